This is an optimization exercise on Yosys and OpenROAD, whose aim is small area, a short achievable clock period and few clock cycles per item, not a production implementation. Where RTL was checked, it was by simulation tests only, not by an equivalence proof against the original. Runs are listed by start time; runs that overlapped did not see each other's results, and the first one shown may already differ from the original design. Some runs may be left out. An edit can pass the tests and still lose a function that they never use. Function not checked in runs 3 and 4: the RTL went through the layout flow alone.

<file path="run.sh">
#!/bin/bash
# synth_recipe.tcl (not shown) runs the flow's synth.tcl, then flattens the netlist and writes it again
# the make line also repeats each setting of config.mk as NAME=value (left out here)
make -C /OpenROAD-flow-scripts/flow DESIGN_CONFIG=/design/flow/config.mk WORK_HOME=/design/flow/orfs CLKGATE_MAP_FILE= SYNTH_SCRIPT=/design/flow/synth_recipe.tcl finish
</file>
<file path="constraint.sdc">
create_clock -name core_clock -period 10.0 [get_ports {clk}]
set_input_delay 2.0000 -clock core_clock [delete_from_list [all_inputs] [get_ports {clk}]]
set_output_delay 2.0000 -clock core_clock [all_outputs]
set_load 0.01 [all_outputs]
</file>
<file path="design.v">
package ipcr_pkg;
  localparam int SAMPLES_DEF = 128;
  localparam int SLOTS_DEF = 3;
  localparam logic [14:0] TIMEOUT_RST = 15'd4096;
  localparam logic [15:0] LOW_SAT = 16'h7FFF;
  localparam logic [15:0] HIGH_FLAG = 16'h8000;
  localparam logic [15:0] END_WORD = 16'hFFFF;
  localparam logic [1:0] FUNC_TICK = 2'd0;
  localparam logic [1:0] FUNC_LEARN = 2'd1;
  localparam logic [1:0] FUNC_REPLAY = 2'd2;
  typedef enum logic [1:0] {
    MODE_IDLE,
    MODE_LEARN,
    MODE_REPLAY
  } mode_t;
  typedef enum logic [2:0] {
    ST_IDLE,
    ST_EXEC,
    ST_READ,
    ST_CHECK,
    ST_DONE
  } state_t;
  typedef struct packed {
    logic capture;
    logic exec;
    logic read;
    logic check;
    logic load_out;
  } ctrl_cmd_t;
  typedef struct packed {
    logic fetch_req;
    logic idx_end;
    logic word_end;
    logic word_zero;
    logic out_free;
  } ctrl_sts_t;
endpackage
module ipcr_ctrl (
  input  logic                 clk,
  input  logic                 rst_n,
  input  logic                 in_valid,
  output logic                 in_ready,
  input  ipcr_pkg::ctrl_sts_t  sts,
  output ipcr_pkg::ctrl_cmd_t  cmd
);
  ipcr_pkg::state_t state_r, state_nxt;
  always_ff @(posedge clk) begin
    if (!rst_n) begin
      state_r <= ipcr_pkg::ST_IDLE;
    end else begin
      state_r <= state_nxt;
    end
  end
  always_comb begin
    state_nxt = state_r;
    cmd = '0;
    in_ready = 1'b0;
    case (state_r)
      ipcr_pkg::ST_IDLE: begin
        in_ready = 1'b1;
        if (in_valid) begin
          cmd.capture = 1'b1;
          state_nxt = ipcr_pkg::ST_EXEC;
        end
      end
      ipcr_pkg::ST_EXEC: begin
        cmd.exec = 1'b1;
        state_nxt = sts.fetch_req ? ipcr_pkg::ST_READ : ipcr_pkg::ST_DONE;
      end
      ipcr_pkg::ST_READ: begin
        cmd.read = 1'b1;
        state_nxt = sts.idx_end ? ipcr_pkg::ST_DONE : ipcr_pkg::ST_CHECK;
      end
      ipcr_pkg::ST_CHECK: begin
        cmd.check = 1'b1;
        if (sts.word_end || !sts.word_zero) begin
          state_nxt = ipcr_pkg::ST_DONE;
        end else begin
          state_nxt = ipcr_pkg::ST_READ;
        end
      end
      ipcr_pkg::ST_DONE: begin
        if (sts.out_free) begin
          cmd.load_out = 1'b1;
          state_nxt = ipcr_pkg::ST_IDLE;
        end
      end
      default: begin
        state_nxt = ipcr_pkg::ST_IDLE;
      end
    endcase
  end
endmodule
module ipcr_dp #(
  parameter int SAMPLES = ipcr_pkg::SAMPLES_DEF,
  parameter int SLOTS = ipcr_pkg::SLOTS_DEF
) (
  input  logic                 clk,
  input  logic                 rst_n,
  input  logic [1:0]           in_func,
  input  logic [1:0]           in_slot,
  input  logic                 in_level,
  input  logic                 cfg_wr_en,
  input  logic [14:0]          cfg_wr_data,
  input  ipcr_pkg::ctrl_cmd_t  cmd,
  output ipcr_pkg::ctrl_sts_t  sts,
  input  logic                 out_ready,
  output logic                 out_valid,
  output logic [15:0]          out_data
);
  localparam int IDX_W = $clog2(SAMPLES + 1);
  localparam int SLOT_W = (SLOTS > 1) ? $clog2(SLOTS) : 1;
  localparam int DEPTH = SLOTS * SAMPLES;
  localparam int ADDR_W = $clog2(DEPTH);
  localparam logic [IDX_W-1:0] IDX_END = IDX_W'(SAMPLES);
  logic [1:0]        func_r, func_nxt;
  logic [1:0]        slot_r, slot_nxt;
  logic              level_r, level_nxt;
  logic              carrier_r, carrier_nxt;
  logic              done_r, done_nxt;
  ipcr_pkg::mode_t   mode_r, mode_nxt;
  logic [SLOT_W-1:0] slot_act_r, slot_act_nxt;
  logic [IDX_W-1:0]  idx_r, idx_nxt;
  logic [15:0]       tick_r, tick_nxt;
  logic              phase_r, phase_nxt;
  logic              await_r, await_nxt;
  logic [14:0]       timeout_r;
  logic [IDX_W-1:0]  hwm_r [SLOTS];
  logic [IDX_W-1:0]  hwm_nxt;
  logic              hwm_we;
  logic [15:0]       rd_data_r;
  logic              out_valid_r, out_valid_nxt;
  logic              out_carrier_r;
  logic              out_busy_r;
  logic              out_done_r;
  logic [7:0]        out_index_r;
  logic [15:0]       mem [DEPTH];
  logic [ADDR_W-1:0] addr;
  logic              mem_we;
  logic [15:0]       mem_wdata;
  logic              rd_en;
  logic [IDX_W-1:0]  hwm_cur;
  logic [IDX_W-1:0]  idx_inc;
  logic              idx_full;
  logic              idx_end;
  logic [15:0]       tick_inc;
  logic [15:0]       tick_dec;
  logic [15:0]       word_sel;
  logic              slot_ok;
  logic              fetch_req;
  assign hwm_cur = hwm_r[slot_act_r];
  assign idx_inc = idx_r + 1'b1;
  assign idx_full = (idx_inc >= IDX_END);
  assign idx_end = (idx_r >= IDX_END);
  assign tick_inc = tick_r + 16'd1;
  assign tick_dec = (tick_r != 16'd0) ? tick_r - 16'd1 : 16'd0;
  assign word_sel = (idx_r >= hwm_cur) ? ipcr_pkg::END_WORD : rd_data_r;
  assign slot_ok = (int'(slot_r) < SLOTS);
  assign addr = ADDR_W'(slot_act_r) * ADDR_W'(SAMPLES) + ADDR_W'(idx_r);
  assign rd_en = cmd.read && !idx_end;
  always_comb begin
    func_nxt = func_r;
    slot_nxt = slot_r;
    level_nxt = level_r;
    carrier_nxt = carrier_r;
    done_nxt = done_r;
    mode_nxt = mode_r;
    slot_act_nxt = slot_act_r;
    idx_nxt = idx_r;
    tick_nxt = tick_r;
    phase_nxt = phase_r;
    await_nxt = await_r;
    hwm_nxt = hwm_cur;
    hwm_we = 1'b0;
    mem_we = 1'b0;
    mem_wdata = tick_r & ipcr_pkg::LOW_SAT;
    fetch_req = 1'b0;
    if (cmd.capture) begin
      func_nxt = in_func;
      slot_nxt = in_slot;
      level_nxt = in_level;
      carrier_nxt = 1'b0;
      done_nxt = 1'b0;
    end
    if (cmd.exec) begin
      if ((func_r == ipcr_pkg::FUNC_LEARN || func_r == ipcr_pkg::FUNC_REPLAY) && slot_ok) begin
        slot_act_nxt = SLOT_W'(slot_r);
        idx_nxt = '0;
        tick_nxt = 16'd0;
        phase_nxt = 1'b0;
        await_nxt = 1'b0;
        if (func_r == ipcr_pkg::FUNC_LEARN) begin
          mode_nxt = ipcr_pkg::MODE_LEARN;
          await_nxt = 1'b1;
        end else begin
          mode_nxt = ipcr_pkg::MODE_REPLAY;
          fetch_req = 1'b1;
        end
      end else if (func_r == ipcr_pkg::FUNC_TICK && mode_r == ipcr_pkg::MODE_LEARN) begin
        if (await_r) begin
          if (!level_r) begin
            await_nxt = 1'b0;
            phase_nxt = 1'b0;
            tick_nxt = 16'd1;
          end
        end else if (!phase_r) begin
          if (!level_r) begin
            if (tick_r < ipcr_pkg::LOW_SAT) begin
              tick_nxt = tick_inc;
            end
          end else begin
            mem_we = 1'b1;
            mem_wdata = tick_r & ipcr_pkg::LOW_SAT;
            hwm_we = 1'b1;
            hwm_nxt = (idx_inc > hwm_cur) ? idx_inc : hwm_cur;
            idx_nxt = idx_inc;
            if (idx_full) begin
              mode_nxt = ipcr_pkg::MODE_IDLE;
              done_nxt = 1'b1;
            end else begin
              phase_nxt = 1'b1;
              tick_nxt = 16'd1;
              if (timeout_r == 15'd0) begin
                hwm_nxt = idx_inc;
                idx_nxt = IDX_END;
                mode_nxt = ipcr_pkg::MODE_IDLE;
                done_nxt = 1'b1;
              end
            end
          end
        end else begin
          if (level_r) begin
            tick_nxt = tick_inc;
            if (tick_inc > {1'b0, timeout_r}) begin
              hwm_we = 1'b1;
              hwm_nxt = idx_r;
              idx_nxt = IDX_END;
              mode_nxt = ipcr_pkg::MODE_IDLE;
              done_nxt = 1'b1;
            end
          end else begin
            mem_we = 1'b1;
            mem_wdata = ipcr_pkg::HIGH_FLAG | (tick_r & ipcr_pkg::LOW_SAT);
            hwm_we = 1'b1;
            hwm_nxt = (idx_inc > hwm_cur) ? idx_inc : hwm_cur;
            idx_nxt = idx_inc;
            if (idx_full) begin
              mode_nxt = ipcr_pkg::MODE_IDLE;
              done_nxt = 1'b1;
            end else begin
              phase_nxt = 1'b0;
              tick_nxt = 16'd1;
            end
          end
        end
      end else if (func_r == ipcr_pkg::FUNC_TICK && mode_r == ipcr_pkg::MODE_REPLAY) begin
        carrier_nxt = !phase_r;
        tick_nxt = tick_dec;
        if (tick_dec == 16'd0) begin
          idx_nxt = idx_inc;
          fetch_req = 1'b1;
        end
      end
    end
    if (cmd.read && idx_end) begin
      mode_nxt = ipcr_pkg::MODE_IDLE;
      done_nxt = 1'b1;
    end
    if (cmd.check) begin
      if (word_sel == ipcr_pkg::END_WORD) begin
        mode_nxt = ipcr_pkg::MODE_IDLE;
        done_nxt = 1'b1;
      end else if (word_sel[14:0] != 15'd0) begin
        tick_nxt = {1'b0, word_sel[14:0]};
        phase_nxt = word_sel[15];
      end else begin
        idx_nxt = idx_inc;
      end
    end
    if (cmd.load_out) begin
      out_valid_nxt = 1'b1;
    end else if (out_ready) begin
      out_valid_nxt = 1'b0;
    end else begin
      out_valid_nxt = out_valid_r;
    end
  end
  always_comb begin
    sts.fetch_req = fetch_req;
    sts.idx_end = idx_end;
    sts.word_end = (word_sel == ipcr_pkg::END_WORD);
    sts.word_zero = (word_sel[14:0] == 15'd0);
    sts.out_free = !out_valid_r || out_ready;
  end
  always_ff @(posedge clk) begin
    if (!rst_n) begin
      mode_r <= ipcr_pkg::MODE_IDLE;
      slot_act_r <= '0;
      idx_r <= '0;
      tick_r <= 16'd0;
      phase_r <= 1'b0;
      await_r <= 1'b0;
      timeout_r <= ipcr_pkg::TIMEOUT_RST;
      out_valid_r <= 1'b0;
      for (int i = 0; i < SLOTS; i++) begin
        hwm_r[i] <= '0;
      end
    end else begin
      mode_r <= mode_nxt;
      slot_act_r <= slot_act_nxt;
      idx_r <= idx_nxt;
      tick_r <= tick_nxt;
      phase_r <= phase_nxt;
      await_r <= await_nxt;
      out_valid_r <= out_valid_nxt;
      if (cfg_wr_en) begin
        timeout_r <= cfg_wr_data;
      end
      if (hwm_we) begin
        hwm_r[slot_act_r] <= hwm_nxt;
      end
    end
  end
  always_ff @(posedge clk) begin
    func_r <= func_nxt;
    slot_r <= slot_nxt;
    level_r <= level_nxt;
    carrier_r <= carrier_nxt;
    done_r <= done_nxt;
    if (cmd.load_out) begin
      out_carrier_r <= carrier_r;
      out_busy_r <= (mode_r != ipcr_pkg::MODE_IDLE);
      out_done_r <= done_r;
      out_index_r <= 8'(idx_r);
    end
  end
  always_ff @(posedge clk) begin
    if (mem_we) begin
      mem[addr] <= mem_wdata;
    end
    if (rd_en) begin
      rd_data_r <= mem[addr];
    end
  end
  assign out_valid = out_valid_r;
  assign out_data = {5'b0, out_index_r, out_done_r, out_busy_r, out_carrier_r};
endmodule
module ir_pulse_capture_replay #(
  parameter int SAMPLES = ipcr_pkg::SAMPLES_DEF,
  parameter int SLOTS = ipcr_pkg::SLOTS_DEF
) (
  input  logic        clk,
  input  logic        rst_n,
  input  logic        in_tvalid,
  output logic        in_tready,
  input  logic [7:0]  in_tdata,     
  input  logic [1:0]  in_tuser,     
  output logic        out_tvalid,
  input  logic        out_tready,
  output logic [15:0] out_tdata,    
  input  logic        cfg_wr_en,
  input  logic [14:0] cfg_wr_data
);
  ipcr_pkg::ctrl_cmd_t cmd;
  ipcr_pkg::ctrl_sts_t sts;
  ipcr_ctrl u_ctrl (
    .clk      (clk),
    .rst_n    (rst_n),
    .in_valid (in_tvalid),
    .in_ready (in_tready),
    .sts      (sts),
    .cmd      (cmd)
  );
  ipcr_dp #(
    .SAMPLES (SAMPLES),
    .SLOTS   (SLOTS)
  ) u_dp (
    .clk         (clk),
    .rst_n       (rst_n),
    .in_func     (in_tuser),
    .in_slot     (in_tdata[1:0]),
    .in_level    (in_tdata[2]),
    .cfg_wr_en   (cfg_wr_en),
    .cfg_wr_data (cfg_wr_data),
    .cmd         (cmd),
    .sts         (sts),
    .out_ready   (out_tready),
    .out_valid   (out_tvalid),
    .out_data    (out_tdata)
  );
endmodule
</file>
<file path="config.mk">
export PLATFORM = sky130hd
export DESIGN_NAME = ir_pulse_capture_replay
export DESIGN_NICKNAME = ir_pulse_capture_replay
export VERILOG_FILES = /design/flow/design.v
export SDC_FILE = /design/flow/constraint.sdc
export NUM_CORES = 4
export LEC_CHECK = 0
export CAP_MARGIN = 20
export CORE_MARGIN = 2
export CORE_UTILIZATION = 40
export SLEW_MARGIN = 20
export SYNTH_MEMORY_MAX_BITS = 8192
</file>
==> results of run 1 <==
==> cells in the final DEF (no fill, tap or decap), types with 36 or more instances in the layout <==
cell type	count
sky130_fd_sc_hd__nand2_1	272
sky130_fd_sc_hd__nor3_1	44
sky130_fd_sc_hd__edfxtp_1	6208
sky130_fd_sc_hd__mux4_2	1824
sky130_fd_sc_hd__and3_1	36
sky130_fd_sc_hd__ha_1	42
sky130_fd_sc_hd__mux2i_1	169
sky130_fd_sc_hd__a32oi_1	52
sky130_fd_sc_hd__nor2_1	315
sky130_fd_sc_hd__a21oi_1	129
sky130_fd_sc_hd__clkbuf_16	640
sky130_fd_sc_hd__nand3_1	115
sky130_fd_sc_hd__a22oi_1	95
sky130_fd_sc_hd__clkdlybuf4s50_1	37
sky130_fd_sc_hd__nor2_4	60
sky130_fd_sc_hd__clkbuf_1	122
sky130_fd_sc_hd__nor2_2	140
sky130_fd_sc_hd__buf_4	504
sky130_fd_sc_hd__o21ai_0	87
sky130_fd_sc_hd__clkinv_2	101
sky130_fd_sc_hd__inv_1	47
sky130_fd_sc_hd__clkinv_1	135
sky130_fd_sc_hd__nand4_1	46
sky130_fd_sc_hd__bufinv_16	60
==> per-layer routing <==
| metal | track usage, % | wire, um | vias up |
|---|---|---|---|
| met5 | 0 | 0 | - |
| met1 | 28.8 | 255000 | 64500 |
| met4 | 7.55 | 26800 | 0 |
| met2 | 33.8 | 316000 | 6254 |
| li1 | - | - | 47000 |
| met3 | 4.25 | 62900 | 1028 |
==> kinds of logic after synthesis <==
group,share of synthesized area (%)
muxes,17.6
AOI/OAI and AO/OA,1.55
other,0.00154
and+or+nand+nor,2.18
buffers and inverters,1.42
xor gates and xnor gates,0.0899
DFF,77.0
adders and majority gates,0.216
==> sequential cells by signal, summed over array words and instances, names as in the netlist, named ones only <==
| name | count |
|---|---|
| u_ctrl.state_r | 3 |
| u_dp.mem | 6144 |
| u_dp.hwm_r | 32 |
| u_dp.func_r | 2 |
| u_dp.out_index_r | 8 |
| u_dp.out_busy_r | 1 |
| u_dp.idx_r | 8 |
| u_dp.carrier_r | 1 |
| u_dp.tick_r | 16 |
| u_dp.slot_act_r | 2 |
| u_dp.out_carrier_r | 1 |
| u_dp.phase_r | 1 |
| u_dp.await_r | 1 |
| u_dp.out_valid_r | 1 |
| u_dp.mode_r | 2 |
| u_dp.out_done_r | 1 |
| u_dp.timeout_r | 15 |
| u_dp.done_r | 1 |
| u_dp.rd_data_r | 16 |
| u_dp.slot_r | 2 |
| u_dp.level_r | 1 |
==> area by class of cell <==
class	count	area (um2)
Fill cell	49500	330000
Sequential cell	6261	188000
Multi-Input combinational cell	3811	53700
Clock buffer	762	16500
Tap cell	8064	10100
Timing Repair Buffer	591	5110
Clock inverter	368	3670
Inverter	49	191
Antenna cell	29	72.6
==> worst max-delay path by stage <==
stage / startpoint / end / slack (ns) / cells past startpoint
CTS: u_dp.idx_r[0]$_SDFF_PN0_ / u_dp.rd_data_r[9]$_DFFE_PP_ / 4.01 / 10
global route: u_dp.idx_r[0]$_SDFF_PN0_ / u_dp.rd_data_r[7]$_DFFE_PP_ / 3.78 / 10
detailed placement: u_dp.idx_r[0]$_SDFF_PN0_ / u_dp.rd_data_r[9]$_DFFE_PP_ / 4.04 / 10
floorplan: u_dp.tick_r[7]$_SDFF_PN0_ / u_dp.hwm_r[1][0]$_SDFFCE_PN0P_ / 0.47 / 13
finish: u_dp.idx_r[0]$_SDFF_PN0_ / u_dp.rd_data_r[13]$_DFFE_PP_ / 4.07 / 9
global placement: u_dp.idx_r[0]$_SDFF_PN0_ / u_dp.rd_data_r[9]$_DFFE_PP_ / 4.04 / 10
==> stage by stage <==
stage	setup slack, ns	hold WS, ns	std cells
6_report	4.07	0.458	19900
5_1_grt	3.78	0.466	19900
4_1_cts	4.01	0.461	19900
3_5_place_dp	4.04	0.452	18800
3_3_place_gp	4.04	0.428	18800
2_1_floorplan	0.468	0.409	10800
==> qor.json, run 1 <==
{
  "detail_route.wirelength": {"value": 661, "unit": "mm"},
  "slew_headroom": {"value": 19.5, "unit": "%"},
  "r2r_path_start": {"value": "u_dp.idx_r[0]$_SDFF_PN0_"},
  "clock_tree_from_tritoncts": {"value": "done"},
  "min_path_type": {"value": "register to register"},
  "design.final.nets": {"value": 11400},
  "worstSetupPathType": {"value": "register to register"},
  "ordered_list_of_cells_on_the_worst_path": {"value": "buf_4 > buf_12 > buf_4 > mux4_2 > mux4_2 > a221oi_1 > nand4_1 > nand4b_1 > or3_1"},
  "cts_hold_buffers": {"value": 0},
  "setup.worst_path.start_class": {"value": "register"},
  "syn-cell-area": {"value": 0.244, "unit": "mm2"},
  "ant_nets": {"value": 0},
  "critical_path_top_delay_cell": {"value": "sky130_fd_sc_hd__dfxtp_4"},
  "synth_top_area_cell": {"value": "sky130_fd_sc_hd__edfxtp_1"},
  "max_slew.worst_pin.slew": {"value": 1.21, "unit": "ns"},
  "min_period": {"value": 5.93, "unit": "ns"},
  "cts_post_setup_buffers_inserted": {"value": 0},
  "rrSetupSlack": {"value": 4.07, "unit": "ns"},
  "core_region_area": {"value": 0.607, "unit": "mm2"},
  "critical_path.reg2reg.endpoint": {"value": "u_dp.rd_data_r[13]$_DFFE_PP_"},
  "top_level_ports": {"value": 48},
  "worst_setup_path_end_kind": {"value": "register"},
  "finClkSkew": {"value": 0.0387, "unit": "ns"},
  "syn_to_final_growth": {"value": 13.7, "unit": "%"},
  "fp.dieH": {"value": 784, "unit": "um"},
  "htree_num_levels": {"value": 6},
  "cts_buffer_depth": {"value": 4},
  "routed_wire_length_per_instance": {"value": 33.2, "unit": "um"},
  "setup_tns": {"value": 0, "unit": "ns"},
  "timing.final.setup_violations": {"value": 0},
  "longest_individual_stage_delay_on_the_worst_path": {"value": 0.84, "unit": "ns"},
  "drt-pass1-iter-count": {"value": 7},
  "cp_data_arrival_time": {"value": 6.78, "unit": "ns"},
  "fp-row-count": {"value": 286},
  "post_synth_arst_share": {"value": 0, "unit": "%"},
  "portBuffers": {"value": 37},
  "cts_buffers": {"value": 623},
  "synth_sequential_area_ratio": {"value": 77.0, "unit": "%"},
  "yosys-top-cells-area": {"value": "sky130_fd_sc_hd__edfxtp_1, sky130_fd_sc_hd__mux4_2, sky130_fd_sc_hd__nor2_1, sky130_fd_sc_hd__mux2i_1, sky130_fd_sc_hd__clkbuf_1"},
  "worst_hold_startpoint": {"value": "u_dp.carrier_r$_DFF_P_"},
  "final_layout_size_suffix_gt1_share": {"value": 29.8, "unit": "%"},
  "floorplan.die_area": {"value": 0.615, "unit": "mm2"},
  "syn-mean-instance-area": {"value": 22.6, "unit": "um2"},
  "avgViaCountPerCell": {"value": 5.96},
  "effective_utilization_at_floorplan": {"value": 40.2, "unit": "%"},
  "die-width": {"value": 784, "unit": "um"},
  "finalCritPeriodShare": {"value": 59.3, "unit": "%"},
  "yosysTopAreaCellShare": {"value": 76.5, "unit": "%"},
  "worst_r2r_path_cells": {"value": 9},
  "synthCells": {"value": 10800},
  "timing.fmax": {"value": 169, "unit": "MHz"},
  "synth.cells.most_frequent": {"value": "sky130_fd_sc_hd__edfxtp_1, sky130_fd_sc_hd__mux4_2, sky130_fd_sc_hd__nor2_1"},
  "grt_overflow": {"value": 0},
  "fin_util": {"value": 45.6, "unit": "%"},
  "grt_setup_unrepaired": {"value": "no"},
  "cp_data_required_time": {"value": 10.85, "unit": "ns"},
  "cts_root_buffer": {"value": "sky130_fd_sc_hd__clkbuf_16"},
  "ys_warn_count": {"value": 2},
  "place.detailed.hpwl": {"value": 388, "unit": "mm"},
  "grt_pass1_vias": {"value": 118000},
  "grt_max_degree": {"value": 232},
  "gp_congestion": {"value": 0.877},
  "cp_num_buf_inv": {"value": 3},
  "drc_errors": {"value": 0},
  "drv_slew": {"value": 0},
  "clock_sinks": {"value": 6261},
  "hold_depth": {"value": 0},
  "first_pass_grt_wire_length": {"value": 922, "unit": "mm"},
  "clk_latency": {"value": 1.10, "unit": "ns"},
  "worstPathMaxFanout": {"value": 82},
  "detailroute.via_count": {"value": 119000},
  "final_design_area_no_fill": {"value": 0.277, "unit": "mm2"},
  "gr-usage-all-layers": {"value": 21.1, "unit": "%"},
  "grt_antenna_before_repair": {"value": 34},
  "cts.reportedPaths.clkPinSlew": {"value": 0.07, "unit": "ns"},
  "synth-seq-cells": {"value": 6261},
  "placedInstanceArea": {"value": 0.256, "unit": "mm2"},
  "synth_top_flop_cell": {"value": "sky130_fd_sc_hd__edfxtp_1"},
  "critical_path.top_delay_family": {"value": "buffers and inverters"},
  "synthMostInstantiatedCell": {"value": "sky130_fd_sc_hd__edfxtp_1"},
  "run_status": {"value": "no timing/DRC/antenna violations"},
  "synth-edff-count": {"value": 6208},
  "timing.final.hold_violations": {"value": 0},
  "max_cap_viol_count": {"value": 0},
  "detailedRoute.firstIterationViolations": {"value": 16900},
  "synth_cell_type_count": {"value": 82},
  "min_delay_worst_endpoint": {"value": "u_dp.out_carrier_r$_DFFE_PP_"},
  "post_cts_resized": {"value": 0}
}
Testbench counts, summed over its fixed seeds: cycles 624,237, items 201,555.
Power of run 1 is not shown: the default activity estimate is doubtful for this run.
==> run 2, diff against run 1 <==
==> design.v (replaced) <==
package ipcr_pkg;
  localparam int SAMPLES_DEF = 128;
  localparam int SLOTS_DEF = 3;
  localparam logic [14:0] TIMEOUT_RST = 15'd4096;
  localparam logic [14:0] LOW_SAT = 15'h7FFF;
  localparam logic [1:0] FUNC_TICK = 2'd0;
  localparam logic [1:0] FUNC_LEARN = 2'd1;
  localparam logic [1:0] FUNC_REPLAY = 2'd2;
  localparam logic [1:0] MODE_IDLE = 2'd0;
  localparam logic [1:0] MODE_LEARN = 2'd1;
  localparam logic [1:0] MODE_REPLAY = 2'd2;
  localparam int TAP_SH = 3;
  localparam int WTAP_SH = 5;
endpackage
module ipcr_ctrl (
  input  logic       clk,
  input  logic       rst_n,
  input  logic       in_valid,
  output logic       in_ready,
  input  logic [4:0] in_cmd,      
  input  logic       pop,
  output logic       hd_valid,
  output logic [4:0] hd_cmd
);
  logic       sd_valid;
  logic [4:0] sd_cmd;
  logic       acc;
  logic       hv_nxt, sv_nxt;
  assign acc = in_valid && in_ready;
  always_comb begin
    hv_nxt = hd_valid;
    sv_nxt = sd_valid;
    if (!hd_valid || pop) begin
      hv_nxt = sd_valid || acc;
      sv_nxt = sd_valid && acc;
    end else if (acc) begin
      sv_nxt = 1'b1;
    end
  end
  always_ff @(posedge clk) begin
    if (!rst_n) begin
      hd_valid <= 1'b0;
      sd_valid <= 1'b0;
      in_ready <= 1'b1;
    end else begin
      hd_valid <= hv_nxt;
      sd_valid <= sv_nxt;
      in_ready <= !(hv_nxt && sv_nxt);
    end
  end
  always_ff @(posedge clk) begin
    if (!hd_valid || pop) begin
      hd_cmd <= sd_valid ? sd_cmd : in_cmd;
    end
    if (acc && hd_valid && (sd_valid || !pop)) begin
      sd_cmd <= in_cmd;
    end
  end
endmodule
module ipcr_dp #(
  parameter int SAMPLES = ipcr_pkg::SAMPLES_DEF,
  parameter int TAP_SH = ipcr_pkg::TAP_SH,
  parameter int WTAP_SH = ipcr_pkg::WTAP_SH
) (
  input  logic                          clk,
  input  logic [(SAMPLES>>WTAP_SH)-1:0] wsel,
  input  logic [14:0]                   wdata,
  output logic [(SAMPLES>>TAP_SH)*15-1:0] taps
);
  localparam int NT = SAMPLES >> TAP_SH;
  localparam int SP = 1 << TAP_SH;
  localparam int NW = SAMPLES >> WTAP_SH;
  localparam int WSP = 1 << WTAP_SH;
  logic [SAMPLES*15-1:0] ring;
  logic [SAMPLES*15-1:0] ring_nxt;
  always_comb begin
    ring_nxt = {ring[14:0], ring[SAMPLES*15-1:15]};
    for (int j = 0; j < NW; j++) begin
      if (wsel[j]) begin
        ring_nxt[((j * WSP + SAMPLES - 1) % SAMPLES) * 15 +: 15] = wdata;
      end
    end
  end
  always_ff @(posedge clk) begin
    ring <= ring_nxt;
  end
  always_comb begin
    for (int j = 0; j < NT; j++) begin
      taps[j*15 +: 15] = ring[(j * SP) * 15 +: 15];
    end
  end
endmodule
module ir_pulse_capture_replay #(
  parameter int SAMPLES = ipcr_pkg::SAMPLES_DEF,
  parameter int SLOTS = ipcr_pkg::SLOTS_DEF
) (
  input  logic        clk,
  input  logic        rst_n,
  input  logic        in_tvalid,
  output logic        in_tready,
  input  logic [7:0]  in_tdata,     
  input  logic [1:0]  in_tuser,     
  output logic        out_tvalid,
  input  logic        out_tready,
  output logic [15:0] out_tdata,    
  input  logic        cfg_wr_en,
  input  logic [14:0] cfg_wr_data
);
  localparam int SH = ipcr_pkg::TAP_SH;
  localparam int WN = 1 << SH;          
  localparam int NT = 128 >> SH;        
  localparam int TW = (NT > 1) ? $clog2(NT) : 1;
  localparam int WSH = ipcr_pkg::WTAP_SH;
  localparam int NWT = 128 >> WSH;      
  localparam int WTW = (NWT > 1) ? $clog2(NWT) : 1;
  logic       hd_valid;
  logic [4:0] hd_cmd;
  logic       go;
  ipcr_ctrl u_in (
    .clk      (clk),
    .rst_n    (rst_n),
    .in_valid (in_tvalid),
    .in_ready (in_tready),
    .in_cmd   ({in_tuser, in_tdata[2:0]}),
    .pop      (go),
    .hd_valid (hd_valid),
    .hd_cmd   (hd_cmd)
  );
  logic [1:0] h_func;
  logic       h_lvl;
  logic [1:0] h_slot;
  assign h_func = hd_cmd[4:3];
  assign h_lvl = hd_cmd[2];
  assign h_slot = hd_cmd[1:0];
  logic [1:0]      mode_r, mode_nxt;
  logic [1:0]      act_r, act_nxt;
  logic [7:0]      idx_r, idx_nxt;
  logic [14:0]     tick_r, tick_nxt;
  logic            awt_r, awt_nxt;      
  logic [14:0]     tmo_r;
  logic [2:0][7:0] fill_r;
  logic [7:0]      fill_nxt;
  logic            fill_we;
  logic [6:0]      ring_t;
  logic [6:0]      win_lo;
  logic [WN-1:0][14:0] win_r;
  logic [WN-1:0]   dirty_r;             
  logic [WN-1:0]   vld_r;               
  logic        o0_v, o1_v;
  logic [10:0] o0_d, o1_d;
  logic [2:0][NWT-1:0]   wsel;
  logic [2:0][NT*15-1:0] taps;
  logic [14:0]           flush_word;
  for (genvar s = 0; s < 3; s++) begin : g_slot
    ipcr_dp #(.SAMPLES(128), .TAP_SH(SH), .WTAP_SH(WSH)) u_ring (
      .clk   (clk),
      .wsel  (wsel[s]),
      .wdata (flush_word),
      .taps  (taps[s])
    );
  end
  logic [SH-1:0]   pass_e;
  logic [6-SH:0]   pass_hi;
  logic [TW-1:0]   pass_tap;
  logic [14:0]     pass_word;
  logic [6:0]      pass_d;
  logic            pass_wr;
  logic [WTW-1:0]  pass_wtap;
  logic [SH-1:0]   cur_e;
  logic [14:0]     cur_word;
  assign pass_e = ring_t[SH-1:0];
  assign pass_hi = win_lo[6:SH] + ((pass_e < win_lo[SH-1:0]) ? 1'b1 : 1'b0);
  assign pass_tap = TW'(pass_hi - ring_t[6:SH]);
  assign pass_d = {pass_hi - ring_t[6:SH], SH'(0)};
  assign pass_wr = (pass_d[WSH-1:0] == '0);
  assign pass_wtap = WTW'(pass_d[6:WSH]);
  assign flush_word = win_r[pass_e];
  assign cur_e = win_lo[SH-1:0];
  assign cur_word = win_r[cur_e];
  always_comb begin
    pass_word = '0;
    for (int s = 0; s < 3; s++) begin
      for (int j = 0; j < NT; j++) begin
        if (act_r == 2'(s) && pass_tap == TW'(j)) begin
          pass_word = pass_word | taps[s][j*15 +: 15];
        end
      end
    end
  end
  logic [7:0]  fill_act;
  logic [7:0]  idx_inc;
  logic        phase;
  logic        is_tick, is_start;
  logic        learn_wr;
  logic        fetch;
  logic        stall;
  logic        pf;
  logic        win_adv;
  logic        fetch_end;
  logic        res_car, res_done;
  logic        any_dirty;
  assign fill_act = fill_r[act_r];
  assign idx_inc = idx_r + 8'd1;
  assign phase = idx_r[0];
  assign any_dirty = |dirty_r;
  assign is_tick = (h_func == ipcr_pkg::FUNC_TICK);
  assign is_start = (h_func == ipcr_pkg::FUNC_LEARN || h_func == ipcr_pkg::FUNC_REPLAY) &&
                    (h_slot != 2'd3);
  assign learn_wr = is_tick && mode_r == ipcr_pkg::MODE_LEARN && !awt_r && (phase ? !h_lvl : h_lvl);
  assign fetch = is_tick && mode_r == ipcr_pkg::MODE_REPLAY && tick_r == 15'd1;
  assign stall = (is_start && any_dirty) ||
                 (learn_wr && dirty_r[cur_e]) ||
                 (is_tick && mode_r == ipcr_pkg::MODE_REPLAY && awt_r) ||
                 (fetch && !vld_r[cur_e]);
  assign go = hd_valid && !o1_v && !stall;
  assign pf = mode_r == ipcr_pkg::MODE_REPLAY && awt_r && vld_r[cur_e] && !(go && is_start);
  assign fetch_end = idx_inc[7] || (idx_inc >= fill_act) ||
                     (idx_inc[0] && cur_word == ipcr_pkg::LOW_SAT);
  always_comb begin
    mode_nxt = mode_r;
    act_nxt = act_r;
    idx_nxt = idx_r;
    tick_nxt = tick_r;
    awt_nxt = awt_r;
    fill_nxt = (idx_inc > fill_act) ? idx_inc : fill_act;
    fill_we = 1'b0;
    win_adv = 1'b0;
    res_car = 1'b0;
    res_done = 1'b0;
    if (pf) begin
      tick_nxt = cur_word;
      awt_nxt = 1'b0;
      win_adv = 1'b1;
    end
    if (go) begin
      if (is_start) begin
        act_nxt = h_slot;
        idx_nxt = 8'd0;
        tick_nxt = 15'd0;
        awt_nxt = 1'b1;
        if (h_func == ipcr_pkg::FUNC_LEARN) begin
          mode_nxt = ipcr_pkg::MODE_LEARN;
        end else if (fill_r[h_slot] == 8'd0) begin
          mode_nxt = ipcr_pkg::MODE_IDLE;
          res_done = 1'b1;
        end else begin
          mode_nxt = ipcr_pkg::MODE_REPLAY;
        end
      end else if (is_tick && mode_r == ipcr_pkg::MODE_LEARN) begin
        if (awt_r) begin
          if (!h_lvl) begin
            awt_nxt = 1'b0;
            tick_nxt = 15'd1;
          end
        end else if (learn_wr) begin
          win_adv = 1'b1;
          fill_we = 1'b1;
          idx_nxt = idx_inc;
          if (idx_inc[7]) begin
            mode_nxt = ipcr_pkg::MODE_IDLE;
            res_done = 1'b1;
          end else begin
            tick_nxt = 15'd1;
            if (!phase && tmo_r == 15'd0) begin
              fill_nxt = idx_inc;
              idx_nxt = 8'd128;
              mode_nxt = ipcr_pkg::MODE_IDLE;
              res_done = 1'b1;
            end
          end
        end else if (!phase) begin
          if (tick_r != ipcr_pkg::LOW_SAT) begin
            tick_nxt = tick_r + 15'd1;
          end
        end else begin
          tick_nxt = tick_r + 15'd1;
          if (tick_r >= tmo_r) begin
            fill_we = 1'b1;
            fill_nxt = idx_r;
            idx_nxt = 8'd128;
            mode_nxt = ipcr_pkg::MODE_IDLE;
            res_done = 1'b1;
          end
        end
      end else if (is_tick && mode_r == ipcr_pkg::MODE_REPLAY) begin
        res_car = !phase;
        tick_nxt = tick_r - 15'd1;
        if (fetch) begin
          win_adv = 1'b1;
          idx_nxt = idx_inc;
          if (fetch_end) begin
            mode_nxt = ipcr_pkg::MODE_IDLE;
            res_done = 1'b1;
          end else begin
            tick_nxt = cur_word;
          end
        end
      end
    end
  end
  always_comb begin
    for (int s = 0; s < 3; s++) begin
      for (int j = 0; j < NWT; j++) begin
        wsel[s][j] = dirty_r[pass_e] && pass_wr && act_r == 2'(s) && pass_wtap == WTW'(j);
      end
    end
  end
  always_ff @(posedge clk) begin
    if (!rst_n) begin
      mode_r <= ipcr_pkg::MODE_IDLE;
      act_r <= 2'd0;
      idx_r <= 8'd0;
      tmo_r <= ipcr_pkg::TIMEOUT_RST;
      ring_t <= 7'd0;
      dirty_r <= '0;
      vld_r <= '0;
      for (int s = 0; s < 3; s++) begin
        fill_r[s] <= 8'd0;
      end
    end else begin
      mode_r <= mode_nxt;
      act_r <= act_nxt;
      idx_r <= idx_nxt;
      ring_t <= ring_t + 7'd1;
      if (cfg_wr_en) begin
        tmo_r <= cfg_wr_data;
      end
      if (fill_we) begin
        fill_r[act_r] <= fill_nxt;
      end
      if (dirty_r[pass_e] && pass_wr) begin
        dirty_r[pass_e] <= 1'b0;
      end
      if (go && learn_wr) begin
        dirty_r[cur_e] <= 1'b1;
      end
      if (mode_r == ipcr_pkg::MODE_REPLAY) begin
        vld_r[pass_e] <= 1'b1;
      end
      if (win_adv) begin
        vld_r[cur_e] <= 1'b0;
      end
      if (go && is_start) begin
        vld_r <= '0;
      end
    end
  end
  always_ff @(posedge clk) begin
    tick_r <= tick_nxt;
    awt_r <= awt_nxt;
    if (go && is_start) begin
      win_lo <= (h_func == ipcr_pkg::FUNC_LEARN) ? 7'(128 - WN) : 7'd0;
    end else if (win_adv) begin
      win_lo <= win_lo + 7'd1;
    end
    if (mode_r == ipcr_pkg::MODE_REPLAY) begin
      win_r[pass_e] <= pass_word;
    end
    if (go && learn_wr) begin
      win_r[cur_e] <= tick_r;
    end
  end
  logic [10:0] res;
  logic        pop_o;
  assign res = {idx_nxt, res_done, (mode_nxt != ipcr_pkg::MODE_IDLE), res_car};
  assign pop_o = o0_v && out_tready;
  always_ff @(posedge clk) begin
    if (!rst_n) begin
      o0_v <= 1'b0;
      o1_v <= 1'b0;
    end else begin
      if (!o0_v || pop_o) begin
        o0_v <= o1_v || go;
        o1_v <= 1'b0;
      end else if (go) begin
        o1_v <= 1'b1;
      end
    end
  end
  always_ff @(posedge clk) begin
    if (!o0_v || pop_o) begin
      o0_d <= o1_v ? o1_d : res;
    end
    if (go && o0_v && !pop_o) begin
      o1_d <= res;
    end
  end
  assign out_tvalid = o0_v;
  assign out_tdata = {5'b0, o0_d};
endmodule
--- a/config.mk
+++ b/config.mk
@@ -10,3 +10,3 @@
 export CORE_UTILIZATION = 40
+export SETUP_SLACK_MARGIN = 5
 export SLEW_MARGIN = 20
-export SYNTH_MEMORY_MAX_BITS = 8192
==> qor.json, run 2 <==
{
  "cts_hold_buffers": {"value": 0},
  "portBuffers": {"value": 37},
  "syn-mean-instance-area": {"value": 15.9, "unit": "um2"},
  "cts_root_buffer": {"value": "sky130_fd_sc_hd__clkbuf_16"},
  "synth_top_area_cell": {"value": "sky130_fd_sc_hd__dfxtp_1"},
  "die-width": {"value": 590, "unit": "um"},
  "detailedRoute.firstIterationViolations": {"value": 4722},
  "detail_route.wirelength": {"value": 301, "unit": "mm"},
  "top_level_ports": {"value": 48},
  "routed_wire_length_per_instance": {"value": 21.2, "unit": "um"},
  "layout_top_registers": {"value": "g_slot.u_ring.ring (5760), win_r (120), fill_r (24)"},
  "syn_to_final_growth": {"value": 19.8, "unit": "%"},
  "worstSetupPathType": {"value": "register to register"},
  "max_flop_register": {"value": "g_slot.u_ring.ring"},
  "setup_tns": {"value": 0, "unit": "ns"},
  "effective_utilization_at_floorplan": {"value": 40.1, "unit": "%"},
  "post_synth_arst_share": {"value": 0, "unit": "%"},
  "cts_buffer_depth": {"value": 4},
  "core_region_area": {"value": 0.342, "unit": "mm2"},
  "fin_util": {"value": 48.0, "unit": "%"},
  "grt_max_degree": {"value": 47},
  "yosys-top-cells-area": {"value": "sky130_fd_sc_hd__dfxtp_1, sky130_fd_sc_hd__a22oi_1, sky130_fd_sc_hd__nand2_1, sky130_fd_sc_hd__mux4_2, sky130_fd_sc_hd__o21ai_0"},
  "number_of_flip_flops_under_the_largest_register_name": {"value": 5760},
  "design.final.nets": {"value": 9288},
  "timing.final.setup_violations": {"value": 0},
  "synthMostInstantiatedCell": {"value": "sky130_fd_sc_hd__dfxtp_1"},
  "cts.reportedPaths.clkPinSlew": {"value": 0.06, "unit": "ns"},
  "slew_headroom": {"value": 21.8, "unit": "%"},
  "max_cap_viol_count": {"value": 0},
  "gp_congestion": {"value": 0.826},
  "place.detailed.hpwl": {"value": 170, "unit": "mm"},
  "ant_nets": {"value": 0},
  "first_pass_grt_wire_length": {"value": 434, "unit": "mm"},
  "finClkSkew": {"value": 0.0911, "unit": "ns"},
  "synth_top_flop_cell": {"value": "sky130_fd_sc_hd__dfxtp_1"},
  "max_slew.worst_pin.slew": {"value": 1.17, "unit": "ns"},
  "timing.final.hold_violations": {"value": 0},
  "min_path_type": {"value": "register to register"},
  "cp_data_arrival_time": {"value": 6.00, "unit": "ns"},
  "syn-cell-area": {"value": 0.137, "unit": "mm2"},
  "cp_data_required_time": {"value": 10.90, "unit": "ns"},
  "worstPathMaxFanout": {"value": 8},
  "synth.cells.most_frequent": {"value": "sky130_fd_sc_hd__dfxtp_1, sky130_fd_sc_hd__nand2_1, sky130_fd_sc_hd__o21ai_0"},
  "synth-edff-count": {"value": 39},
  "synthCells": {"value": 8620},
  "yosysTopAreaCellShare": {"value": 87.1, "unit": "%"},
  "worst_setup_path_end_kind": {"value": "register"},
  "final_layout_size_suffix_gt1_share": {"value": 14.5, "unit": "%"},
  "grt_pass1_vias": {"value": 64500},
  "run_status": {"value": "no timing/DRC/antenna violations"},
  "leading_cell_type_in_the_layout_fill_and_taps_excluded": {"value": "sky130_fd_sc_hd__dfxtp_1"},
  "synth_sequential_area_ratio": {"value": 88.0, "unit": "%"},
  "mostFrequentLayoutCells": {"value": "sky130_fd_sc_hd__dfxtp_1, sky130_fd_sc_hd__clkbuf_16, sky130_fd_sc_hd__nand2_1"},
  "clk_latency": {"value": 1.04, "unit": "ns"},
  "grt_setup_unrepaired": {"value": "yes"},
  "min_period": {"value": 5.09, "unit": "ns"},
  "drc_errors": {"value": 0},
  "setup.worst_path.start_class": {"value": "register"},
  "detailroute.via_count": {"value": 64500},
  "clock_tree_from_tritoncts": {"value": "done"},
  "drt-pass1-iter-count": {"value": 8},
  "floorplan.die_area": {"value": 0.348, "unit": "mm2"},
  "fp-row-count": {"value": 215},
  "gr-usage-all-layers": {"value": 17.0, "unit": "%"},
  "grt_overflow": {"value": 0},
  "hold_depth": {"value": 0},
  "drv_slew": {"value": 0},
  "finalCritPeriodShare": {"value": 50.9, "unit": "%"},
  "cts_buffers": {"value": 541},
  "grt_antenna_before_repair": {"value": 21},
  "avgViaCountPerCell": {"value": 4.54},
  "htree_num_levels": {"value": 6},
  "synth-seq-cells": {"value": 6014},
  "ys_warn_count": {"value": 3},
  "clock_sinks": {"value": 6014},
  "synth_cell_type_count": {"value": 99},
  "worst_r2r_path_cells": {"value": 24},
  "fp.dieH": {"value": 590, "unit": "um"},
  "timing.fmax": {"value": 196, "unit": "MHz"}
}
==> run 2: final timing paths <==
path / slack (ns) / endpoint / start
setup / recovery: 4.91 / win_r[78]$_DFF_P_ / win_lo[1]$_SDFFCE_PP0P_
hold / removal: 0.28 / g_slot[1].u_ring.ring[1706]$_DFF_P_ / g_slot[1].u_ring.ring[1721]$_DFF_P_
setup reg to reg: 4.91 / win_r[78]$_DFF_P_ / win_lo[1]$_SDFFCE_PP0P_
hold reg to reg: 0.28 / g_slot[1].u_ring.ring[1706]$_DFF_P_ / g_slot[1].u_ring.ring[1721]$_DFF_P_
==> run 2: final cells by class <==
| class | count | area [um2] |
|---|---|---|
| antenna | 11 | 27.5 |
| clock buffer | 765 | 15500 |
| clock inverter | 201 | 2660 |
| fill | 28400 | 178000 |
| inverter | 50 | 193 |
| multi-input combinational | 2300 | 16300 |
| sequential | 6014 | 121000 |
| tap | 4557 | 5700 |
| timing repair buffer | 298 | 3360 |
==> run 2: what timing repair did <==
item | CTS | global route
setup endpoints to repair | 266 | 162
setup buffers | 111 | 22
gates resized for setup | 173 | 84
cloned | 14 | 0
pin swaps | 58 | 59
==> run 2: cell families after synthesis <==
group,after synthesis,share of synthesized area (%)
AOI/OAI and AO/OA,988,4.93
xor gates and xnor gates,45,0.287
adders and majority gates,54,0.496
buffers and inverters,312,0.949
DFF,6014,88.0
muxes,188,1.97
other,1,0.00273
and+or+nand+nor,1018,3.40
==> run 2: layer usage <==
metal	track usage [%]	vias up	routed length, um
li1	-	30000	-
met2	26.5	1989	134000
met4	6.38	0	9350
met3	2.79	545	17500
met5	0	-	0
met1	23.7	32000	140000
==> run 2: per-stage QoR <==
stage	hold WS, ns	instance area, um2	worst slack [ns]	cells
4_1_cts	0.301	164000	4.91	14200
3_5_place_dp	0.312	144000	3.09	13100
6_report	0.281	165000	4.91	14200
5_1_grt	0.307	165000	4.79	14200
3_3_place_gp	0.310	144000	3.07	13100
2_1_floorplan	0.310	137000	5.04	8624
==> run 2: critical path: stages, from the launching register on <==
cell and delay, ns:
sky130_fd_sc_hd__edfxtp_1 0.41, sky130_fd_sc_hd__inv_2 0.11, sky130_fd_sc_hd__ha_4 0.20, sky130_fd_sc_hd__a21boi_4 0.13, sky130_fd_sc_hd__o21ai_2 0.11, sky130_fd_sc_hd__nand2b_1 0.08, sky130_fd_sc_hd__ha_1 0.31, sky130_fd_sc_hd__inv_2 0.07
sky130_fd_sc_hd__ha_4 0.13, sky130_fd_sc_hd__inv_2 0.03, sky130_fd_sc_hd__fa_2 0.54, sky130_fd_sc_hd__buf_12 0.15, sky130_fd_sc_hd__buf_12 0.12, sky130_fd_sc_hd__buf_16 0.15, sky130_fd_sc_hd__or3b_4 0.23, sky130_fd_sc_hd__buf_12 0.12
sky130_fd_sc_hd__buf_12 0.10, sky130_fd_sc_hd__buf_4 0.13, sky130_fd_sc_hd__a21oi_1 0.05, sky130_fd_sc_hd__or3_1 0.34, sky130_fd_sc_hd__or4_4 0.56, sky130_fd_sc_hd__a221oi_4 0.31, sky130_fd_sc_hd__buf_12 0.18, sky130_fd_sc_hd__nor2_1 0.06
sky130_fd_sc_hd__a221o_1 0.29
Testbench counts for the RTL of run 2, summed over its fixed seeds: cycles 202,951, items 201,555.
Power of run 2 is not shown: the default activity estimate is doubtful for this run.
==> run 3, diff against run 2 <==
--- a/design.v
+++ b/design.v
@@ -161,17 +161,24 @@
   end
+  logic [6:0]      win_d;
+  logic [6-SH:0]   pass_d;
   logic [SH-1:0]   pass_e;
-  logic [6-SH:0]   pass_hi;
   logic [TW-1:0]   pass_tap;
-  logic [14:0]     pass_word;
-  logic [6:0]      pass_d;
   logic            pass_wr;
   logic [WTW-1:0]  pass_wtap;
+  logic [14:0]     pass_word;
   logic [SH-1:0]   cur_e;
   logic [14:0]     cur_word;
+  logic [6:0]    wd_hold, wd_rep, wd_lrn;
+  logic [6-SH:0] pd_hold, pd_adv, pd_rep, pd_lrn;
+  assign wd_hold = win_d - 7'd1;
+  assign wd_rep = ~ring_t;
+  assign wd_lrn = ~ring_t - 7'(WN);
+  assign pd_hold = wd_hold[6:SH] + ((wd_hold[SH-1:0] != '0) ? 1'b1 : 1'b0);
+  assign pd_adv = win_d[6:SH] + ((win_d[SH-1:0] != '0) ? 1'b1 : 1'b0);
+  assign pd_rep = wd_rep[6:SH] + ((wd_rep[SH-1:0] != '0) ? 1'b1 : 1'b0);
+  assign pd_lrn = wd_lrn[6:SH] + ((wd_lrn[SH-1:0] != '0) ? 1'b1 : 1'b0);
   assign pass_e = ring_t[SH-1:0];
-  assign pass_hi = win_lo[6:SH] + ((pass_e < win_lo[SH-1:0]) ? 1'b1 : 1'b0);
-  assign pass_tap = TW'(pass_hi - ring_t[6:SH]);
-  assign pass_d = {pass_hi - ring_t[6:SH], SH'(0)};
-  assign pass_wr = (pass_d[WSH-1:0] == '0);
-  assign pass_wtap = WTW'(pass_d[6:WSH]);
+  assign pass_tap = TW'(pass_d);
+  assign pass_wr = (pass_d[WSH-SH-1:0] == '0);
+  assign pass_wtap = WTW'(pass_d[6-SH:WSH-SH]);
   assign flush_word = win_r[pass_e];
@@ -216,3 +223,3 @@
   assign pf = mode_r == ipcr_pkg::MODE_REPLAY && awt_r && vld_r[cur_e] && !(go && is_start);
-  assign fetch_end = idx_inc[7] || (idx_inc >= fill_act) ||
+  assign fetch_end = (idx_inc == fill_act) ||
                      (idx_inc[0] && cur_word == ipcr_pkg::LOW_SAT);
@@ -352,4 +359,10 @@
       win_lo <= (h_func == ipcr_pkg::FUNC_LEARN) ? 7'(128 - WN) : 7'd0;
+      win_d <= (h_func == ipcr_pkg::FUNC_LEARN) ? wd_lrn : wd_rep;
+      pass_d <= (h_func == ipcr_pkg::FUNC_LEARN) ? pd_lrn : pd_rep;
     end else if (win_adv) begin
       win_lo <= win_lo + 7'd1;
+      pass_d <= pd_adv;
+    end else begin
+      win_d <= wd_hold;
+      pass_d <= pd_hold;
     end
--- a/config.mk
+++ b/config.mk
@@ -9,3 +9,5 @@
 export CORE_MARGIN = 2
-export CORE_UTILIZATION = 40
+export CORE_UTILIZATION = 65
+export CTS_BUF_LIST = sky130_fd_sc_hd__clkbuf_4 sky130_fd_sc_hd__clkbuf_8
+export PLACE_DENSITY = 0.75
 export SETUP_SLACK_MARGIN = 5
==> qor.json, run 3 <==
{
  "cp_data_arrival_time": {"value": 5.81, "unit": "ns"},
  "die-width": {"value": 463, "unit": "um"},
  "gr-usage-all-layers": {"value": 30.0, "unit": "%"},
  "detailedRoute.firstIterationViolations": {"value": 5728},
  "post_synth_and_or_nand_nor_area_fraction": {"value": 3.06, "unit": "%"},
  "drt-pass1-iter-count": {"value": 5},
  "top_level_ports": {"value": 48},
  "worstSetupPathType": {"value": "register to register"},
  "detailroute.via_count": {"value": 66600},
  "yosys-top-cells-area": {"value": "sky130_fd_sc_hd__dfxtp_1, sky130_fd_sc_hd__nand2_1, sky130_fd_sc_hd__mux4_2, sky130_fd_sc_hd__o21ai_0, sky130_fd_sc_hd__edfxtp_1"},
  "max_slew.worst_pin.slew": {"value": 1.28, "unit": "ns"},
  "setup.worst_path.start_class": {"value": "register"},
  "grt_pass1_vias": {"value": 70300},
  "detail_route.wirelength": {"value": 323, "unit": "mm"},
  "ant_nets": {"value": 0},
  "synthCells": {"value": 8539},
  "dp_worst_setup_slack": {"value": 5.00, "unit": "ns"},
  "critical_path_top_delay_cell": {"value": "sky130_fd_sc_hd__nand4_1"},
  "grt_setup_unrepaired": {"value": "no"},
  "worst_setup_path_end_kind": {"value": "register"},
  "synthMostInstantiatedCell": {"value": "sky130_fd_sc_hd__dfxtp_1"},
  "post_layout_nonfiller_instances": {"value": 12700},
  "post_synth_xor_area_fraction": {"value": 0.313, "unit": "%"},
  "placedInstanceArea": {"value": 0.141, "unit": "mm2"},
  "synth-seq-cells": {"value": 6021},
  "worstPathMaxFanout": {"value": 19},
  "ordered_list_of_cells_on_the_worst_path": {"value": "inv_1 > ha_1 > nand2_1 > nor2_4 > buf_4 > a22oi_1 > nand4_1 > nor4_1 > nand4_1 > a21boi_0 > a221o_1"},
  "first_pass_grt_wire_length": {"value": 467, "unit": "mm"},
  "synth-edff-count": {"value": 42},
  "slew_headroom": {"value": 14.6, "unit": "%"},
  "synth_top_flop_cell": {"value": "sky130_fd_sc_hd__dfxtp_1"},
  "rrSetupSlack": {"value": 5.22, "unit": "ns"},
  "finalCritPeriodShare": {"value": 47.8, "unit": "%"},
  "setup_tns": {"value": 0, "unit": "ns"},
  "mostFrequentLayoutCells": {"value": "sky130_fd_sc_hd__dfxtp_1, sky130_fd_sc_hd__clkbuf_8, sky130_fd_sc_hd__nand2_1"},
  "layout.area.seq": {"value": 0.121, "unit": "mm2"},
  "final_layout_size_suffix_gt1_share": {"value": 17.4, "unit": "%"},
  "clk_latency": {"value": 1.21, "unit": "ns"},
  "design.final.nets": {"value": 9323},
  "final.setup.worst_slack": {"value": 5.22, "unit": "ns"},
  "cpMostUsedCell": {"value": "sky130_fd_sc_hd__nand4_1"},
  "drv_slew": {"value": 0},
  "finClkSkew": {"value": 0.141, "unit": "ns"},
  "effective_utilization_at_floorplan": {"value": 65.4, "unit": "%"},
  "synth.mux.area_fraction": {"value": 1.92, "unit": "%"},
  "min_period": {"value": 4.78, "unit": "ns"},
  "avgViaCountPerCell": {"value": 5.26},
  "cts_buffers": {"value": 807},
  "leading_cell_type_in_the_layout_fill_and_taps_excluded": {"value": "sky130_fd_sc_hd__dfxtp_1"},
  "place.detailed.hpwl": {"value": 171, "unit": "mm"},
  "grt_antenna_before_repair": {"value": 32},
  "core_region_area": {"value": 0.210, "unit": "mm2"},
  "gp_congestion": {"value": 0.891},
  "drc_errors": {"value": 0},
  "fillCellCount": {"value": 10800},
  "grt_overflow": {"value": 0},
  "grt_max_degree": {"value": 56},
  "htree_num_levels": {"value": 6},
  "combinational_family_with_the_most_area_after_synthesis": {"value": "compound AO/OA/AOI/OAI gates"},
  "min_path_type": {"value": "register to register"},
  "synth_sequential_area_ratio": {"value": 88.2, "unit": "%"},
  "number_of_flip_flops_under_the_largest_register_name": {"value": 5760},
  "syn_to_final_growth": {"value": 15.8, "unit": "%"},
  "layout_top_registers": {"value": "g_slot.u_ring.ring (5760), win_r (120), fill_r (24)"},
  "run_status": {"value": "no timing/DRC/antenna violations"},
  "multi_input_area": {"value": 0.0154, "unit": "mm2"},
  "post_synth_fa_ha_maj_area_fraction": {"value": 0.518, "unit": "%"},
  "portBuffers": {"value": 37},
  "max_flop_register": {"value": "g_slot.u_ring.ring"},
  "synth_cell_type_count": {"value": 84},
  "compound_gate_portion_of_the_synthesized_area": {"value": 5.05, "unit": "%"},
  "syn-mean-instance-area": {"value": 16.1, "unit": "um2"},
  "clock_sinks": {"value": 6021},
  "post_synth_arst_share": {"value": 0, "unit": "%"},
  "cts_buffer_depth": {"value": 4},
  "cp_data_required_time": {"value": 11.03, "unit": "ns"},
  "cts_post_setup_buffers_inserted": {"value": 0},
  "synth_top_area_cell": {"value": "sky130_fd_sc_hd__dfxtp_1"},
  "final_design_area_no_fill": {"value": 0.159, "unit": "mm2"},
  "longest_individual_stage_delay_on_the_worst_path": {"value": 0.78, "unit": "ns"},
  "clock_tree_from_tritoncts": {"value": "done"},
  "fp-row-count": {"value": 168},
  "yosysTopAreaCellShare": {"value": 87.3, "unit": "%"},
  "place.detailed.instances": {"value": 11200},
  "synth.cells.most_frequent": {"value": "sky130_fd_sc_hd__dfxtp_1, sky130_fd_sc_hd__nand2_1, sky130_fd_sc_hd__o21ai_0"},
  "ys_warn_count": {"value": 3},
  "floorplan.die_area": {"value": 0.215, "unit": "mm2"},
  "fp.dieH": {"value": 463, "unit": "um"},
  "cts.reportedPaths.clkPinSlew": {"value": 0.07, "unit": "ns"},
  "timing.final.setup_violations": {"value": 0},
  "max_cap_viol_count": {"value": 0},
  "timing.fmax": {"value": 209, "unit": "MHz"},
  "syn-cell-area": {"value": 0.137, "unit": "mm2"},
  "timing.final.hold_violations": {"value": 0},
  "cts_root_buffer": {"value": "sky130_fd_sc_hd__clkbuf_8"},
  "routed_wire_length_per_instance": {"value": 25.5, "unit": "um"}
}
-- run 3: changes by cell type after synthesis, moves of 25 or more --
| cell | before | now |
|---|---|---|
| sky130_fd_sc_hd__a221oi_1 | 19 | 142 |
| sky130_fd_sc_hd__a222oi_1 | 35 | 6 |
| sky130_fd_sc_hd__a22o_1 | 26 | 127 |
| sky130_fd_sc_hd__a22oi_1 | 234 | 143 |
| sky130_fd_sc_hd__buf_2 | 28 | 54 |
| sky130_fd_sc_hd__clkbuf_1 | 193 | 160 |
| sky130_fd_sc_hd__nand2_1 | 450 | 405 |
| sky130_fd_sc_hd__nand3_1 | 95 | 54 |
| sky130_fd_sc_hd__nor2_1 | 215 | 180 |
| sky130_fd_sc_hd__nor2b_1 | 7 | 35 |
| sky130_fd_sc_hd__o21ai_0 | 236 | 271 |
| sky130_fd_sc_hd__o221ai_1 | 56 | 3 |
| sky130_fd_sc_hd__o31ai_1 | 4 | 29 |
-- run 3: worst paths after layout --
| kind | endpoint | start | cells after the start |
|---|---|---|---|
| worst max register to register | win_r[24]$_DFF_P_ | act_r[0]$_SDFFE_PN0P_ | 11 |
| worst min-delay path | g_slot[1].u_ring.ring[134]$_DFF_P_ | g_slot[1].u_ring.ring[149]$_DFF_P_ | 0 |
| worst max-delay path | win_r[24]$_DFF_P_ | act_r[0]$_SDFFE_PN0P_ | 11 |
| worst min register to register | g_slot[1].u_ring.ring[134]$_DFF_P_ | g_slot[1].u_ring.ring[149]$_DFF_P_ | 0 |
-- run 3: cells by family (layout without fill, tap and decap cells) --
logic type | after synthesis | after routing
flops | 6021 | 6021
compound gates | 1026 | 1026
simple gates | 904 | 904
buf+inv | 302 | 1618
mux | 179 | 179
fa+ha+maj | 57 | 57
xor+xnor | 49 | 49
other cells | 1 | 15
-- run 3: critical path, delay by kind of cell, from the launching register on --
family | cells | cell delay, ns
AO/OA/AOI/OAI | 3 | 0.89
adder cells (fa/ha/maj) | 1 | 0.36
buffers and inverters | 2 | 0.63
flip-flops | 1 | 0.62
AND/OR/NAND/NOR | 5 | 2.14
-- run 3: area by class of cell --
cell class | count | area share (%)
multi-input cells | 2220 | 9.70
diodes | 10 | 0.0158
clock inverters | 117 | 0.837
repair buffers | 129 | 0.673
flip-flops and latches | 6021 | 76.2
clock buffers | 1314 | 10.2
inverters | 58 | 0.137
well taps | 2805 | 2.21
-- run 3: repair_timing --
item / CTS / global route
hold buffers: 0 / 0
resized for setup: 1 / 0
pin swaps: 1 / 1
setup endpoints to repair: 7 / 2
-- run 3: metal layers --
metal,GRT usage [%],wire length [um],vias to the layer above
met5,0,34,-
met4,16.8,18000,6
met3,7.06,25800,795
met2,45.7,145000,2842
met1,39.9,135000,33000
li1,-,-,30000
-- run 3: through the flow --
stage | hold slack [ns] | utilization (%)
floorplan | 0.310 | -
global placement | 0.310 | 67.3
detailed placement | 0.312 | 67.3
CTS | 0.161 | 75.7
global route | 0.197 | 75.8
finish | 0.188 | 75.8
Power of run 3 is not shown: the default activity estimate is doubtful for this run.
==> run 4, diff against run 3 <==
--- a/config.mk
+++ b/config.mk
@@ -9,5 +9,3 @@
 export CORE_MARGIN = 2
-export CORE_UTILIZATION = 65
-export CTS_BUF_LIST = sky130_fd_sc_hd__clkbuf_4 sky130_fd_sc_hd__clkbuf_8
-export PLACE_DENSITY = 0.75
+export CORE_UTILIZATION = 40
 export SETUP_SLACK_MARGIN = 5
==> qor.json, run 4 <==
{
  "first_pass_grt_wire_length": {"value": 424, "unit": "mm"},
  "cp_data_arrival_time": {"value": 5.75, "unit": "ns"},
  "max_flop_register": {"value": "g_slot.u_ring.ring"},
  "die-width": {"value": 590, "unit": "um"},
  "setup_tns": {"value": 0, "unit": "ns"},
  "leading_cell_type_in_the_layout_fill_and_taps_excluded": {"value": "sky130_fd_sc_hd__dfxtp_1"},
  "slew_headroom": {"value": 21.3, "unit": "%"},
  "detailroute.via_count": {"value": 62900},
  "syn-cell-area": {"value": 0.137, "unit": "mm2"},
  "drt-pass1-iter-count": {"value": 6},
  "yosys-top-cells-area": {"value": "sky130_fd_sc_hd__dfxtp_1, sky130_fd_sc_hd__nand2_1, sky130_fd_sc_hd__mux4_2, sky130_fd_sc_hd__o21ai_0, sky130_fd_sc_hd__edfxtp_1"},
  "synth-seq-cells": {"value": 6021},
  "number_of_flip_flops_under_the_largest_register_name": {"value": 5760},
  "layout.area.seq": {"value": 0.121, "unit": "mm2"},
  "drv_slew": {"value": 0},
  "synthMostInstantiatedCell": {"value": "sky130_fd_sc_hd__dfxtp_1"},
  "top_level_ports": {"value": 48},
  "htree_num_levels": {"value": 6},
  "min_path_type": {"value": "register to register"},
  "worstPathMaxFanout": {"value": 19},
  "mostFrequentLayoutCells": {"value": "sky130_fd_sc_hd__dfxtp_1, sky130_fd_sc_hd__clkbuf_16, sky130_fd_sc_hd__nand2_1"},
  "grt_overflow": {"value": 0},
  "synth.cells.most_frequent": {"value": "sky130_fd_sc_hd__dfxtp_1, sky130_fd_sc_hd__nand2_1, sky130_fd_sc_hd__o21ai_0"},
  "finClkSkew": {"value": 0.0568, "unit": "ns"},
  "ant_nets": {"value": 0},
  "post_synth_arst_share": {"value": 0, "unit": "%"},
  "run_status": {"value": "no timing/DRC/antenna violations"},
  "cp_num_buf_inv": {"value": 2},
  "clk_latency": {"value": 1.02, "unit": "ns"},
  "grt_antenna_before_repair": {"value": 33},
  "max_slew.worst_pin.slew": {"value": 1.18, "unit": "ns"},
  "timing.final.hold_violations": {"value": 0},
  "ordered_list_of_cells_on_the_worst_path": {"value": "inv_1 > ha_1 > nand3b_1 > nor2_4 > buf_4 > a22o_1 > a221oi_1 > nand3_1 > or4_1 > a21oi_1 > o31ai_1"},
  "setup.worst_path.start_class": {"value": "register"},
  "synth-edff-count": {"value": 42},
  "cts_buffer_depth": {"value": 4},
  "synthCells": {"value": 8539},
  "critical_path.top_delay_family": {"value": "simple AND/OR/NAND/NOR gates"},
  "grt_pass1_vias": {"value": 62800},
  "synth_top_flop_cell": {"value": "sky130_fd_sc_hd__dfxtp_1"},
  "clock_tree_from_tritoncts": {"value": "done"},
  "synth_top_area_cell": {"value": "sky130_fd_sc_hd__dfxtp_1"},
  "design.final.nets": {"value": 9061},
  "effective_utilization_at_floorplan": {"value": 40.1, "unit": "%"},
  "detailedRoute.firstIterationViolations": {"value": 4958},
  "grt_setup_unrepaired": {"value": "no"},
  "gr-usage-all-layers": {"value": 16.7, "unit": "%"},
  "place.detailed.hpwl": {"value": 170, "unit": "mm"},
  "cp_data_required_time": {"value": 10.91, "unit": "ns"},
  "synth_sequential_area_ratio": {"value": 88.2, "unit": "%"},
  "cts_root_buffer": {"value": "sky130_fd_sc_hd__clkbuf_16"},
  "routed_wire_length_per_instance": {"value": 21.1, "unit": "um"},
  "core_region_area": {"value": 0.342, "unit": "mm2"},
  "timing.final.setup_violations": {"value": 0},
  "grt_max_degree": {"value": 56},
  "syn-mean-instance-area": {"value": 16.1, "unit": "um2"},
  "portBuffers": {"value": 37},
  "final_layout_size_suffix_gt1_share": {"value": 12.0, "unit": "%"},
  "worstSetupPathType": {"value": "register to register"},
  "fillCellCount": {"value": 28900},
  "longest_individual_stage_delay_on_the_worst_path": {"value": 0.73, "unit": "ns"},
  "syn_to_final_growth": {"value": 17.7, "unit": "%"},
  "gp_congestion": {"value": 0.835},
  "cts_buffers": {"value": 540},
  "avgViaCountPerCell": {"value": 4.50},
  "min_period": {"value": 4.84, "unit": "ns"},
  "multi_input_area": {"value": 0.0154, "unit": "mm2"},
  "synth_cell_type_count": {"value": 84},
  "timing.fmax": {"value": 207, "unit": "MHz"},
  "critical_path_top_delay_cell": {"value": "sky130_fd_sc_hd__or4_1"},
  "detail_route.wirelength": {"value": 295, "unit": "mm"},
  "ys_warn_count": {"value": 3},
  "max_cap_viol_count": {"value": 0},
  "cts.reportedPaths.clkPinSlew": {"value": 0.06, "unit": "ns"},
  "yosysTopAreaCellShare": {"value": 87.3, "unit": "%"},
  "fp.dieH": {"value": 590, "unit": "um"},
  "layout_top_registers": {"value": "g_slot.u_ring.ring (5760), win_r (120), fill_r (24)"},
  "finalCritPeriodShare": {"value": 48.4, "unit": "%"},
  "drc_errors": {"value": 0},
  "fp-row-count": {"value": 215},
  "clock_sinks": {"value": 6021},
  "floorplan.die_area": {"value": 0.348, "unit": "mm2"},
  "worst_setup_path_end_kind": {"value": "register"}
}
## run 4: worst paths after layout
check	cells past startpoint	startpoint	slack [ns]	endpoint
max	11	act_r[0]$_SDFFE_PN0P_	5.16	win_r[110]$_DFF_P_
max reg2reg	11	act_r[0]$_SDFFE_PN0P_	5.16	win_r[110]$_DFF_P_
min reg2reg	0	g_slot[2].u_ring.ring[96]$_DFF_P_	0.29	g_slot[2].u_ring.ring[81]$_DFF_P_
min	0	g_slot[2].u_ring.ring[96]$_DFF_P_	0.29	g_slot[2].u_ring.ring[81]$_DFF_P_
## run 4: metrics by stage
stage	util (%)	cells	worst slack (ns)	hold WS, ns	area (um2)
4_1_cts	47.2	14000	5.18	0.305	161000
5_1_grt	47.2	14000	5.05	0.310	161000
3_5_place_dp	41.9	13000	4.92	0.312	143000
3_3_place_gp	41.9	13000	5.00	0.310	143000
6_report	47.2	14000	5.16	0.293	161000
2_1_floorplan	-	8543	6.65	0.310	137000
## run 4: routing by layer
metal | up-vias | global-route usage (%) | wire length (um)
li1 | 29300 | - | -
met3 | 660 | 3.14 | 19000
met4 | 0 | 6.81 | 11400
met5 | - | 0 | 0
met2 | 2094 | 25.6 | 129000
met1 | 30800 | 23.2 | 135000
## run 4: cell type report
| class | count | area share, % |
|---|---|---|
| diodes | 17 | 0.0263 |
| clock buffers | 787 | 9.74 |
| clock inverters | 176 | 1.44 |
| inverters | 58 | 0.135 |
| multi-input cells | 2220 | 9.54 |
| flip-flops and latches | 6021 | 74.9 |
| well taps | 4557 | 3.53 |
| repair buffers | 134 | 0.685 |
## run 4: what timing repair did
action	CTS	global route
setup buffers	1	0
gates resized for setup	1	1
endpoints found under the setup margin	12	8
hold buffers	0	0
pin swaps	1	0
## run 4: cell families after synthesis
logic type,Yosys count,synth area share (%)
flip-flops,6021,88.2
XOR/XNOR,49,0.313
AND/OR/NAND/NOR,904,3.06
other,1,0.00273
adder cells (fa/ha/maj),57,0.518
buffers and inverters,302,0.947
multiplexers,179,1.92
AO/OA/AOI/OAI,1026,5.05
Power of run 4 is not shown: the default activity estimate is doubtful for this run.
==> run 5, diff against run 4 <==
--- a/design.v
+++ b/design.v
@@ -186,10 +186,15 @@
   assign cur_word = win_r[cur_e];
+  logic [NT-1:0]   ptap_oh;
+  logic [2:0][14:0] slot_word;
   always_comb begin
+    for (int j = 0; j < NT; j++) begin
+      ptap_oh[j] = (pass_tap == TW'(j));
+    end
     pass_word = '0;
     for (int s = 0; s < 3; s++) begin
+      slot_word[s] = '0;
       for (int j = 0; j < NT; j++) begin
-        if (act_r == 2'(s) && pass_tap == TW'(j)) begin
-          pass_word = pass_word | taps[s][j*15 +: 15];
-        end
+        slot_word[s] = slot_word[s] | ({15{ptap_oh[j]}} & taps[s][j*15 +: 15]);
       end
+      pass_word = pass_word | ({15{act_r == 2'(s)}} & slot_word[s]);
     end
@@ -208,2 +213,5 @@
   logic        any_dirty;
+  logic        cur_vld_r, cur_dirty_r, any_dirty_r, tick1_r, last_r;
+  logic [SH-1:0] cur_e1;
+  logic        cap_now, flush_now;
   assign fill_act = fill_r[act_r];
@@ -211,3 +219,6 @@
   assign phase = idx_r[0];
-  assign any_dirty = |dirty_r;
+  assign any_dirty = any_dirty_r;
+  assign cur_e1 = cur_e + 1'b1;
+  assign cap_now = (mode_r == ipcr_pkg::MODE_REPLAY);
+  assign flush_now = dirty_r[pass_e] && pass_wr;
   assign is_tick = (h_func == ipcr_pkg::FUNC_TICK);
@@ -216,11 +227,10 @@
   assign learn_wr = is_tick && mode_r == ipcr_pkg::MODE_LEARN && !awt_r && (phase ? !h_lvl : h_lvl);
-  assign fetch = is_tick && mode_r == ipcr_pkg::MODE_REPLAY && tick_r == 15'd1;
+  assign fetch = is_tick && mode_r == ipcr_pkg::MODE_REPLAY && tick1_r;
   assign stall = (is_start && any_dirty) ||
-                 (learn_wr && dirty_r[cur_e]) ||
+                 (learn_wr && cur_dirty_r) ||
                  (is_tick && mode_r == ipcr_pkg::MODE_REPLAY && awt_r) ||
-                 (fetch && !vld_r[cur_e]);
+                 (fetch && !cur_vld_r);
   assign go = hd_valid && !o1_v && !stall;
-  assign pf = mode_r == ipcr_pkg::MODE_REPLAY && awt_r && vld_r[cur_e] && !(go && is_start);
-  assign fetch_end = (idx_inc == fill_act) ||
-                     (idx_inc[0] && cur_word == ipcr_pkg::LOW_SAT);
+  assign pf = mode_r == ipcr_pkg::MODE_REPLAY && awt_r && cur_vld_r && !(go && is_start);
+  assign fetch_end = last_r || (!phase && cur_word == ipcr_pkg::LOW_SAT);
   always_comb begin
@@ -297,2 +307,3 @@
           idx_nxt = idx_inc;
+          tick_nxt = cur_word;
           if (fetch_end) begin
@@ -300,4 +311,2 @@
             res_done = 1'b1;
-          end else begin
-            tick_nxt = cur_word;
           end
@@ -353,2 +362,34 @@
     end
+  end
+  always_ff @(posedge clk) begin
+    if (!rst_n) begin
+      any_dirty_r <= 1'b0;
+      cur_dirty_r <= 1'b0;
+    end else begin
+      any_dirty_r <= |(dirty_r & ~(WN'(flush_now) << pass_e)) || (go && learn_wr);
+      if (win_adv) begin
+        cur_dirty_r <= dirty_r[cur_e1] && !(flush_now && pass_e == cur_e1);
+      end else begin
+        cur_dirty_r <= dirty_r[cur_e] && !(flush_now && pass_e == cur_e);
+      end
+    end
+  end
+  always_ff @(posedge clk) begin
+    if (go && is_start) begin
+      cur_vld_r <= 1'b0;
+    end else if (win_adv) begin
+      cur_vld_r <= vld_r[cur_e1] || (cap_now && pass_e == cur_e1);
+    end else begin
+      cur_vld_r <= vld_r[cur_e] || (cap_now && pass_e == cur_e);
+    end
+    if (pf || (go && fetch)) begin
+      tick1_r <= (cur_word == 15'd1);
+    end else if (go && is_tick && mode_r == ipcr_pkg::MODE_REPLAY) begin
+      tick1_r <= (tick_r == 15'd2);
+    end
+    if (go && is_start) begin
+      last_r <= (fill_r[h_slot] == 8'd1);
+    end else if (go && fetch) begin
+      last_r <= (idx_r + 8'd2 == fill_act);
+    end
   end
--- a/config.mk
+++ b/config.mk
@@ -9,3 +9,6 @@
 export CORE_MARGIN = 2
-export CORE_UTILIZATION = 40
+export CORE_UTILIZATION = 60
+export CTS_CLUSTER_DIAMETER = 70
+export CTS_CLUSTER_SIZE = 30
+export PLACE_DENSITY = 0.7
 export SETUP_SLACK_MARGIN = 5
==> qor.json, run 5 <==
{
  "run_status": {"value": "no timing/DRC/antenna violations"},
  "cts_buffers": {"value": 229},
  "synth-edff-count": {"value": 44},
  "mostFrequentLayoutCells": {"value": "sky130_fd_sc_hd__dfxtp_1, sky130_fd_sc_hd__nand2_1, sky130_fd_sc_hd__clkbuf_16"},
  "synthCells": {"value": 8515},
  "avgViaCountPerCell": {"value": 5.15},
  "synth.mux.area_fraction": {"value": 3.72, "unit": "%"},
  "max_slew.worst_pin.slew": {"value": 1.36, "unit": "ns"},
  "rrSetupSlack": {"value": 5.07, "unit": "ns"},
  "synthMostInstantiatedCell": {"value": "sky130_fd_sc_hd__dfxtp_1"},
  "worst_r2r_path_cells": {"value": 12},
  "critical_path.reg2reg.endpoint": {"value": "win_r[110]$_DFF_P_"},
  "detail_route.wirelength": {"value": 274, "unit": "mm"},
  "finClkSkew": {"value": 0.0419, "unit": "ns"},
  "worstPathMaxFanout": {"value": 26},
  "fp.dieH": {"value": 486, "unit": "um"},
  "setup_tns": {"value": 0, "unit": "ns"},
  "ant_nets": {"value": 0},
  "min_delay_worst_endpoint": {"value": "g_slot[2].u_ring.ring[889]$_DFF_P_"},
  "cts_buffer_depth": {"value": 3},
  "setup.worst_path.start_class": {"value": "register"},
  "core_region_area": {"value": 0.230, "unit": "mm2"},
  "grt_setup_unrepaired": {"value": "no"},
  "timing.fmax": {"value": 203, "unit": "MHz"},
  "grt_overflow": {"value": 0},
  "detailroute.via_count": {"value": 60300},
  "cts_hold_buffers": {"value": 0},
  "startpoint_of_the_most_critical_setup_path": {"value": "pass_d[3]$_DFF_P_"},
  "cts_root_buffer": {"value": "sky130_fd_sc_hd__clkbuf_16"},
  "timing.final.hold_violations": {"value": 0},
  "timing.final.setup_violations": {"value": 0},
  "min_path_type": {"value": "register to register"},
  "floorplan.die_area": {"value": 0.236, "unit": "mm2"},
  "hold_depth": {"value": 0},
  "gp_congestion": {"value": 0.890},
  "first_pass_grt_wire_length": {"value": 396, "unit": "mm"},
  "synth.cells.most_frequent": {"value": "sky130_fd_sc_hd__dfxtp_1, sky130_fd_sc_hd__nand2_1, sky130_fd_sc_hd__mux2_2"},
  "min_period": {"value": 4.93, "unit": "ns"},
  "yosys-top-cells-area": {"value": "sky130_fd_sc_hd__dfxtp_1, sky130_fd_sc_hd__mux2_2, sky130_fd_sc_hd__mux4_2, sky130_fd_sc_hd__a22oi_1, sky130_fd_sc_hd__edfxtp_1"},
  "syn-cell-area": {"value": 0.139, "unit": "mm2"},
  "cp_data_arrival_time": {"value": 5.74, "unit": "ns"},
  "yosysTopAreaCellShare": {"value": 86.1, "unit": "%"},
  "placedInstanceArea": {"value": 0.143, "unit": "mm2"},
  "drc_errors": {"value": 0},
  "layout_top_registers": {"value": "g_slot.u_ring.ring (5760), win_r (120), fill_r (24)"},
  "syn-mean-instance-area": {"value": 16.3, "unit": "um2"},
  "detailedRoute.firstIterationViolations": {"value": 4757},
  "synth-seq-cells": {"value": 6026},
  "fp-row-count": {"value": 176},
  "routed_wire_length_per_instance": {"value": 23.4, "unit": "um"},
  "clock_tree_from_tritoncts": {"value": "done"},
  "grt_pass1_vias": {"value": 59200},
  "die-width": {"value": 486, "unit": "um"},
  "synth_top_area_cell": {"value": "sky130_fd_sc_hd__dfxtp_1"},
  "grt_antenna_before_repair": {"value": 17},
  "post_synth_xor_area_fraction": {"value": 0.422, "unit": "%"},
  "post_synth_and_or_nand_nor_area_fraction": {"value": 2.61, "unit": "%"},
  "grt_max_degree": {"value": 60},
  "finalCritPeriodShare": {"value": 49.3, "unit": "%"},
  "slew_headroom": {"value": 8.48, "unit": "%"},
  "worst_setup_path_end_kind": {"value": "register"},
  "portBuffers": {"value": 37},
  "final_design_area_no_fill": {"value": 0.150, "unit": "mm2"},
  "post_synth_arst_share": {"value": 0, "unit": "%"},
  "effective_utilization_at_floorplan": {"value": 60.4, "unit": "%"},
  "place.detailed.hpwl": {"value": 168, "unit": "mm"},
  "design.final.nets": {"value": 8718},
  "post_synth_fa_ha_maj_area_fraction": {"value": 0.511, "unit": "%"},
  "fillCellCount": {"value": 15900},
  "synth_top_flop_cell": {"value": "sky130_fd_sc_hd__dfxtp_1"},
  "synth_sequential_area_ratio": {"value": 87.0, "unit": "%"},
  "synth_cell_type_count": {"value": 85},
  "htree_num_levels": {"value": 4},
  "r2r_path_start": {"value": "pass_d[3]$_DFF_P_"},
  "final_layout_size_suffix_gt1_share": {"value": 8.71, "unit": "%"},
  "compound_gate_portion_of_the_synthesized_area": {"value": 4.62, "unit": "%"},
  "drt-pass1-iter-count": {"value": 8},
  "top_level_ports": {"value": 48},
  "finalHoldWorstSlack": {"value": 0.312, "unit": "ns"},
  "gr-usage-all-layers": {"value": 23.0, "unit": "%"},
  "drv_slew": {"value": 0},
  "multi_input_area": {"value": 0.0169, "unit": "mm2"},
  "worstSetupPathType": {"value": "register to register"},
  "number_of_flip_flops_under_the_largest_register_name": {"value": 5760},
  "clock_sinks": {"value": 6026},
  "layout.area.seq": {"value": 0.121, "unit": "mm2"},
  "ys_warn_count": {"value": 3},
  "max_flop_register": {"value": "g_slot.u_ring.ring"},
  "cts.reportedPaths.clkPinSlew": {"value": 0.11, "unit": "ns"},
  "leading_cell_type_in_the_layout_fill_and_taps_excluded": {"value": "sky130_fd_sc_hd__dfxtp_1"},
  "cp_data_required_time": {"value": 10.82, "unit": "ns"},
  "max_cap_viol_count": {"value": 0},
  "syn_to_final_growth": {"value": 7.71, "unit": "%"},
  "worst_hold_startpoint": {"value": "g_slot[2].u_ring.ring[904]$_DFF_P_"},
  "clk_latency": {"value": 0.93, "unit": "ns"},
  "combinational_family_with_the_most_area_after_synthesis": {"value": "compound AO/OA/AOI/OAI gates"}
}
==> run 5: area by class of cell <==
type	count	area share, %
Sequential cell	6026	80.8
Multi-Input combinational cell	2136	11.3
Clock buffer	246	3.99
Tap cell	3026	2.53
Timing Repair Buffer	148	0.818
Clock inverter	30	0.359
Inverter	91	0.228
Antenna cell	7	0.0117
==> run 5: worst max path at each step <==
stage	to	slack [ns]	depth (start not counted)
5_1_grt	win_r[115]$_DFF_P_	5.00	10
4_1_cts	win_r[116]$_DFF_P_	5.08	10
3_5_place_dp	win_r[85]$_DFF_P_	4.54	10
6_report	win_r[110]$_DFF_P_	5.07	12
3_3_place_gp	win_r[100]$_DFF_P_	4.56	10
2_1_floorplan	win_r[73]$_DFF_P_	6.57	10
==> run 5: layer usage <==
layer	GRT usage, %	routed length, um
met5	0	12
met4	7.47	8790
met3	3.61	15100
met2	35.9	122000
met1	33.3	128000
==> run 5: worst max-delay path, stage by stage, from the launching register on <==
cell                       delay [ns]
sky130_fd_sc_hd__dfxtp_4         0.68
sky130_fd_sc_hd__buf_4           0.51
sky130_fd_sc_hd__buf_6           0.47
sky130_fd_sc_hd__nand2b_1        0.17
sky130_fd_sc_hd__buf_4           0.49
sky130_fd_sc_hd__nor2_2          0.08
sky130_fd_sc_hd__buf_4           0.29
sky130_fd_sc_hd__a221o_1         0.36
sky130_fd_sc_hd__a221oi_1        0.23
sky130_fd_sc_hd__o211ai_1        0.15
sky130_fd_sc_hd__a221o_1         0.67
sky130_fd_sc_hd__a222oi_1        0.47
sky130_fd_sc_hd__inv_1           0.07
==> run 5: stage by stage <==
stage | utilization (%) | cells | worst slack, ns
final | 65.0 | 11700 | 5.07
after global routing | 65.0 | 11700 | 5.00
after CTS | 65.0 | 11700 | 5.08
after detailed placement | 62.2 | 11400 | 4.54
after global placement | 62.2 | 11400 | 4.56
after floorplan | - | 8519 | 6.57
==> run 5: kinds of logic (layout without fill, tap and decap cells) <==
| family | count (synthesis) | after routing |
|---|---|---|
| other cells | 1 | 12 |
| xor+xnor | 67 | 67 |
| fa+ha+maj | 57 | 57 |
| compound gates | 873 | 873 |
| buf+inv | 357 | 515 |
| mux | 398 | 398 |
| simple gates | 736 | 736 |
| flops | 6026 | 6026 |
==> run 5: what timing repair did <==
item                                    CTS  global route
setup buffers                             2             0
resized for setup                         9             3
endpoints found under the setup margin   84             5
Testbench counts for the RTL of run 5, summed over its fixed seeds: cycles 202,951, items 201,555.
Power of run 5 is not shown: the default activity estimate is doubtful for this run.
==> run 6, diff against run 5 <==
==> flow/run.sh (new file) <==
#!/bin/bash
set -euo pipefail
bash standard.sh finish \
  "BUFFER_PORTS_ARGS=-buffer_cell sky130_fd_sc_hd__buf_4" \
  "SETUP_SLACK_MARGIN=6.6" > flow_make.log 2>&1
==> standard.sh (new file) <==
#!/bin/bash
# synth_recipe.tcl (not shown) runs the flow's synth.tcl, then flattens the netlist and writes it again
# the make line also repeats each setting of config.mk as NAME=value (left out here)
make -C /OpenROAD-flow-scripts/flow DESIGN_CONFIG=/design/flow/config.mk WORK_HOME=/design/flow/orfs CLKGATE_MAP_FILE= SYNTH_SCRIPT=/design/flow/synth_recipe.tcl "${@:-finish}"
--- a/config.mk
+++ b/config.mk
@@ -13,3 +13,2 @@
 export PLACE_DENSITY = 0.7
-export SETUP_SLACK_MARGIN = 5
 export SLEW_MARGIN = 20
removed: run.sh
==> qor.json, run 6 <==
{
  "run_status": {"value": "no timing/DRC/antenna violations"},
  "compound_gate_portion_of_the_synthesized_area": {"value": 4.62, "unit": "%"},
  "first_pass_grt_wire_length": {"value": 410, "unit": "mm"},
  "detailroute.via_count": {"value": 61700},
  "synth-seq-cells": {"value": 6026},
  "dp_worst_setup_slack": {"value": 4.78, "unit": "ns"},
  "timing.final.hold_violations": {"value": 0},
  "cts_buffers": {"value": 233},
  "final.setup.worst_slack": {"value": 6.51, "unit": "ns"},
  "portBuffers": {"value": 37},
  "floorplan.die_area": {"value": 0.236, "unit": "mm2"},
  "place.detailed.instances": {"value": 11400},
  "post_synth_fa_ha_maj_area_fraction": {"value": 0.511, "unit": "%"},
  "post_layout_nonfiller_instances": {"value": 11800},
  "timing.final.setup_violations": {"value": 0},
  "yosys-top-cells-area": {"value": "sky130_fd_sc_hd__dfxtp_1, sky130_fd_sc_hd__mux2_2, sky130_fd_sc_hd__mux4_2, sky130_fd_sc_hd__a22oi_1, sky130_fd_sc_hd__edfxtp_1"},
  "routed_wire_length_per_instance": {"value": 24.3, "unit": "um"},
  "fillCellCount": {"value": 15400},
  "mostFrequentLayoutCells": {"value": "sky130_fd_sc_hd__dfxtp_1, sky130_fd_sc_hd__nand2_1, sky130_fd_sc_hd__clkbuf_16"},
  "cts_buffer_depth": {"value": 3},
  "grt_overflow": {"value": 0},
  "drc_errors": {"value": 0},
  "synth_top_flop_cell": {"value": "sky130_fd_sc_hd__dfxtp_1"},
  "design.final.nets": {"value": 8840},
  "detail_route.wirelength": {"value": 287, "unit": "mm"},
  "final_layout_size_suffix_gt1_share": {"value": 11.6, "unit": "%"},
  "finalCritPeriodShare": {"value": 34.9, "unit": "%"},
  "leading_cell_type_in_the_layout_fill_and_taps_excluded": {"value": "sky130_fd_sc_hd__dfxtp_1"},
  "top_level_ports": {"value": 48},
  "syn-cell-area": {"value": 0.139, "unit": "mm2"},
  "finClkSkew": {"value": 0.0368, "unit": "ns"},
  "worstSetupPathType": {"value": "register to output port"},
  "synth_sequential_area_ratio": {"value": 87.0, "unit": "%"},
  "timing.fmax": {"value": 287, "unit": "MHz"},
  "max_cap_viol_count": {"value": 0},
  "syn-mean-instance-area": {"value": 16.3, "unit": "um2"},
  "cts.reportedPaths.clkPinSlew": {"value": 0.10, "unit": "ns"},
  "combinational_family_with_the_most_area_after_synthesis": {"value": "compound AO/OA/AOI/OAI gates"},
  "core_region_area": {"value": 0.230, "unit": "mm2"},
  "synth_cell_type_count": {"value": 85},
  "post_synth_arst_share": {"value": 0, "unit": "%"},
  "avgViaCountPerCell": {"value": 5.21},
  "die-width": {"value": 486, "unit": "um"},
  "critical_path_top_delay_cell": {"value": "sky130_fd_sc_hd__edfxtp_1"},
  "max_slew.worst_pin.slew": {"value": 1.20, "unit": "ns"},
  "number_of_flip_flops_under_the_largest_register_name": {"value": 5760},
  "cp_data_arrival_time": {"value": 1.49, "unit": "ns"},
  "max_flop_register": {"value": "g_slot.u_ring.ring"},
  "slew_headroom": {"value": 20.1, "unit": "%"},
  "ant_nets": {"value": 0},
  "drt-pass1-iter-count": {"value": 9},
  "detailedRoute.firstIterationViolations": {"value": 5800},
  "grt_pass1_vias": {"value": 60000},
  "min_path_type": {"value": "register to register"},
  "clk_latency": {"value": 0.93, "unit": "ns"},
  "min_period": {"value": 3.49, "unit": "ns"},
  "fp.dieH": {"value": 486, "unit": "um"},
  "synth-edff-count": {"value": 44},
  "synthMostInstantiatedCell": {"value": "sky130_fd_sc_hd__dfxtp_1"},
  "worstPathMaxFanout": {"value": 1},
  "gp_congestion": {"value": 0.891},
  "grt_setup_unrepaired": {"value": "yes"},
  "drv_slew": {"value": 0},
  "cp_num_buf_inv": {"value": 1},
  "cts_root_buffer": {"value": "sky130_fd_sc_hd__clkbuf_16"},
  "post_synth_xor_area_fraction": {"value": 0.422, "unit": "%"},
  "synth_top_area_cell": {"value": "sky130_fd_sc_hd__dfxtp_1"},
  "post_synth_and_or_nand_nor_area_fraction": {"value": 2.61, "unit": "%"},
  "cp_data_required_time": {"value": 8.00, "unit": "ns"},
  "syn_to_final_growth": {"value": 9.42, "unit": "%"},
  "gr-usage-all-layers": {"value": 24.1, "unit": "%"},
  "place.detailed.hpwl": {"value": 168, "unit": "mm"},
  "yosysTopAreaCellShare": {"value": 86.1, "unit": "%"},
  "setup_tns": {"value": 0, "unit": "ns"},
  "cts_hold_buffers": {"value": 0},
  "ordered_list_of_cells_on_the_worst_path": {"value": "buf_6"},
  "htree_num_levels": {"value": 4},
  "worst_setup_path_end_kind": {"value": "output port"},
  "clock_sinks": {"value": 6026},
  "layout_top_registers": {"value": "g_slot.u_ring.ring (5760), win_r (120), fill_r (24)"},
  "grt_max_degree": {"value": 60},
  "longest_individual_stage_delay_on_the_worst_path": {"value": 0.42, "unit": "ns"},
  "ys_warn_count": {"value": 3},
  "setup.worst_path.start_class": {"value": "register"},
  "synth.mux.area_fraction": {"value": 3.72, "unit": "%"},
  "clock_tree_from_tritoncts": {"value": "done"},
  "grt_antenna_before_repair": {"value": 19},
  "effective_utilization_at_floorplan": {"value": 60.4, "unit": "%"},
  "synth.cells.most_frequent": {"value": "sky130_fd_sc_hd__dfxtp_1, sky130_fd_sc_hd__nand2_1, sky130_fd_sc_hd__mux2_2"},
  "synthCells": {"value": 8515},
  "critical_path.top_delay_family": {"value": "flip-flops"},
  "fp-row-count": {"value": 176}
}
run 6: layout make-up:
type | count | area (um2) | area share (%)
flip-flops and latches | 6026 | 121000 | 79.6
repair buffers | 261 | 2880 | 1.89
clock inverters | 40 | 668 | 0.439
inverters | 91 | 350 | 0.230
diodes | 10 | 25.0 | 0.0164
multi-input cells | 2141 | 17400 | 11.5
clock buffers | 238 | 5920 | 3.89
well taps | 3026 | 3790 | 2.49
run 6: worst paths after layout:
check	start	slack (ns)	endpoint	cells after the start
worst max-delay path	o0_d[6]$_DFFE_PP_	6.51	out_tdata[6]	1
worst min register to register	g_slot[2].u_ring.ring[1132]$_DFF_P_	0.31	g_slot[2].u_ring.ring[1117]$_DFF_P_	0
worst min-delay path	g_slot[2].u_ring.ring[1132]$_DFF_P_	0.31	g_slot[2].u_ring.ring[1117]$_DFF_P_	0
worst max register to register	pass_d[0]$_DFF_P_	6.56	win_r[92]$_DFF_P_	10
run 6: kinds of logic after synthesis:
logic type | Yosys count
mux | 398
buf+inv | 357
compound gates | 873
fa+ha+maj | 57
flops | 6026
other cells | 1
simple gates | 736
xor+xnor | 67
run 6: what timing repair did:
item                                    4_1_cts  5_1_grt
gates resized for setup                     207       90
pin swaps                                    29       23
endpoints found under the setup margin      364      182
setup buffers                                65       35
gates cloned                                 11        2
run 6: through the flow:
| step | cell area, um2 | hold WS [ns] | utilization (%) |
|---|---|---|---|
| floorplan | 139000 | 0.310 | - |
| global placement | 143000 | 0.309 | 62.2 |
| detailed placement | 143000 | 0.312 | 62.2 |
| CTS | 152000 | 0.316 | 65.8 |
| global route | 152000 | 0.322 | 66.1 |
| finish | 152000 | 0.310 | 66.1 |
run 6: layer usage:
| metal | up-vias | GRT usage [%] | wire length, um |
|---|---|---|---|
| li1 | 28800 | - | - |
| met1 | 30700 | 35.2 | 133000 |
| met2 | 1781 | 36.8 | 127000 |
| met3 | 456 | 3.52 | 16500 |
| met4 | 0 | 8.67 | 10600 |
| met5 | - | 0 | 0 |
Power of run 6 is not shown: the default activity estimate is doubtful for this run.
==> run 7, diff against run 6 <==
--- a/design.v
+++ b/design.v
@@ -13,2 +13,3 @@
   localparam int WTAP_SH = 5;
+  localparam int RTAP_SH = 4;
 endpackage
@@ -61,3 +62,3 @@
   parameter int SAMPLES = ipcr_pkg::SAMPLES_DEF,
-  parameter int TAP_SH = ipcr_pkg::TAP_SH,
+  parameter int TAP_SH = ipcr_pkg::RTAP_SH,
   parameter int WTAP_SH = ipcr_pkg::WTAP_SH
@@ -110,3 +111,4 @@
   localparam int WN = 1 << SH;          
-  localparam int NT = 128 >> SH;        
+  localparam int RSH = ipcr_pkg::RTAP_SH;
+  localparam int NT = 128 >> RSH;       
   localparam int TW = (NT > 1) ? $clog2(NT) : 1;
@@ -154,3 +156,3 @@
   for (genvar s = 0; s < 3; s++) begin : g_slot
-    ipcr_dp #(.SAMPLES(128), .TAP_SH(SH), .WTAP_SH(WSH)) u_ring (
+    ipcr_dp #(.SAMPLES(128), .TAP_SH(RSH), .WTAP_SH(WSH)) u_ring (
       .clk   (clk),
@@ -166,2 +168,3 @@
   logic            pass_wr;
+  logic            pass_rd;
   logic [WTW-1:0]  pass_wtap;
@@ -180,3 +183,4 @@
   assign pass_e = ring_t[SH-1:0];
-  assign pass_tap = TW'(pass_d);
+  assign pass_tap = TW'(pass_d[6-SH:RSH-SH]);
+  assign pass_rd = (pass_d[RSH-SH-1:0] == '0);
   assign pass_wr = (pass_d[WSH-SH-1:0] == '0);
@@ -216,2 +220,3 @@
   logic        cap_now, flush_now;
+  logic        spec_r, arm, hit, start_reset;
   assign fill_act = fill_r[act_r];
@@ -221,3 +226,6 @@
   assign cur_e1 = cur_e + 1'b1;
-  assign cap_now = (mode_r == ipcr_pkg::MODE_REPLAY);
+  assign cap_now = (mode_r == ipcr_pkg::MODE_REPLAY) || spec_r;
+  assign hit = spec_r && h_func == ipcr_pkg::FUNC_REPLAY && h_slot == act_r;
+  assign start_reset = go && is_start && !hit;
+  assign arm = mode_r == ipcr_pkg::MODE_IDLE && !any_dirty_r && !spec_r && !(go && is_start);
   assign flush_now = dirty_r[pass_e] && pass_wr;
@@ -265,2 +273,7 @@
         end
+        if (hit && cur_vld_r) begin
+          tick_nxt = cur_word;
+          awt_nxt = 1'b0;
+          win_adv = 1'b1;
+        end
       end else if (is_tick && mode_r == ipcr_pkg::MODE_LEARN) begin
@@ -332,2 +345,3 @@
       vld_r <= '0;
+      spec_r <= 1'b0;
       for (int s = 0; s < 3; s++) begin
@@ -352,3 +366,3 @@
       end
-      if (mode_r == ipcr_pkg::MODE_REPLAY) begin
+      if (cap_now && pass_rd) begin
         vld_r[pass_e] <= 1'b1;
@@ -358,5 +372,10 @@
       end
-      if (go && is_start) begin
+      if (start_reset || arm) begin
         vld_r <= '0;
       end
+      if (go && is_start) begin
+        spec_r <= 1'b0;
+      end else if (arm) begin
+        spec_r <= 1'b1;
+      end
     end
@@ -377,10 +396,10 @@
   always_ff @(posedge clk) begin
-    if (go && is_start) begin
+    if (start_reset || arm) begin
       cur_vld_r <= 1'b0;
     end else if (win_adv) begin
-      cur_vld_r <= vld_r[cur_e1] || (cap_now && pass_e == cur_e1);
+      cur_vld_r <= vld_r[cur_e1] || (cap_now && pass_rd && pass_e == cur_e1);
     end else begin
-      cur_vld_r <= vld_r[cur_e] || (cap_now && pass_e == cur_e);
+      cur_vld_r <= vld_r[cur_e] || (cap_now && pass_rd && pass_e == cur_e);
     end
-    if (pf || (go && fetch)) begin
+    if (pf || (go && fetch) || (go && hit && cur_vld_r)) begin
       tick1_r <= (cur_word == 15'd1);
@@ -398,3 +417,3 @@
     awt_r <= awt_nxt;
-    if (go && is_start) begin
+    if (start_reset) begin
       win_lo <= (h_func == ipcr_pkg::FUNC_LEARN) ? 7'(128 - WN) : 7'd0;
@@ -402,2 +421,6 @@
       pass_d <= (h_func == ipcr_pkg::FUNC_LEARN) ? pd_lrn : pd_rep;
+    end else if (arm) begin
+      win_lo <= 7'd0;
+      win_d <= wd_rep;
+      pass_d <= pd_rep;
     end else if (win_adv) begin
@@ -409,3 +432,3 @@
     end
-    if (mode_r == ipcr_pkg::MODE_REPLAY) begin
+    if (cap_now && pass_rd) begin
       win_r[pass_e] <= pass_word;
==> qor.json, run 7 <==
{
  "yosysTopAreaCellShare": {"value": 87.4, "unit": "%"},
  "place.detailed.instances": {"value": 11300},
  "synth-seq-cells": {"value": 6027},
  "cp_data_arrival_time": {"value": 1.43, "unit": "ns"},
  "detailroute.via_count": {"value": 57700},
  "synth_top_flop_cell": {"value": "sky130_fd_sc_hd__dfxtp_1"},
  "drv_slew": {"value": 0},
  "cp_num_buf_inv": {"value": 1},
  "setup.worst_path.start_class": {"value": "register"},
  "grt_setup_unrepaired": {"value": "yes"},
  "place.detailed.hpwl": {"value": 133, "unit": "mm"},
  "portBuffers": {"value": 37},
  "layout_top_registers": {"value": "g_slot.u_ring.ring (5760), win_r (120), fill_r (24)"},
  "critical_path_top_delay_cell": {"value": "sky130_fd_sc_hd__edfxtp_1"},
  "grt_pass1_vias": {"value": 57100},
  "timing.final.hold_violations": {"value": 0},
  "finClkSkew": {"value": 0.0550, "unit": "ns"},
  "post_layout_nonfiller_instances": {"value": 11700},
  "cts_buffers": {"value": 232},
  "first_pass_grt_wire_length": {"value": 342, "unit": "mm"},
  "longest_individual_stage_delay_on_the_worst_path": {"value": 0.40, "unit": "ns"},
  "timing.final.setup_violations": {"value": 0},
  "cts_root_buffer": {"value": "sky130_fd_sc_hd__clkbuf_16"},
  "die-width": {"value": 482, "unit": "um"},
  "worstSetupPathType": {"value": "register to output port"},
  "syn-mean-instance-area": {"value": 16.2, "unit": "um2"},
  "critical_path.top_delay_family": {"value": "flip-flops"},
  "synthCells": {"value": 8468},
  "clk_latency": {"value": 0.92, "unit": "ns"},
  "htree_num_levels": {"value": 4},
  "synth.cells.most_frequent": {"value": "sky130_fd_sc_hd__dfxtp_1, sky130_fd_sc_hd__nor2_1, sky130_fd_sc_hd__a21oi_1"},
  "fp.dieH": {"value": 482, "unit": "um"},
  "fp-row-count": {"value": 175},
  "syn_to_final_growth": {"value": 8.08, "unit": "%"},
  "finalCritPeriodShare": {"value": 34.3, "unit": "%"},
  "placedInstanceArea": {"value": 0.141, "unit": "mm2"},
  "min_path_type": {"value": "register to register"},
  "setup_tns": {"value": 0, "unit": "ns"},
  "cts.reportedPaths.clkPinSlew": {"value": 0.10, "unit": "ns"},
  "design.final.nets": {"value": 8697},
  "slew_headroom": {"value": 18.9, "unit": "%"},
  "grt_overflow": {"value": 0},
  "detail_route.wirelength": {"value": 229, "unit": "mm"},
  "max_flop_register": {"value": "g_slot.u_ring.ring"},
  "clock_sinks": {"value": 6027},
  "ys_warn_count": {"value": 3},
  "drt-pass1-iter-count": {"value": 6},
  "leading_cell_type_in_the_layout_fill_and_taps_excluded": {"value": "sky130_fd_sc_hd__dfxtp_1"},
  "avgViaCountPerCell": {"value": 4.95},
  "yosys-top-cells-area": {"value": "sky130_fd_sc_hd__dfxtp_1, sky130_fd_sc_hd__mux4_2, sky130_fd_sc_hd__a21oi_1, sky130_fd_sc_hd__edfxtp_1, sky130_fd_sc_hd__nor2_1"},
  "top_level_ports": {"value": 48},
  "synth_cell_type_count": {"value": 106},
  "synthMostInstantiatedCell": {"value": "sky130_fd_sc_hd__dfxtp_1"},
  "gr-usage-all-layers": {"value": 19.5, "unit": "%"},
  "worstPathMaxFanout": {"value": 1},
  "worst_setup_path_end_kind": {"value": "output port"},
  "number_of_flip_flops_under_the_largest_register_name": {"value": 5760},
  "grt_antenna_before_repair": {"value": 4},
  "detailedRoute.firstIterationViolations": {"value": 4463},
  "core_region_area": {"value": 0.227, "unit": "mm2"},
  "effective_utilization_at_floorplan": {"value": 60.3, "unit": "%"},
  "max_slew.worst_pin.slew": {"value": 1.21, "unit": "ns"},
  "clock_tree_from_tritoncts": {"value": "done"},
  "synth-edff-count": {"value": 44},
  "max_cap_viol_count": {"value": 0},
  "mostFrequentLayoutCells": {"value": "sky130_fd_sc_hd__dfxtp_1, sky130_fd_sc_hd__nor2_1, sky130_fd_sc_hd__a21oi_1"},
  "ant_nets": {"value": 0},
  "final_layout_size_suffix_gt1_share": {"value": 7.75, "unit": "%"},
  "run_status": {"value": "no timing/DRC/antenna violations"},
  "post_synth_arst_share": {"value": 0, "unit": "%"},
  "grt_max_degree": {"value": 43},
  "syn-cell-area": {"value": 0.137, "unit": "mm2"},
  "synth_sequential_area_ratio": {"value": 88.4, "unit": "%"},
  "min_period": {"value": 3.43, "unit": "ns"},
  "drc_errors": {"value": 0},
  "cp_data_required_time": {"value": 8.00, "unit": "ns"},
  "final_design_area_no_fill": {"value": 0.148, "unit": "mm2"},
  "cts_buffer_depth": {"value": 3},
  "ordered_list_of_cells_on_the_worst_path": {"value": "buf_6"},
  "synth_top_area_cell": {"value": "sky130_fd_sc_hd__dfxtp_1"},
  "timing.fmax": {"value": 292, "unit": "MHz"},
  "routed_wire_length_per_instance": {"value": 19.6, "unit": "um"},
  "floorplan.die_area": {"value": 0.232, "unit": "mm2"},
  "gp_congestion": {"value": 0.859}
}
-- run 7: cells by family (layout without fill, tap and decap cells) --
kind of cell,after synthesis,in the layout,share of synthesized area [%]
AO/OA/AOI/OAI,899,900,4.25
flip-flops,6027,6027,88.4
XOR/XNOR,62,62,0.402
other,1,7,0.00274
adder cells (fa/ha/maj),58,58,0.528
buffers and inverters,323,502,1.09
AND/OR/NAND/NOR,875,877,3.04
multiplexers,223,223,2.31
-- run 7: repair_timing --
item / 4_1_cts / 5_1_grt
endpoints found under the setup margin: 367 / 145
setup buffers: 17 / 18
cloned: 1 / 3
hold buffers: 0 / 0
resized for setup: 83 / 37
pin swaps: 11 / 9
-- run 7: worst paths after layout --
| path | cells after the start | endpoint | from | slack [ns] |
|---|---|---|---|---|
| worst max-delay path | 1 | out_tdata[2] | o0_d[2]$_DFFE_PP_ | 6.57 |
| worst max register to register | 8 | win_r[54]$_DFF_P_ | pass_d[2]$_DFF_P_ | 6.62 |
| worst min-delay path | 0 | g_slot[2].u_ring.ring[1463]$_DFF_P_ | g_slot[2].u_ring.ring[1478]$_DFF_P_ | 0.31 |
| worst min register to register | 0 | g_slot[2].u_ring.ring[1463]$_DFF_P_ | g_slot[2].u_ring.ring[1478]$_DFF_P_ | 0.31 |
-- run 7: stage by stage --
stage          util, %  hold WS [ns]  worst slack [ns]
2_1_floorplan        -         0.310              6.65
3_3_place_gp      61.9         0.310              5.67
3_5_place_dp      61.9         0.312              5.68
4_1_cts           65.0         0.296              6.46
5_1_grt           65.2         0.301              6.42
6_report          65.2         0.308              6.57
-- run 7: layout make-up --
cell class | count | area (um2)
multi-input combinational | 2125 | 15000
antenna | 2 | 5.00
timing repair buffer | 155 | 1380
tap | 3009 | 3760
fill | 15600 | 79200
clock inverter | 42 | 747
clock buffer | 236 | 5850
sequential | 6027 | 121000
inverter | 69 | 267
-- run 7: worst reg2reg max path: stages, from the launching register on --
cell and delay, ns:
sky130_fd_sc_hd__dfxtp_2 0.33, sky130_fd_sc_hd__buf_6 0.35, sky130_fd_sc_hd__nor3b_4 0.12, sky130_fd_sc_hd__buf_4 0.30, sky130_fd_sc_hd__a22o_1 0.32, sky130_fd_sc_hd__o31ai_2 0.75
sky130_fd_sc_hd__and3_2 0.60, sky130_fd_sc_hd__o21ai_0 0.19, sky130_fd_sc_hd__a221o_1 0.31
-- run 7: layer usage --
layer  up-vias  part of all wire (%)  GRT usage [%]
li1      27800                     -              -
met4         2                   3.2           6.25
met3       445                   5.2           3.23
met2      1388                    43           29.2
met5         -                0.0057              0
met1     28100                    49           29.1
Testbench counts for the RTL of run 7, summed over its fixed seeds: cycles 202,650, items 201,555.
Power of run 7 is not shown: the default activity estimate is doubtful for this run.
==> run 8, diff against run 7 <==
--- a/design.v
+++ b/design.v
@@ -150,4 +150,4 @@
   logic [WN-1:0]   vld_r;               
-  logic        o0_v, o1_v;
-  logic [10:0] o0_d, o1_d;
+  logic        o0_v;
+  logic        busy_r, done_r, car_r;
   logic [2:0][NWT-1:0]   wsel;
@@ -240,3 +240,3 @@
                  (fetch && !cur_vld_r);
-  assign go = hd_valid && !o1_v && !stall;
+  assign go = hd_valid && (!o0_v || out_tready) && !stall;
   assign pf = mode_r == ipcr_pkg::MODE_REPLAY && awt_r && cur_vld_r && !(go && is_start);
@@ -439,5 +439,3 @@
   end
-  logic [10:0] res;
-  logic        pop_o;
-  assign res = {idx_nxt, res_done, (mode_nxt != ipcr_pkg::MODE_IDLE), res_car};
+  logic pop_o;
   assign pop_o = o0_v && out_tready;
@@ -446,18 +444,14 @@
       o0_v <= 1'b0;
-      o1_v <= 1'b0;
+      busy_r <= 1'b0;
+      done_r <= 1'b0;
+      car_r <= 1'b0;
     end else begin
       if (!o0_v || pop_o) begin
-        o0_v <= o1_v || go;
-        o1_v <= 1'b0;
-      end else if (go) begin
-        o1_v <= 1'b1;
+        o0_v <= go;
+      end
+      if (go) begin
+        busy_r <= (mode_nxt != ipcr_pkg::MODE_IDLE);
+        done_r <= res_done;
+        car_r <= res_car;
       end
-    end
-  end
-  always_ff @(posedge clk) begin
-    if (!o0_v || pop_o) begin
-      o0_d <= o1_v ? o1_d : res;
-    end
-    if (go && o0_v && !pop_o) begin
-      o1_d <= res;
     end
@@ -465,3 +459,3 @@
   assign out_tvalid = o0_v;
-  assign out_tdata = {5'b0, o0_d};
+  assign out_tdata = {5'b0, idx_r, done_r, busy_r, car_r};
 endmodule
==> qor.json, run 8 <==
{
  "syn-mean-instance-area": {"value": 16.2, "unit": "um2"},
  "setup_tns": {"value": 0, "unit": "ns"},
  "die-width": {"value": 480, "unit": "um"},
  "critical_path.top_delay_family": {"value": "flip-flops"},
  "ant_nets": {"value": 0},
  "drc_errors": {"value": 0},
  "run_status": {"value": "no timing/DRC/antenna violations"},
  "cts_hold_buffers": {"value": 0},
  "fp.dieH": {"value": 480, "unit": "um"},
  "busiest_layer": {"value": "met2"},
  "design.final.nets": {"value": 8593},
  "timing.fmax": {"value": 289, "unit": "MHz"},
  "routed_wire_length_per_instance": {"value": 19.3, "unit": "um"},
  "gr-usage-all-layers": {"value": 19.2, "unit": "%"},
  "core_region_area": {"value": 0.225, "unit": "mm2"},
  "drt-pass1-iter-count": {"value": 7},
  "hold_depth": {"value": 0},
  "fin_util": {"value": 65.3, "unit": "%"},
  "grt_util_met2": {"value": 29.6, "unit": "%"},
  "synthMostInstantiatedCell": {"value": "sky130_fd_sc_hd__dfxtp_1"},
  "clock_sinks": {"value": 6007},
  "leading_cell_type_in_the_layout_fill_and_taps_excluded": {"value": "sky130_fd_sc_hd__dfxtp_1"},
  "finClkSkew": {"value": 0.0448, "unit": "ns"},
  "cts_buffer_depth": {"value": 3},
  "final_layout_size_suffix_gt1_share": {"value": 7.61, "unit": "%"},
  "synth-seq-cells": {"value": 6007},
  "setup.worst_path.start_class": {"value": "register"},
  "r2r_path_start": {"value": "pass_d[1]$_DFF_P_"},
  "grt_overflow": {"value": 0},
  "number_of_flip_flops_under_the_largest_register_name": {"value": 5760},
  "finalCritPeriodShare": {"value": 34.7, "unit": "%"},
  "cts.reportedPaths.clkPinSlew": {"value": 0.10, "unit": "ns"},
  "grt_antenna_before_repair": {"value": 7},
  "max_flop_register": {"value": "g_slot.u_ring.ring"},
  "gp_congestion": {"value": 0.850},
  "worstPathMaxFanout": {"value": 2},
  "syn-cell-area": {"value": 0.136, "unit": "mm2"},
  "slew_headroom": {"value": 32.4, "unit": "%"},
  "grt_pass1_vias": {"value": 55700},
  "worst_hold_startpoint": {"value": "g_slot[0].u_ring.ring[467]$_DFF_P_"},
  "floorplan.die_area": {"value": 0.230, "unit": "mm2"},
  "cts_root_buffer": {"value": "sky130_fd_sc_hd__clkbuf_16"},
  "yosys-top-cells-area": {"value": "sky130_fd_sc_hd__dfxtp_1, sky130_fd_sc_hd__mux4_2, sky130_fd_sc_hd__mux2i_1, sky130_fd_sc_hd__a21oi_1, sky130_fd_sc_hd__nor2_1"},
  "worst_setup_path_end_kind": {"value": "output port"},
  "longest_individual_stage_delay_on_the_worst_path": {"value": 0.34, "unit": "ns"},
  "critical_path.reg2reg.endpoint": {"value": "win_r[23]$_DFF_P_"},
  "drv_slew": {"value": 0},
  "worst_r2r_path_cells": {"value": 9},
  "use_met1": {"value": 28.1, "unit": "%"},
  "clock_tree_from_tritoncts": {"value": "done"},
  "cp_num_buf_inv": {"value": 2},
  "mostFrequentLayoutCells": {"value": "sky130_fd_sc_hd__dfxtp_1, sky130_fd_sc_hd__nor2_1, sky130_fd_sc_hd__a21oi_1"},
  "syn_to_final_growth": {"value": 8.10, "unit": "%"},
  "clk_latency": {"value": 0.91, "unit": "ns"},
  "grt_setup_unrepaired": {"value": "yes"},
  "min_period": {"value": 3.47, "unit": "ns"},
  "avgViaCountPerCell": {"value": 4.86},
  "max_slew.worst_pin.slew": {"value": 0.986, "unit": "ns"},
  "cp_data_required_time": {"value": 8.00, "unit": "ns"},
  "ordered_list_of_cells_on_the_worst_path": {"value": "buf_12 > buf_6"},
  "worstSetupPathType": {"value": "register to output port"},
  "synth.cells.most_frequent": {"value": "sky130_fd_sc_hd__dfxtp_1, sky130_fd_sc_hd__nor2_1, sky130_fd_sc_hd__a21oi_1"},
  "timing.final.setup_violations": {"value": 0},
  "yosysTopAreaCellShare": {"value": 88.2, "unit": "%"},
  "top_level_ports": {"value": 48},
  "detail_route.wirelength": {"value": 223, "unit": "mm"},
  "detailedRoute.firstIterationViolations": {"value": 4057},
  "timing.final.hold_violations": {"value": 0},
  "max_cap_viol_count": {"value": 0},
  "min_delay_worst_endpoint": {"value": "g_slot[0].u_ring.ring[452]$_DFF_P_"},
  "fp-row-count": {"value": 174},
  "grt_max_degree": {"value": 64},
  "synth_cell_type_count": {"value": 103},
  "place.detailed.hpwl": {"value": 129, "unit": "mm"},
  "synth_top_flop_cell": {"value": "sky130_fd_sc_hd__dfxtp_1"},
  "portBuffers": {"value": 37},
  "synthCells": {"value": 8359},
  "layout_top_registers": {"value": "g_slot.u_ring.ring (5760), win_r (120), fill_r (24)"},
  "cts_buffers": {"value": 230},
  "post_synth_arst_share": {"value": 0, "unit": "%"},
  "critical_path_top_delay_cell": {"value": "sky130_fd_sc_hd__dfxtp_2"},
  "first_pass_grt_wire_length": {"value": 336, "unit": "mm"},
  "min_path_type": {"value": "register to register"},
  "cp_data_arrival_time": {"value": 1.47, "unit": "ns"},
  "rrSetupSlack": {"value": 6.68, "unit": "ns"},
  "detailroute.via_count": {"value": 56100},
  "effective_utilization_at_floorplan": {"value": 60.4, "unit": "%"},
  "gr-usage-met3": {"value": 3.32, "unit": "%"},
  "synth_sequential_area_ratio": {"value": 88.7, "unit": "%"},
  "synth-edff-count": {"value": 22},
  "synth_top_area_cell": {"value": "sky130_fd_sc_hd__dfxtp_1"},
  "htree_num_levels": {"value": 4},
  "ys_warn_count": {"value": 3}
}
==> run 8: repair_timing <==
action | in CTS | in global routing
resized for setup | 90 | 51
setup buffers | 29 | 12
cloned | 0 | 1
endpoints found under the setup margin | 311 | 153
pin swaps | 10 | 7
==> run 8: cell families after synthesis <==
logic type	count (synthesis)	share of synthesized area (%)
fa+ha+maj	58	0.533
other cells	1	0.00276
mux	235	2.41
flops	6007	88.7
compound gates	865	4.06
simple gates	817	2.81
buf+inv	308	1.01
xor+xnor	68	0.444
==> run 8: cell type report <==
type | count | area [um2]
clock buffers | 234 | 5840
multi-input cells | 2049 | 14300
inverters | 65 | 255
well taps | 2992 | 3740
diodes | 1 | 2.50
clock inverters | 38 | 707
flip-flops and latches | 6007 | 121000
fillers | 15300 | 78100
repair buffers | 153 | 1380
==> run 8: how the worst max path moves through the flow <==
| stage | startpoint | to | slack (ns) | cells past startpoint |
|---|---|---|---|---|
| after floorplan | out_tready | tick_r[4]$_DFF_P_ | 6.51 | 10 |
| after global placement | out_tready | win_r[7]$_DFF_P_ | 5.43 | 10 |
| after detailed placement | out_tready | win_r[47]$_DFF_P_ | 5.38 | 7 |
| after CTS | idx_r[0]$_SDFFE_PN0P_ | out_tdata[3] | 6.46 | 2 |
| after global routing | idx_r[0]$_SDFFE_PN0P_ | out_tdata[3] | 6.48 | 2 |
| final | idx_r[0]$_SDFFE_PN0P_ | out_tdata[3] | 6.53 | 2 |
==> run 8: metal layers <==
layer  vias up  share of wire, %
met5         -                 0
met4         0               2.6
met3       388               5.1
met2      1245                44
met1     27200                48
li1      27300                 -
==> run 8: through the flow <==
stage          instance area [um2]  instances  hold WS, ns  setup slack [ns]
5_1_grt                     147000      11500        0.307              6.48
2_1_floorplan               136000       8363        0.310              6.51
6_report                    147000      11500        0.306              6.53
3_5_place_dp                139000      11200        0.312              5.38
4_1_cts                     146000      11500        0.310              6.46
3_3_place_gp                139000      11200        0.310              5.43
Testbench counts for the RTL of run 8, summed over its fixed seeds: cycles 202,650, items 201,555.
Power of run 8 is not shown: the default activity estimate is doubtful for this run.
==> run 9, diff against run 8 <==
--- a/design.v
+++ b/design.v
@@ -151,3 +151,5 @@
   logic        o0_v;
-  logic        busy_r, done_r, car_r;
+  logic        done_r, car_r;
+  logic [7:0]  out_idx_r;
+  logic        out_busy_r, out_done_r, out_car_r;
   logic [2:0][NWT-1:0]   wsel;
@@ -444,3 +446,2 @@
       o0_v <= 1'b0;
-      busy_r <= 1'b0;
       done_r <= 1'b0;
@@ -452,3 +453,2 @@
       if (go) begin
-        busy_r <= (mode_nxt != ipcr_pkg::MODE_IDLE);
         done_r <= res_done;
@@ -458,4 +458,10 @@
   end
+  always_ff @(posedge clk) begin
+    out_idx_r <= idx_nxt;
+    out_busy_r <= (mode_nxt != ipcr_pkg::MODE_IDLE);
+    out_done_r <= go ? res_done : done_r;
+    out_car_r <= go ? res_car : car_r;
+  end
   assign out_tvalid = o0_v;
-  assign out_tdata = {5'b0, idx_r, done_r, busy_r, car_r};
+  assign out_tdata = {5'b0, out_idx_r, out_done_r, out_busy_r, out_car_r};
 endmodule
==> flow/run.sh (replaced) <==
#!/bin/bash
set -euo pipefail
bash standard.sh finish \
  "BUFFER_PORTS_ARGS=-buffer_cell sky130_fd_sc_hd__buf_4" \
  "SETUP_SLACK_MARGIN=6.75" > flow_make.log 2>&1
==> qor.json, run 9 <==
{
  "run_status": {"value": "no timing/DRC/antenna violations"},
  "leading_cell_type_in_the_layout_fill_and_taps_excluded": {"value": "sky130_fd_sc_hd__dfxtp_1"},
  "first_pass_grt_wire_length": {"value": 345, "unit": "mm"},
  "yosys-top-cells-area": {"value": "sky130_fd_sc_hd__dfxtp_1, sky130_fd_sc_hd__mux2_2, sky130_fd_sc_hd__mux4_2, sky130_fd_sc_hd__a22oi_1, sky130_fd_sc_hd__mux2i_1"},
  "ys_warn_count": {"value": 3},
  "cts_buffer_depth": {"value": 3},
  "end_point_of_the_critical_path": {"value": "in_tready"},
  "worst_r2r_path_cells": {"value": 8},
  "syn_to_final_growth": {"value": 8.54, "unit": "%"},
  "drt-pass1-iter-count": {"value": 6},
  "max_cap_viol_count": {"value": 0},
  "timing.fmax": {"value": 298, "unit": "MHz"},
  "design.final.nets": {"value": 8505},
  "layout_top_registers": {"value": "g_slot.u_ring.ring (5760), win_r (120), fill_r (24)"},
  "timing.final.setup_violations": {"value": 0},
  "gr-usage-all-layers": {"value": 19.9, "unit": "%"},
  "synth.cells.most_frequent": {"value": "sky130_fd_sc_hd__dfxtp_1, sky130_fd_sc_hd__nand2_1, sky130_fd_sc_hd__mux2_2"},
  "grt_setup_unrepaired": {"value": "yes"},
  "max_flop_register": {"value": "g_slot.u_ring.ring"},
  "grt_pass1_vias": {"value": 56100},
  "ant_nets": {"value": 0},
  "place.detailed.hpwl": {"value": 138, "unit": "mm"},
  "clock_sinks": {"value": 6017},
  "min_path_type": {"value": "register to register"},
  "final_layout_size_suffix_gt1_share": {"value": 10.7, "unit": "%"},
  "worstSetupPathType": {"value": "register to output port"},
  "grt_overflow": {"value": 0},
  "finalCritPeriodShare": {"value": 33.5, "unit": "%"},
  "grt_max_degree": {"value": 47},
  "cp_num_buf_inv": {"value": 1},
  "cp_data_required_time": {"value": 8.00, "unit": "ns"},
  "r2r_path_start": {"value": "pass_d[2]$_DFF_P_"},
  "drc_errors": {"value": 0},
  "syn-cell-area": {"value": 0.137, "unit": "mm2"},
  "mostFrequentLayoutCells": {"value": "sky130_fd_sc_hd__dfxtp_1, sky130_fd_sc_hd__clkbuf_16, sky130_fd_sc_hd__nand2_1"},
  "rrSetupSlack": {"value": 6.74, "unit": "ns"},
  "synthCells": {"value": 8257},
  "synth_sequential_area_ratio": {"value": 88.2, "unit": "%"},
  "synth_top_area_cell": {"value": "sky130_fd_sc_hd__dfxtp_1"},
  "drv_slew": {"value": 0},
  "critical_path.top_delay_family": {"value": "flip-flops"},
  "synth_cell_type_count": {"value": 101},
  "min_period": {"value": 3.35, "unit": "ns"},
  "clock_tree_from_tritoncts": {"value": "done"},
  "gp_congestion": {"value": 0.872},
  "synth-edff-count": {"value": 22},
  "slew_headroom": {"value": 20.5, "unit": "%"},
  "grt_antenna_before_repair": {"value": 12},
  "synth-seq-cells": {"value": 6017},
  "max_slew.worst_pin.slew": {"value": 1.19, "unit": "ns"},
  "critical_path_top_delay_cell": {"value": "sky130_fd_sc_hd__dfxtp_2"},
  "die-width": {"value": 481, "unit": "um"},
  "clk_latency": {"value": 0.91, "unit": "ns"},
  "worst_setup_path_end_kind": {"value": "output port"},
  "longest_individual_stage_delay_on_the_worst_path": {"value": 0.34, "unit": "ns"},
  "routed_wire_length_per_instance": {"value": 20.1, "unit": "um"},
  "total_stage_count_of_the_critical_path": {"value": 1},
  "floorplan.die_area": {"value": 0.232, "unit": "mm2"},
  "portBuffers": {"value": 37},
  "post_synth_arst_share": {"value": 0, "unit": "%"},
  "setup.worst_path.start_class": {"value": "register"},
  "timing.final.hold_violations": {"value": 0},
  "avgViaCountPerCell": {"value": 4.92},
  "cts_buffers": {"value": 234},
  "fp.dieH": {"value": 481, "unit": "um"},
  "effective_utilization_at_floorplan": {"value": 60.2, "unit": "%"},
  "cp_data_arrival_time": {"value": 1.35, "unit": "ns"},
  "detail_route.wirelength": {"value": 231, "unit": "mm"},
  "detailroute.via_count": {"value": 56500},
  "detailedRoute.firstIterationViolations": {"value": 4333},
  "ordered_list_of_cells_on_the_worst_path": {"value": "buf_6"},
  "yosysTopAreaCellShare": {"value": 87.7, "unit": "%"},
  "core_region_area": {"value": 0.227, "unit": "mm2"},
  "htree_num_levels": {"value": 4},
  "cts_root_buffer": {"value": "sky130_fd_sc_hd__clkbuf_16"},
  "worstPathMaxFanout": {"value": 2},
  "cts.reportedPaths.clkPinSlew": {"value": 0.10, "unit": "ns"},
  "critical_path.reg2reg.endpoint": {"value": "win_r[52]$_DFF_P_"},
  "cts_hold_buffers": {"value": 0},
  "number_of_flip_flops_under_the_largest_register_name": {"value": 5760},
  "finClkSkew": {"value": 0.0354, "unit": "ns"},
  "top_level_ports": {"value": 48},
  "startpoint_of_the_most_critical_setup_path": {"value": "u_in.in_ready$_SDFF_PN1_"},
  "syn-mean-instance-area": {"value": 16.6, "unit": "um2"},
  "setup_tns": {"value": 0, "unit": "ns"},
  "synthMostInstantiatedCell": {"value": "sky130_fd_sc_hd__dfxtp_1"},
  "synth_top_flop_cell": {"value": "sky130_fd_sc_hd__dfxtp_1"},
  "fp-row-count": {"value": 175}
}
## run 9: cell types whose count changed in the layout (fill, tap and decap cells not counted), moves of 21 or more
cell	before	now
sky130_fd_sc_hd__mux2_2	10	208
sky130_fd_sc_hd__o21ai_0	178	119
sky130_fd_sc_hd__a221oi_1	35	14
sky130_fd_sc_hd__mux2i_1	146	88
sky130_fd_sc_hd__nand2_1	254	212
sky130_fd_sc_hd__a21oi_1	277	138
sky130_fd_sc_hd__nor2_1	278	184
## run 9: cells by family (layout without fill, tap and decap cells)
family                     count (synthesis)  in the layout  share of synthesized area [%]
AOI/OAI and AO/OA                        699            699                           3.50
xor gates and xnor gates                  70             70                          0.448
adders and majority gates                 59             59                          0.538
buffers and inverters                    295            502                          0.974
other                                      1             10                        0.00274
DFF                                     6017           6017                           88.2
and+or+nand+nor                          735            735                           2.64
muxes                                    381            381                           3.67
## run 9: routing by layer
metal	vias to the layer above	track usage (%)	wire length [um]
met4	0	7.68	8490
met2	1291	29.3	97700
met5	-	0	0
li1	27200	-	-
met3	409	3.05	11600
met1	27600	29.7	113000
## run 9: timing repair
item,CTS,global route
pin swaps,6,7
endpoints found under the hold margin,0,0
setup endpoints to repair,382,107
gates resized for setup,139,61
setup buffers,36,13
## run 9: final cells by class
class / count / area (um2)
Sequential cell: 6017 / 121000
Fill cell: 15400 / 78600
Multi-Input combinational cell: 1949 / 15400
Clock buffer: 243 / 6000
Tap cell: 3009 / 3760
Timing Repair Buffer: 158 / 1510
Clock inverter: 44 / 803
Inverter: 57 / 223
Antenna cell: 5 / 12.5
## run 9: stage by stage
stage          hold slack (ns)  setup WS (ns)  instances  area (um2)  utilization (%)
3_3_place_gp             0.310           5.44      11100      140000             61.8
3_5_place_dp             0.312           5.42      11100      140000             61.9
2_1_floorplan            0.310           6.34       8261      137000                -
5_1_grt                  0.303           6.58      11500      148000             65.4
6_report                 0.298           6.65      11500      148000             65.4
4_1_cts                  0.299           6.56      11500      148000             65.2
## run 9: worst min-delay path by stage
stage	start	to	slack [ns]	cells after the start
finish	g_slot[0].u_ring.ring[1578]$_DFF_P_	g_slot[0].u_ring.ring[1563]$_DFF_P_	0.30	0
global route	g_slot[0].u_ring.ring[1548]$_DFF_P_	g_slot[0].u_ring.ring[1533]$_DFF_P_	0.30	0
CTS	g_slot[0].u_ring.ring[1578]$_DFF_P_	g_slot[0].u_ring.ring[1563]$_DFF_P_	0.30	0
detailed placement	g_slot[0].u_ring.ring[1463]$_DFF_P_	g_slot[0].u_ring.ring[1448]$_DFF_P_	0.31	0
global placement	g_slot[1].u_ring.ring[1356]$_DFF_P_	g_slot[1].u_ring.ring[1341]$_DFF_P_	0.31	0
floorplan	g_slot[0].u_ring.ring[15]$_DFF_P_	g_slot[0].u_ring.ring[0]$_DFF_P_	0.31	0
Testbench counts for the RTL of run 9, summed over its fixed seeds: cycles 202,650, items 201,555.
Power of run 9 is not shown: the default activity estimate is doubtful for this run.
==> run 10, diff against run 9 <==
==> flow/run.sh (replaced) <==
#!/bin/bash
set -euo pipefail
bash standard.sh finish \
  "BUFFER_PORTS_ARGS=-buffer_cell sky130_fd_sc_hd__buf_4" \
  "SETUP_SLACK_MARGIN=6.68" > flow_make.log 2>&1
==> qor.json, run 10 <==
{
  "cp_data_arrival_time": {"value": 1.38, "unit": "ns"},
  "detailedRoute.firstIterationViolations": {"value": 4068},
  "synth_top_area_cell": {"value": "sky130_fd_sc_hd__dfxtp_1"},
  "ys_warn_count": {"value": 3},
  "rrSetupSlack": {"value": 6.70, "unit": "ns"},
  "clock_sinks": {"value": 6017},
  "synth-edff-count": {"value": 22},
  "syn-mean-instance-area": {"value": 16.6, "unit": "um2"},
  "core_region_area": {"value": 0.227, "unit": "mm2"},
  "portBuffers": {"value": 37},
  "cts_root_buffer": {"value": "sky130_fd_sc_hd__clkbuf_16"},
  "place.detailed.hpwl": {"value": 137, "unit": "mm"},
  "critical_path.top_delay_family": {"value": "flip-flops"},
  "clock_tree_from_tritoncts": {"value": "done"},
  "hold_depth": {"value": 0},
  "synthMostInstantiatedCell": {"value": "sky130_fd_sc_hd__dfxtp_1"},
  "combinational_family_with_the_most_area_after_synthesis": {"value": "multiplexers"},
  "syn_to_final_growth": {"value": 8.09, "unit": "%"},
  "finalCritPeriodShare": {"value": 33.8, "unit": "%"},
  "setup_tns": {"value": 0, "unit": "ns"},
  "htree_num_levels": {"value": 4},
  "top_level_ports": {"value": 48},
  "cts.reportedPaths.clkPinSlew": {"value": 0.10, "unit": "ns"},
  "run_status": {"value": "no timing/DRC/antenna violations"},
  "grt_pass1_vias": {"value": 55300},
  "timing.fmax": {"value": 296, "unit": "MHz"},
  "synth.mux.area_fraction": {"value": 3.67, "unit": "%"},
  "synth-seq-cells": {"value": 6017},
  "post_synth_and_or_nand_nor_area_fraction": {"value": 2.64, "unit": "%"},
  "detailroute.via_count": {"value": 56200},
  "ordered_list_of_cells_on_the_worst_path": {"value": "buf_6"},
  "yosys-top-cells-area": {"value": "sky130_fd_sc_hd__dfxtp_1, sky130_fd_sc_hd__mux2_2, sky130_fd_sc_hd__mux4_2, sky130_fd_sc_hd__a22oi_1, sky130_fd_sc_hd__mux2i_1"},
  "clk_latency": {"value": 0.91, "unit": "ns"},
  "grt_antenna_before_repair": {"value": 11},
  "die-width": {"value": 481, "unit": "um"},
  "fp.dieH": {"value": 481, "unit": "um"},
  "cts_buffers": {"value": 233},
  "cts_hold_buffers": {"value": 0},
  "syn-cell-area": {"value": 0.137, "unit": "mm2"},
  "worstSetupPathType": {"value": "register to output port"},
  "ant_nets": {"value": 0},
  "timing.final.hold_violations": {"value": 0},
  "layout_top_registers": {"value": "g_slot.u_ring.ring (5760), win_r (120), fill_r (24)"},
  "first_pass_grt_wire_length": {"value": 344, "unit": "mm"},
  "longest_individual_stage_delay_on_the_worst_path": {"value": 0.36, "unit": "ns"},
  "grt_max_degree": {"value": 49},
  "mostFrequentLayoutCells": {"value": "sky130_fd_sc_hd__dfxtp_1, sky130_fd_sc_hd__clkbuf_16, sky130_fd_sc_hd__nand2_1"},
  "worst_setup_path_end_kind": {"value": "output port"},
  "avgViaCountPerCell": {"value": 4.91},
  "synth.cells.most_frequent": {"value": "sky130_fd_sc_hd__dfxtp_1, sky130_fd_sc_hd__nand2_1, sky130_fd_sc_hd__mux2_2"},
  "r2r_path_start": {"value": "pass_d[3]$_DFF_P_"},
  "gp_congestion": {"value": 0.867},
  "timing.final.setup_violations": {"value": 0},
  "synth_top_flop_cell": {"value": "sky130_fd_sc_hd__dfxtp_1"},
  "cp_data_required_time": {"value": 8.00, "unit": "ns"},
  "worst_r2r_path_cells": {"value": 9},
  "min_period": {"value": 3.38, "unit": "ns"},
  "grt_overflow": {"value": 0},
  "setup.worst_path.start_class": {"value": "register"},
  "total_stage_count_of_the_critical_path": {"value": 1},
  "slew_headroom": {"value": 22.9, "unit": "%"},
  "fillCellCount": {"value": 15400},
  "end_point_of_the_critical_path": {"value": "out_tvalid"},
  "compound_gate_portion_of_the_synthesized_area": {"value": 3.50, "unit": "%"},
  "max_slew.worst_pin.slew": {"value": 1.12, "unit": "ns"},
  "critical_path.reg2reg.endpoint": {"value": "win_r[49]$_DFF_P_"},
  "fp-row-count": {"value": 175},
  "drv_slew": {"value": 0},
  "post_synth_xor_area_fraction": {"value": 0.448, "unit": "%"},
  "startpoint_of_the_most_critical_setup_path": {"value": "o0_v$_SDFFE_PN0P_"},
  "number_of_flip_flops_under_the_largest_register_name": {"value": 5760},
  "cts_buffer_depth": {"value": 3},
  "detail_route.wirelength": {"value": 231, "unit": "mm"},
  "gr-usage-all-layers": {"value": 19.8, "unit": "%"},
  "leading_cell_type_in_the_layout_fill_and_taps_excluded": {"value": "sky130_fd_sc_hd__dfxtp_1"},
  "final_layout_size_suffix_gt1_share": {"value": 10.1, "unit": "%"},
  "synth_sequential_area_ratio": {"value": 88.2, "unit": "%"},
  "post_synth_arst_share": {"value": 0, "unit": "%"},
  "design.final.nets": {"value": 8484},
  "drc_errors": {"value": 0},
  "grt_setup_unrepaired": {"value": "yes"},
  "floorplan.die_area": {"value": 0.232, "unit": "mm2"},
  "yosysTopAreaCellShare": {"value": 87.7, "unit": "%"},
  "effective_utilization_at_floorplan": {"value": 60.2, "unit": "%"},
  "drt-pass1-iter-count": {"value": 5},
  "routed_wire_length_per_instance": {"value": 20.2, "unit": "um"},
  "synth_cell_type_count": {"value": 101},
  "min_path_type": {"value": "register to register"},
  "post_synth_fa_ha_maj_area_fraction": {"value": 0.538, "unit": "%"},
  "worstPathMaxFanout": {"value": 2},
  "finClkSkew": {"value": 0.0702, "unit": "ns"},
  "max_flop_register": {"value": "g_slot.u_ring.ring"},
  "critical_path_top_delay_cell": {"value": "sky130_fd_sc_hd__dfxtp_2"},
  "cp_num_buf_inv": {"value": 1},
  "max_cap_viol_count": {"value": 0},
  "synthCells": {"value": 8257}
}
## run 10: cell counts after synthesis
Identical to the previous run, type by type.
## run 10: logic make-up (layout without fill, tap and decap cells)
| family | count (synthesis) | count (layout) |
|---|---|---|
| buffers and inverters | 295 | 476 |
| DFF | 6017 | 6017 |
| AOI/OAI and AO/OA | 699 | 699 |
| muxes | 381 | 381 |
| and+or+nand+nor | 735 | 735 |
| xor gates and xnor gates | 70 | 70 |
| other | 1 | 8 |
| adders and majority gates | 59 | 59 |
## run 10: final cells by class
class                   instances  area [um2]  area share, %
flip-flops and latches       6017      121000           81.7
multi-input cells            1949       15200           10.3
clock buffers                 237        5890           3.98
well taps                    3009        3760           2.55
repair buffers                138        1260          0.852
clock inverters                44         751          0.508
inverters                      57         216          0.146
diodes                          3        7.51        0.00508
## run 10: how the worst min path moves through the flow
stage                                        start                             endpoint
2_1_floorplan    g_slot[0].u_ring.ring[15]$_DFF_P_     g_slot[0].u_ring.ring[0]$_DFF_P_
3_3_place_gp   g_slot[1].u_ring.ring[1291]$_DFF_P_  g_slot[1].u_ring.ring[1276]$_DFF_P_
3_5_place_dp   g_slot[0].u_ring.ring[1236]$_DFF_P_  g_slot[0].u_ring.ring[1221]$_DFF_P_
4_1_cts        g_slot[2].u_ring.ring[1542]$_DFF_P_  g_slot[2].u_ring.ring[1527]$_DFF_P_
5_1_grt        g_slot[0].u_ring.ring[1002]$_DFF_P_   g_slot[0].u_ring.ring[987]$_DFF_P_
6_report       g_slot[0].u_ring.ring[1002]$_DFF_P_   g_slot[0].u_ring.ring[987]$_DFF_P_
## run 10: metal layers
metal / track usage, % / routed length [um] / vias up
li1: - / - / 27100
met1: 29.7 / 113000 / 27400
met2: 29.2 / 98300 / 1264
met3: 2.86 / 10500 / 405
met4: 7.64 / 8690 / 2
met5: 0 / 13 / -
## run 10: what timing repair did
item,CTS,global route
setup buffers,23,14
pin swaps,8,5
gates resized for setup,108,37
endpoints found under the setup margin,312,152
## run 10: through the flow
step	cell area [um2]	std cells	hold WS, ns	utilization [%]	setup slack [ns]
6_report	148000	11500	0.280	65.1	6.62
5_1_grt	148000	11500	0.276	65.1	6.55
4_1_cts	148000	11400	0.274	65.0	6.55
3_5_place_dp	140000	11100	0.312	61.8	5.35
3_3_place_gp	140000	11100	0.310	61.8	5.36
2_1_floorplan	137000	8261	0.310	-	6.34
Power of run 10 is not shown: the default activity estimate is doubtful for this run.

## re-timing with driven ports
No port has a modelled driver above. Below, the same layouts with a new extraction and two added sets of constraints. Step 1, drivers: a clkbuf_16 drives clk and a buf_2 each remaining input, both assumed. Step 2, shift: input delay + t, output delay - t, t = (earliest + latest rising clock arrival at the registers) / 2. This alone moves slack from input paths to output paths. Three values: ideal ports, drivers, drivers and shift; two values: the first two.
run | shift t [ns] | setup slack, ns | worst setup path after step 2 | latest minus earliest clock arrival (ns) | slew at the worst register clock pin (ns)
run 1 | 1.218 | 4.072 / 4.072 / 4.072 | register to register | 0.045 / 0.045 | 0.07 / 0.07
run 2 | 1.095 | 4.905 / 4.905 / 4.905 | register to register | 0.095 / 0.095 | 0.07 / 0.07
run 3 | 1.238 | 5.220 / 5.220 / 5.220 | register to register | 0.146 / 0.146 | 0.08 / 0.08
run 4 | 1.090 | 5.163 / 5.163 / 5.163 | register to register | 0.067 / 0.066 | 0.07 / 0.07
run 5 | 0.997 | 5.073 / 5.073 / 5.073 | register to register | 0.044 / 0.044 | 0.11 / 0.11
run 6 | 0.996 | 6.512 / 6.434 / 6.287 | input to register | 0.053 / 0.053 | 0.11 / 0.11
run 7 | 0.980 | 6.572 / 6.484 / 6.252 | input to register | 0.055 / 0.055 | 0.11 / 0.11
run 8 | 0.979 | 6.534 / 6.445 / 5.802 | input to register | 0.050 / 0.050 | 0.11 / 0.11
run 9 | 0.989 | 6.649 / 6.547 / 5.819 | input to register | 0.055 / 0.054 | 0.11 / 0.11
run 10 | 0.972 | 6.621 / 6.530 / 5.771 | input to register | 0.080 / 0.081 | 0.11 / 0.11
After both steps every run listed still meets setup and hold. The setup slack of run 10, which loses most, moves by -0.091 ns with the drivers and by -0.850 ns with both steps.
